This is an optimization exercise on Yosys and OpenROAD, whose aim is small area, a short achievable clock period and few clock cycles per item, not a production implementation.
At most, simulation tests tie the RTL to the original design; equivalence was not proved.
The runs stand in the order in which they began. Some may have run side by side, so a run need not build on the results above it, and the first need not be the original design.
The series may have gaps, and a smaller design here may also do less where the tests do not look.
No functional check of the RTL was part of runs 1 and 6.

File: flow/run.sh
#!/bin/bash
# synth_recipe.tcl (not shown) runs the flow's synth.tcl, then flattens the netlist and writes it again
# the make line also repeats each setting of config.mk as NAME=value (left out here)
make -C /OpenROAD-flow-scripts/flow DESIGN_CONFIG=/design/flow/config.mk WORK_HOME=/design/flow/orfs CLKGATE_MAP_FILE= SYNTH_SCRIPT=/design/flow/synth_recipe.tcl finish
File: flow/config.mk
export PLATFORM = sky130hd
export DESIGN_NAME = param_wallace_multiplier
export DESIGN_NICKNAME = param_wallace_multiplier
export VERILOG_FILES = /design/flow/design.v
export SDC_FILE = /design/flow/constraint.sdc
export NUM_CORES = 4
export LEC_CHECK = 0
export CAP_MARGIN = 20
export CORE_MARGIN = 2
export CORE_UTILIZATION = 40
export SLEW_MARGIN = 20
File: flow/constraint.sdc
create_clock -name core_clock -period 5.0 [get_ports {clk}]
set_input_delay 1.0000 -clock core_clock [delete_from_list [all_inputs] [get_ports {clk}]]
set_output_delay 1.0000 -clock core_clock [all_outputs]
set_load 0.01 [all_outputs]
File: flow/design.v
package wallace_pkg;
    localparam int WIDTH_MIN = 32'sd4;
    localparam int WIDTH_MAX = 32'sd64;
    function automatic int rows_next(input int rows);
        rows_next = (32'sd2 * (rows / 32'sd3)) + (rows % 32'sd3);
    endfunction
    function automatic int rows_at(input int rows, input int level);
        integer r, k;
        r = rows;
        for (k = 0; k < 64; k = k + 1) begin
            if (k < level) begin
                r = (2 * (r / 3)) + (r % 3);
            end
        end
        rows_at = r;
    endfunction
    function automatic int wallace_levels(input int rows);
        integer r, n, k;
        r = rows;
        n = 0;
        for (k = 0; k < 64; k = k + 1) begin
            if (r > 2) begin
                r = (2 * (r / 3)) + (r % 3);
                n = n + 1;
            end
        end
        wallace_levels = n;
    endfunction
    function automatic int latency(input int width);
        latency = wallace_levels(width) + 32'sd2;
    endfunction
endpackage
module csa_level
#(
    parameter int ROWS_IN = 3,
    parameter int W       = 16,
    localparam int ROWS_OUT = wallace_pkg::rows_next(ROWS_IN)
) (
    input  logic                  clk,
    input  logic                  rst,
    input  logic                  en_i,
    input  logic                  valid_i,
    input  logic [ROWS_IN*W-1:0]  rows_i,
    output logic                  valid_o,
    output logic [ROWS_OUT*W-1:0] rows_o
);
    localparam int GROUPS = ROWS_IN / 3;
    localparam int LEFT   = ROWS_IN % 3;
    logic [ROWS_OUT*W-1:0] rows_d;
    logic [ROWS_OUT*W-1:0] rows_q;
    logic                  valid_q;
    function automatic logic [W-1:0] carry3(input logic [W-1:0] x,
                                            input logic [W-1:0] y,
                                            input logic [W-1:0] z);
        logic [W-1:0] m;
        m = (x & y) | (x & z) | (y & z);
        carry3 = {m[W-2:0], 1'b0};
    endfunction
    always_comb begin
        rows_d = '0;
        for (int g = 0; g < GROUPS; g++) begin
            rows_d[(2*g)*W +: W]   = rows_i[(3*g)*W +: W] ^ rows_i[(3*g+1)*W +: W]
                                   ^ rows_i[(3*g+2)*W +: W];
            rows_d[(2*g+1)*W +: W] = carry3(rows_i[(3*g)*W +: W], rows_i[(3*g+1)*W +: W],
                                            rows_i[(3*g+2)*W +: W]);
        end
        for (int k = 0; k < LEFT; k++) begin
            rows_d[(2*GROUPS+k)*W +: W] = rows_i[(3*GROUPS+k)*W +: W];
        end
    end
    always_ff @(posedge clk) begin
        if (rst) begin
            valid_q <= 1'b0;
        end else if (en_i) begin
            valid_q <= valid_i;
            rows_q  <= rows_d;
        end
    end
    assign valid_o = valid_q;
    assign rows_o  = rows_q;
endmodule
module param_wallace_multiplier
#(
    parameter int WIDTH = 32
) (
    input  logic                 clk,
    input  logic                 rst,
    input  logic [WIDTH-1:0]     a,
    input  logic [WIDTH-1:0]     b,
    input  logic                 signed_mode,
    input  logic                 in_valid,
    output logic                 in_ready,
    output logic [2*WIDTH-1:0]   product,
    output logic                 out_valid,
    input  logic                 out_ready
);
    localparam int PW = 2 * WIDTH;
    localparam int L  = wallace_pkg::wallace_levels(WIDTH);
    if ((WIDTH < wallace_pkg::WIDTH_MIN) || (WIDTH > wallace_pkg::WIDTH_MAX)) begin : g_width_check
        $error("param_wallace_multiplier: WIDTH out of range");
    end
    logic             stall_s;
    logic             adv_s;
    logic [WIDTH-1:0] a_q;
    logic [WIDTH-1:0] b_q;
    logic             mode_q;
    logic             v0_q;
    logic [WIDTH*PW-1:0] pp_s;
    logic [PW-1:0]    product_d;
    logic [PW-1:0]    product_q;
    logic             out_valid_q;
    assign stall_s  = out_valid_q & ~out_ready;
    assign adv_s    = ~stall_s;
    assign in_ready = adv_s;
    always_ff @(posedge clk) begin
        if (rst) begin
            v0_q <= 1'b0;
        end else if (adv_s) begin
            v0_q   <= in_valid;
            a_q    <= a;
            b_q    <= b;
            mode_q <= signed_mode;
        end
    end
    always_comb begin
        pp_s = '0;
        for (int i = 0; i < WIDTH; i++) begin
            for (int j = 0; j < WIDTH; j++) begin
                pp_s[i*PW + i + j] = (a_q[j] & b_q[i])
                                   ^ (mode_q & ((i == WIDTH - 1) != (j == WIDTH - 1)));
            end
        end
        pp_s[WIDTH]  = mode_q;
        pp_s[PW - 1] = mode_q;
    end
    for (genvar k = 0; k < L; k++) begin : g_lvl
        localparam int RIN  = wallace_pkg::rows_at(WIDTH, k);
        localparam int ROUT = wallace_pkg::rows_next(RIN);
        logic [RIN*PW-1:0]  rows_in_s;
        logic               valid_in_s;
        logic [ROUT*PW-1:0] rows_out_s;
        logic               valid_out_s;
        if (k == 0) begin : g_first
            assign rows_in_s  = pp_s;
            assign valid_in_s = v0_q;
        end else begin : g_next
            assign rows_in_s  = g_lvl[k-1].rows_out_s;
            assign valid_in_s = g_lvl[k-1].valid_out_s;
        end
        csa_level #(
            .ROWS_IN (RIN),
            .W       (PW)
        ) u_csa (
            .clk     (clk),
            .rst     (rst),
            .en_i    (adv_s),
            .valid_i (valid_in_s),
            .rows_i  (rows_in_s),
            .valid_o (valid_out_s),
            .rows_o  (rows_out_s)
        );
    end
    assign product_d = g_lvl[L-1].rows_out_s[PW-1:0] + g_lvl[L-1].rows_out_s[2*PW-1:PW];
    always_ff @(posedge clk) begin
        if (rst) begin
            out_valid_q <= 1'b0;
            product_q   <= '0;
        end else if (adv_s) begin
            out_valid_q <= g_lvl[L-1].valid_out_s;
            if (g_lvl[L-1].valid_out_s) begin
                product_q <= product_d;
            end
        end
    end
    assign product   = product_q;
    assign out_valid = out_valid_q;
endmodule
==> flow_summary.toml, run 1 <==
[timing]
skew_ps = 74.0
fin_crit_sh = 0.812
slew_viol_final = 0
period_needed_ps = 4060
max_freq_ghz = 0.246
rsz0062_at_grt = "false"
tns_ps = 0
hold_viol = 0
final-setup-viol-count = 0
relSlewSlack = 0.346
tightest_slew_ps = 966

[clock_tree]
cts_setup_buffers = 0
hold_buffers = 0
cts-htree-levels = 5
cts_buffers = 290
worstSkewPairLatency_ps = 850
ctsLongestPathBuffers = 4
cts.sinks = 2686
ctsResizeCount = 0
clkTransAtPathRegs_ps = 60
cts_tree = "done"
cts-root-buf = "clkbuf_16"

[hold_path]
hp-class = "reg -> reg"
hp-start = "g_lvl[0].u_csa.rows_q[557]$_DFFE_PP_"

[flow_run]
maxCapViolCount = 0

[critical_path]
crit_path_frequent_cell = "clkdlybuf4s50_1"
startpoint = "out_ready"
worst_ep_required_time_ps = 4000
cp_slowest_stage_delay_ps = 670
crit_type = "in -> out"
critPathCaptureType = "output pin"
crit_slowest_cell = "nor2b_1"
r2r_start = "g_lvl[7].u_csa.rows_q[10]$_DFFE_PP_"
path_cells = "clkdlybuf4s50_1, nor2b_1, inv_1, clkdlybuf4s50_1"
reg2reg_slack_ps = 1050
path_max_fanout = 12
start_kind = "input port"
crit_arrival_ps = 3060

[yosys]
yosys-top-cells-count = "2,612 x edfxtp_1, 966 x and2_1, 907 x fa_1"
synth_cell_types = 72
synth_ff_type = "edfxtp_1"
ys_seq_area_frac = 0.713
syn_area_um2 = 112000
synthTopCellsByArea = "edfxtp_1 70%, fa_1 16%, and2_1 5.4%"
synthCells = 5758
synth_edf_count = 2612
synth_top_area_frac = 0.700
synth.largest_area_cell = "edfxtp_1"
yosys_warnings = 9
synthMostInstantiatedCell = "edfxtp_1"
avgSynthCellArea_um2 = 19.5
ys_seq_elements = 2686
ys_async_sr_fraction = 0

[global_routing]
grt.overflow.total = 0
grt_max_degree = 152
grt_pass1_vias = 52904
antenna_found_initial = 10
grt_pass1_wl_mm = 331
grt_use_total = 0.153

[detailed_routing]
via_count = 48953
avgViaCountPerCell = 4.89
drt-total-wl_mm = 214
drtIter0Drc = 3829
dr.pass1.iters = 5
drc = 0
wl_per_cell_um = 21.4
postRouteAntennaNets = 0

[floorplanning]
die_y_um = 533
dieArea_um2 = 284000
die_w_um = 533
start_util = 0.402
rows = 194
num_io_pins = 135
fp.coreArea_um2 = 279000

[finish]
drive_above_1_share = 0.0876
syn2layout_area_growth_pct = 14.1
n_fill_cell = 23191
finish.net_count = 7262

[place]
gp_congestion = 0.780
dp_hpwl_mm = 142
io_buffers = 134

[status]
status = "timing/DRC/antenna clean"
[kinds of logic (layout without fill, tap and decap cells)]
logic type,count (synthesis),in the layout,share of synthesized area
compound gates,276,276,0.0157
fa+ha+maj,1120,1120,0.186
simple gates,1314,1314,0.0686
flops,2686,2686,0.713
mux,1,1,0.0000894
other cells,0,2,0
buf+inv,268,803,0.00903
xor+xnor,93,93,0.00727
[cells in the final DEF, fill, tap and decap left out, types with 23 or more instances in the layout]
master / instances
buf_12: 26
buf_4: 107
xnor2_1: 81
inv_1: 23
clkbuf_16: 302
o21ai_0: 33
nor2_1: 25
nand2_1: 204
fa_1: 907
nand3_1: 24
edfxtp_1: 2612
a21oi_1: 121
clkbuf_1: 51
and2_1: 965
a21o_1: 33
bufinv_16: 30
clkinv_2: 39
clkdlybuf4s50_1: 133
clkinv_1: 62
dfxtp_1: 74
ha_1: 213
[sequential cells by signal, indices dropped and copies added, names as in the netlist]
name and flops:
g_lvl.u_csa.rows_q 2547, product_q 64, a_q 32, b_q 32, g_lvl.u_csa.valid_q 8, mode_q 1
out_valid_q 1, v0_q 1
[metal layers]
metal	global-route usage	up-vias	share of wire
met5	0	-	0
met4	0.0420	0	0.023
met3	0.0237	346	0.048
met2	0.234	1174	0.46
met1	0.227	26080	0.47
li1	-	21353	-
[worst max-delay path, delay by kind of cell]
kind | cells | cell delay, ps
AND/OR/NAND/NOR | 1 | 670
buffers and inverters | 3 | 1380
[stage by stage]
| stage | setup slack [ps] | util | area, µm² | instances | hold WS (ps) |
|---|---|---|---|---|---|
| after global routing | 690 | 0.458 | 128000 | 10018 | 378 |
| after global placement | 1020 | 0.425 | 118000 | 9504 | 401 |
| after floorplan | -35390 | - | 112000 | 5758 | 400 |
| after detailed placement | 962 | 0.425 | 118000 | 9505 | 405 |
| final | 941 | 0.458 | 128000 | 10019 | 377 |
| after CTS | 944 | 0.458 | 128000 | 10017 | 374 |
[cell type report]
type	instances	area, µm²	area share
diodes	2	5.00	0.0000392
clock buffers	354	7760	0.0607
clock inverters	158	1590	0.0125
inverters	23	86.3	0.000676
multi-input cells	2804	31100	0.243
flip-flops and latches	2686	79900	0.625
well taps	3724	4660	0.0365
repair buffers	268	2690	0.0210
[path summary, 6_finish.rpt]
| kind | depth (start not counted) | to |
|---|---|---|
| hold / removal | 0 | g_lvl[1].u_csa.rows_q[301]$_DFFE_PP_ |
| setup reg to reg | 11 | product_q[60]$_SDFFE_PP0P_ |
| hold reg to reg | 0 | g_lvl[1].u_csa.rows_q[301]$_DFFE_PP_ |
| setup / recovery | 4 | in_ready |
Power of run 1 is not shown: the default activity estimate is doubtful for this run.
--- run 2: outline of the changes from run 1 ---
flow/design.v: 177 -> 2925 lines; modules unchanged: 1
  param_wallace_multiplier: edited, 96 -> 2844 lines, shown in part
==> module param_wallace_multiplier, changes in run 2, first 79 of 2900 lines <==
@@ -14,80 +14,2828 @@
     input  logic                 out_ready
 );
-    localparam int PW = 2 * WIDTH;
-    localparam int L  = wallace_pkg::wallace_levels(WIDTH);
-    if ((WIDTH < wallace_pkg::WIDTH_MIN) || (WIDTH > wallace_pkg::WIDTH_MAX)) begin : g_width_check
-        $error("param_wallace_multiplier: WIDTH out of range");
-    end
-    logic             stall_s;
-    logic             adv_s;
-    logic [WIDTH-1:0] a_q;
-    logic [WIDTH-1:0] b_q;
-    logic             mode_q;
-    logic             v0_q;
-    logic [WIDTH*PW-1:0] pp_s;
-    logic [PW-1:0]    product_d;
-    logic [PW-1:0]    product_q;
-    logic             out_valid_q;
-    assign stall_s  = out_valid_q & ~out_ready;
-    assign adv_s    = ~stall_s;
-    assign in_ready = adv_s;
+    logic adv;
+    logic out_valid_q;
+    logic [63:0] product_q;
+    logic [0:0] v_q;
+    logic asx;
+    logic [15:0] one, two, neg;
+    logic        top;
+    logic [33:0] pp [0:15];
+    logic pn1;
+    logic pn2;
+    logic pn3;
+    logic pn4;
+    logic pn5;
+    logic pn6;
+    logic pn7;
+    logic pn8;
+    logic pn9;
+    logic pn10;
+    logic pn11;
+    logic pn12;
+    logic pn13;
+    logic pn14;
+    logic pn15;
+    logic pn16;
+    logic pt17;
+    logic pt18;
+    logic pt19;
+    logic pt20;
+    logic pt21;
+    logic pt22;
+    logic pt23;
+    logic pt24;
+    logic pt25;
+    logic pt26;
+    logic pt27;
+    logic pt28;
+    logic pt29;
+    logic pt30;
+    logic pt31;
+    logic pt32;
+    logic pt33;
+    logic pt34;
+    logic pt35;
+    logic pt36;
+    logic pt37;
+    logic pt38;
+    logic pt39;
+    logic pt40;
+    logic pt41;
+    logic pt42;
+    logic pt43;
+    logic pt44;
+    logic pt45;
+    logic pt46;
+    logic pt47;
+    logic pt48;
+    logic s49;
+    logic c50;
--- a/flow/config.mk
+++ b/flow/config.mk
@@ -8,4 +8,5 @@
 export CAP_MARGIN = 20
 export CORE_MARGIN = 2
-export CORE_UTILIZATION = 40
+export CORE_UTILIZATION = 55
+export SETUP_SLACK_MARGIN = 2.2
 export SLEW_MARGIN = 20
==> run 2 against run 1 <==
  * Synthesized cell count shrank 1.4%
  * Die area shrank 70%
  * Critical path depth grew 11
  * Global-route usage grew 29 points
  * Clock skew shrank 52 ps
  * Maximum frequency shrank 4.8%
  * Non-clock buffer count grew 527
  * Critical endpoint is now product_q[57]$_DFFE_PN_
  * Largest cell class is now multi-input combinational cells
  * Highest routed layer is now met5
==> flow_summary.toml, run 2 <==
[status]
status = "timing/DRC/antenna clean"

[detailed_routing]
drc = 0
via_count = 47183
postRouteAntennaNets = 0
wl_per_cell_um = 28.5
drt-total-wl_mm = 197
dr.pass1.iters = 10
avgViaCountPerCell = 6.82
drtIter0Drc = 6898

[floorplanning]
dieArea_um2 = 84300
rows = 104
start_util = 0.558
die_y_um = 290
fp.coreArea_um2 = 80800
num_io_pins = 135
die_w_um = 290

[global_routing]
grt_pass1_wl_mm = 280
grt_use_total = 0.441
top_usage_layer = "met1"
grt_pass1_vias = 42350
grt_use_met1 = 0.608
grt_max_degree = 148
met2_usage = 0.604
met3_usage = 0.187
antenna_found_initial = 11
grt.overflow.total = 0

[critical_path]
start_kind = "flip-flop"
worstRegToRegCells = 15
reg2reg_slack_ps = 730
worst_ep_required_time_ps = 5390
path_max_fanout = 6
crit_type = "reg -> reg"
crit_arrival_ps = 4660
critPathCaptureType = "flip-flop"

[flow_run]
maxCapViolCount = 0

[clock_tree]
cts_buffers = 36
cts_tree = "done"
clkTransAtPathRegs_ps = 60
worstSkewPairLatency_ps = 570
cts-root-buf = "clkbuf_16"
cts-htree-levels = 2
ctsLongestPathBuffers = 3
hold_buffers = 0
cts.sinks = 308

[timing]
relSlewSlack = 0.407
period_needed_ps = 4270
slew_viol_final = 0
fin_crit_sh = 0.853
tightest_slew_ps = 890
max_freq_ghz = 0.234
skew_ps = 21.9
final-setup-viol-count = 0
tns_ps = 0
hold_viol = 0
rsz0062_at_grt = "true"

[yosys]
avgSynthCellArea_um2 = 7.94
ys_seq_area_frac = 0.205
synth_cell_types = 68
ys_seq_elements = 308
ys_async_sr_fraction = 0
yosys_warnings = 2
syn_area_um2 = 45100
synth.largest_area_cell = "edfxtp_1"
synthCells = 5680
synthTopCellsByArea = "edfxtp_1 20%, fa_1 20%, a21oi_1 6.1%"
synth_top_area_frac = 0.204
yosys-top-cells-count = "584 x inv_1, 553 x a21oi_1, 550 x clkbuf_1"
synthMostInstantiatedCell = "inv_1"
synth_edf_count = 306
synth_ff_type = "edfxtp_1"

[finish]
top_regs = "st4_q x242, product_q x64"
finish.net_count = 6471
largest_register = "st4_q"
drive_above_1_share = 0.284
final_cell_mix = "501 x a21oi_1, 492 x nand2_1, 479 x nor2_1"
syn2layout_area_growth_pct = 31.0
mostFrequentLayoutCell = "a21oi_1"
largest_register_ffs = 242

[place]
io_buffers = 134
gp_congestion = 0.989
dp_hpwl_mm = 131

[hold_path]
holdPathStages = 2
hp-class = "reg -> reg"
[run 2: cell count changes after synthesis, sizes merged, moves of 363 or more]
cell    change
edfxtp   -2306
nor2      +478
and2      -918
inv       +561
a21oi     +434
o21ai     +363
fa        -450
[run 2: critical path, cell delays in order, from the launching register on]
cell and delay [ps]:
edfxtp_1 430, inv_2 90, fa_1 430, fa_2 620
inv_2 70, ha_4 270, buf_6 110, nand4_1 130
o221ai_2 240, nand2_2 100, a31o_1 260, a21o_1 240
o31a_1 380, o31a_1 350, o21ai_2 150, xor2_1 210
[run 2: metrics by stage]
step | worst slack, ps | instance area [µm²] | hold slack (ps) | instances | utilization
final | 734 | 59100 | 456 | 6917 | 0.731
after global placement | 80.7 | 47700 | 437 | 6488 | 0.591
after CTS | 808 | 56700 | 454 | 6808 | 0.701
after detailed placement | 115 | 47700 | 445 | 6488 | 0.591
after global routing | 651 | 59000 | 488 | 6913 | 0.731
after floorplan | 831 | 46100 | 423 | 5680 | -
[run 2: worst paths after layout]
path | start | end
max reg2reg | st4_q[39]$_DFFE_PN_ | product_q[57]$_DFFE_PN_
max | st4_q[39]$_DFFE_PN_ | product_q[57]$_DFFE_PN_
min reg2reg | v_q$_SDFFE_PP0N_ | out_valid_q$_SDFFE_PP0N_
min | v_q$_SDFFE_PP0N_ | out_valid_q$_SDFFE_PP0N_
[run 2: kinds of logic after synthesis]
family	share of synthesized area
flops	0.205
xor+xnor	0.0245
compound gates	0.278
simple gates	0.121
buf+inv	0.107
fa+ha+maj	0.263
mux	0.00139
[run 2: layout make-up]
type / instances / area [µm²]
flip-flops and latches: 308 / 9230
clock inverters: 25 / 267
inverters: 593 / 2330
multi-input cells: 4090 / 34500
fillers: 5932 / 21700
clock buffers: 41 / 920
diodes: 5 / 12.5
well taps: 1060 / 1330
repair buffers: 795 / 10400
[run 2: per-layer routing]
metal,up-vias,share of wire
li1,20129,-
met1,22586,0.38
met2,3630,0.39
met3,822,0.16
met4,16,0.063
met5,-,0.00073
[run 2: repair_timing]
action	4_1_cts	5_1_grt
gates cloned	64	16
pin swaps	340	213
setup buffers	190	88
setup endpoints to repair	250	226
gates resized for setup	1261	353
Testbench counts for the RTL of run 2, summed over its fixed seeds: cycles 8,016, items 8,000.
Power of run 2 is not shown: the default activity estimate is doubtful for this run.
==> run 3, diff against run 2 <==
--- a/flow/config.mk
+++ b/flow/config.mk
@@ -8,5 +8,4 @@
 export CAP_MARGIN = 20
 export CORE_MARGIN = 2
-export CORE_UTILIZATION = 55
-export SETUP_SLACK_MARGIN = 2.2
+export CORE_UTILIZATION = 40
 export SLEW_MARGIN = 20
==> run 3 against run 2 <==
  * Worst setup slack worse by 430 ps
  * Maximum frequency is 9.1% lower
  * Area after synthesis stayed put
  * Synthesized cell count stayed put
  * Register-to-register slack worse by 430 ps
  * Hold slack worse by 10 ps
==> flow_summary.toml, run 3 <==
[finish]
largest_register = "st4_q"
final_cell_mix = "584 x inv_1, 553 x a21oi_1, 513 x nand2_1"
mostFrequentLayoutCell = "inv_1"
top_regs = "st4_q x242, product_q x64"
drive_above_1_share = 0.0883
seqCellArea_um2 = 9230
n_fill_cell = 11022
multiInputGateArea_um2 = 31100
final_cells = 7037
final_area_um2 = 49700
largest_register_ffs = 242
finish.net_count = 6154
syn2layout_area_growth_pct = 10.4

[critical_path]
path_cells = "inv_1, fa_1, inv_1, fa_1, ha_1, a21oi_1, o21ai_0, a221o_1, a21o_1, a21oi_2, o41ai_1, a21oi_1, o21ai_0, xor2_1"
crit_type = "reg -> reg"
crit_arrival_ps = 5020
cp_num_buf_inv = 2
crit_slowest_cell = "fa_1"
critPathCaptureType = "flip-flop"
worst_ep_required_time_ps = 5320
path_max_fanout = 8
cp_slowest_stage_delay_ps = 530
cp_top_family = "compound AO/OA/AOI/OAI gates"
start_kind = "flip-flop"

[place]
gp_congestion = 0.986
placed_cells = 6967
io_buffers = 134
dpl_cell_area_um2 = 48400
dp_hpwl_mm = 133

[clock_tree]
ctsLongestPathBuffers = 3
cts-htree-levels = 2
ctsResizeCount = 0
cts_tree = "done"
clkTransAtPathRegs_ps = 60
hold_buffers = 0
worstSkewPairLatency_ps = 600
cts_setup_buffers = 0
cts.sinks = 308
cts_buffers = 38
cts-root-buf = "clkbuf_16"

[detailed_routing]
drt-total-wl_mm = 173
drtIter0Drc = 6643
dr.pass1.iters = 7
avgViaCountPerCell = 6.09
drc = 0
via_count = 42874
wl_per_cell_um = 24.6
postRouteAntennaNets = 0

[global_routing]
grt.overflow.total = 0
grt_use_total = 0.291
antenna_found_initial = 6
grt_max_degree = 125
grt_pass1_vias = 38337
grt_pass1_wl_mm = 256

[yosys]
ys_seq_area_frac = 0.205
synthAdderAreaFrac = 0.263
ys_seq_elements = 308
synth_edf_count = 306
syn_area_um2 = 45100
synth-compound-area-share = 0.278
ys_async_sr_fraction = 0
synthCells = 5680
synth.largest_area_cell = "edfxtp_1"
yosys_warnings = 2
synthMostInstantiatedCell = "inv_1"
synth_top_area_frac = 0.204
synth_ff_type = "edfxtp_1"
synth_xor_area_frac = 0.0245
avgSynthCellArea_um2 = 7.94
synth-simple-area-share = 0.121
yosys-top-cells-count = "584 x inv_1, 553 x a21oi_1, 550 x clkbuf_1"
synth_cell_types = 68
synthMuxAreaShare = 0.00139
synth_comb_area_leader = "compound AO/OA/AOI/OAI gates"
synthTopCellsByArea = "edfxtp_1 20%, fa_1 20%, a21oi_1 6.1%"

[status]
status = "timing/DRC/antenna clean"

[timing]
final-setup-viol-count = 0
fin_crit_sh = 0.939
max_freq_ghz = 0.213
skew_ps = 36.5
period_needed_ps = 4690
relSlewSlack = 0.352
tightest_slew_ps = 972
slew_viol_final = 0
hold_viol = 0
rsz0062_at_grt = "false"

[hold_path]
hp-class = "reg -> reg"

[floorplanning]
die_w_um = 340
dieArea_um2 = 115000
fp.coreArea_um2 = 112000
rows = 123
num_io_pins = 135
die_y_um = 340
start_util = 0.402

[flow_run]
maxCapViolCount = 0
[run 3: changes by cell type in the layout (fill, tap and decap cells not counted), sizes merged]
cell / before / now
bufbuf: 40 / 0
and2: 53 / 50
inv: 577 / 586
buf: 670 / 402
diode: 5 / 2
clkdlybuf4s50: 67 / 78
clkinv: 23 / 16
nor2: 505 / 504
clkbuf: 56 / 48
clkdlybuf4s18: 1 / 0
clkinvlp: 15 / 4
bufinv: 3 / 7
dlygate4sd2: 2 / 0
[run 3: cell families (layout without fill, tap and decap cells)]
kind of cell / count (synthesis) / in the layout
compound gates: 1969 / 1969
flops: 308 / 308
xor+xnor: 126 / 126
other cells: 0 / 2
simple gates: 1287 / 1287
buf+inv: 1286 / 1141
mux: 6 / 6
fa+ha+maj: 698 / 698
[run 3: area by class of cell]
class | instances | share of cell area
repair buffers | 480 | 0.0804
clock buffers | 48 | 0.0209
clock inverters | 20 | 0.00621
multi-input cells | 4086 | 0.624
flip-flops and latches | 308 | 0.186
well taps | 1500 | 0.0377
inverters | 593 | 0.0447
diodes | 2 | 0.000101
[run 3: path summary, 6_finish.rpt]
check | startpoint | to | slack (ps) | depth (start not counted)
setup / recovery | st4_q[27]$_DFFE_PN_ | product_q[56]$_DFFE_PN_ | 310 | 14
hold / removal | v_q$_SDFFE_PP0N_ | out_valid_q$_SDFFE_PP0N_ | 450 | 2
setup reg to reg | st4_q[27]$_DFFE_PN_ | product_q[56]$_DFFE_PN_ | 310 | 14
hold reg to reg | v_q$_SDFFE_PP0N_ | out_valid_q$_SDFFE_PP0N_ | 450 | 2
[run 3: through the flow]
| step | hold slack (ps) | utilization | TNS (ps) | worst slack, ps |
|---|---|---|---|---|
| finish | 446 | 0.443 | 0 | 306 |
| CTS | 448 | 0.443 | 0 | 340 |
| detailed placement | 439 | 0.431 | -192 | -115 |
| global route | 455 | 0.443 | 0 | 114 |
| floorplan | 419 | - | 0 | 423 |
| global placement | 432 | 0.431 | -193 | -122 |
[run 3: worst register-to-register path, cell delays in order (launching register included)]
cell and delay, ps:
edfxtp_1 320, inv_1 60, fa_1 530, inv_1 50, fa_1 520, ha_1 450
a21oi_1 390, o21ai_0 230, a221o_1 350, a21o_1 210, a21oi_2 420, o41ai_1 210
a21oi_1 350, o21ai_0 170, xor2_1 160
[run 3: routing by layer]
layer	up-vias	track usage	wire (µm)
met5	-	0	86
met4	12	0.0693	4520
met3	238	0.0913	23800
met2	2543	0.396	68600
met1	20685	0.441	76100
li1	19396	-	-
Power of run 3 is not shown: the default activity estimate is doubtful for this run.
--- run 4: outline of the changes from run 3 ---
flow/design.v: 2925 -> 4022 lines; modules unchanged: 0
  csa_fa: new, 10 lines
  csa_ha: new, 9 lines
  csa_pg: new, 11 lines
  csa_gc: new, 8 lines
  csa_bsel: new, 9 lines
  param_wallace_multiplier: edited, 2844 -> 3943 lines, shown in part
  removed: csa_level
==> module csa_fa as of run 4 <==
module csa_fa (
    input  logic x,
    input  logic y,
    input  logic z,
    output logic s,
    output logic c
);
    assign s = x ^ y ^ z;
    assign c = (x & y) | (x & z) | (y & z);
endmodule
==> module csa_ha as of run 4 <==
module csa_ha (
    input  logic x,
    input  logic y,
    output logic s,
    output logic c
);
    assign s = x ^ y;
    assign c = x & y;
endmodule
==> module csa_pg as of run 4 <==
module csa_pg (
    input  logic gh,
    input  logic ph,
    input  logic gl,
    input  logic pl,
    output logic g,
    output logic p
);
    assign g = gh | (ph & gl);
    assign p = ph & pl;
endmodule
==> module csa_gc as of run 4 <==
module csa_gc (
    input  logic gh,
    input  logic ph,
    input  logic gl,
    output logic g
);
    assign g = gh | (ph & gl);
endmodule
==> module csa_bsel as of run 4 <==
module csa_bsel (
    input  logic one,
    input  logic two,
    input  logic t,
    input  logic tp,
    output logic pp
);
    assign pp = (one & t) | (two & tp);
endmodule
==> module param_wallace_multiplier, changes in run 4, first 89 of 4506 lines <==
@@ -17,9 +17,13 @@
     logic out_valid_q;
     logic [63:0] product_q;
-    logic [0:0] v_q;
+    logic [1:0] v_q;
+    logic [31:0] a_q;
+    logic asx_d, top_d;
+    logic [15:0] one_d, two_d, neg_d;
     logic asx;
     logic [15:0] one, two, neg;
     logic        top;
     logic [33:0] pp [0:15];
+    logic [33:0] t [0:15];
     logic pn1;
     logic pn2;
@@ -1124,1703 +1128,2792 @@
     logic c1100;
     logic [63:0] fx, fy, sum_d;
+    logic hp1101;
+    logic hg1102;
+    logic hp1103;
+    logic hg1104;
+    logic hp1105;
+    logic hg1106;
+    logic hp1107;
+    logic hg1108;
+    logic hp1109;
+    logic hg1110;
+    logic hp1111;
+    logic hg1112;
+    logic hp1113;
+    logic hg1114;
+    logic hp1115;
+    logic hg1116;
+    logic hp1117;
+    logic hg1118;
+    logic hp1119;
+    logic hg1120;
+    logic hp1121;
+    logic hg1122;
+    logic hp1123;
+    logic hg1124;
+    logic hp1125;
+    logic hg1126;
+    logic hp1127;
+    logic hg1128;
+    logic hp1129;
+    logic hg1130;
+    logic hp1131;
+    logic hg1132;
+    logic hp1133;
+    logic hg1134;
+    logic hp1135;
+    logic hg1136;
+    logic hp1137;
+    logic hg1138;
+    logic hp1139;
+    logic hg1140;
+    logic hp1141;
+    logic hg1142;
+    logic hp1143;
+    logic hg1144;
+    logic hp1145;
+    logic hg1146;
+    logic hp1147;
+    logic hg1148;
+    logic hp1149;
+    logic hg1150;
+    logic hp1151;
+    logic hg1152;
+    logic hp1153;
+    logic hg1154;
+    logic hp1155;
+    logic hg1156;
+    logic hp1157;
+    logic hg1158;
+    logic hp1159;
+    logic hg1160;
+    logic hp1161;
+    logic hg1162;
+    logic hp1163;
+    logic hg1164;
+    logic hp1165;
+    logic hg1166;
+    logic hp1167;
+    logic hg1168;
+    logic hp1169;
+    logic hg1170;
+    logic hp1171;
--- a/flow/config.mk
+++ b/flow/config.mk
@@ -10,2 +10,4 @@
 export CORE_UTILIZATION = 40
 export SLEW_MARGIN = 20
+export SYNTH_HIERARCHICAL = 1
+export SYNTH_MINIMUM_KEEP_SIZE = 0
==> run 4 against run 3 <==
  * Area after synthesis is 13% lower
  * Critical path depth decreased by 7
  * Maximum frequency rose by 21%
  * Register-to-register slack gained 800 ps
  * Still clean on timing, DRC and antenna
  * Critical endpoint is now st4_q[111]$_DFFE_PN_
  * Synthesized cell count decreased by 48%
  * Global-route usage down 4.5 points
  * Die area decreased by 13%
  * Utilization grew 0.10 points
==> flow_summary.toml, run 4 <==
[finish]
largest_register = "st4_q"
mostFrequentLayoutCell = "xor2_1"
top_regs = "st4_q x242, product_q x64, a_q x32"
drive_above_1_share = 0.0652
syn2layout_area_growth_pct = 9.94
final_cell_mix = "591 x xor2_1, 544 x a22o_1, 480 x fa_1"
antenna_cells = 0
finish.net_count = 3791
largest_register_ffs = 242
n_fill_cell = 8840

[floorplanning]
rows = 114
num_io_pins = 135
dieArea_um2 = 100000
fp.coreArea_um2 = 96900
die_y_um = 317
die_w_um = 317
start_util = 0.404

[yosys]
avgSynthCellArea_um2 = 13.3
ys_seq_elements = 391
synth.largest_area_cell = "edfxtp_1"
yosys-top-cells-count = "591 x xor2_1, 544 x a22o_1, 480 x fa_1"
synthCells = 2952
synthMostInstantiatedCell = "xor2_1"
synthTopCellsByArea = "edfxtp_1 30%, fa_1 25%, xor2_1 13%"
ys_seq_area_frac = 0.299
ys_async_sr_fraction = 0
synth_cell_types = 23
syn_area_um2 = 39200
synth_top_area_frac = 0.298
synth_edf_count = 388
yosys_warnings = 10
synth_ff_type = "edfxtp_1"

[critical_path]
path_cells = "buf_4, xor2_1, a22o_1, ha_1, fa_1, fa_1, fa_1"
crit_arrival_ps = 4250
crit_path_frequent_cell = "fa_1"
cp_slowest_stage_delay_ps = 810
crit_slowest_cell = "edfxtp_1"
path_max_fanout = 11
critPathCaptureType = "flip-flop"
start_kind = "flip-flop"
crit_type = "reg -> reg"
worst_ep_required_time_ps = 5360

[status]
status = "timing/DRC/antenna clean"

[clock_tree]
hold_buffers = 0
ctsLongestPathBuffers = 3
cts-root-buf = "clkbuf_16"
cts_setup_buffers = 0
worstSkewPairLatency_ps = 650
cts.sinks = 391
clkTransAtPathRegs_ps = 60
ctsResizeCount = 0
cts_buffers = 48
cts_tree = "done"
cts-htree-levels = 2

[timing]
period_needed_ps = 3890
skew_ps = 34.2
tightest_slew_ps = 1050
final-setup-viol-count = 0
fin_crit_sh = 0.778
hold_viol = 0
holdWs_ps = 466
rsz0062_at_grt = "false"
max_freq_ghz = 0.257
tns_ps = 0
slew_viol_final = 0
relSlewSlack = 0.298
fin_ws_ps = 1110

[global_routing]
grt.overflow.total = 0
grt_use_total = 0.246
top_usage_layer = "met2"
met2_usage = 0.395
grt_max_degree = 117
met3_usage = 0.0374
grt_pass1_wl_mm = 181
grt_use_met1 = 0.340
grt_pass1_vias = 26882
antenna_found_initial = 2

[detailed_routing]
drtIter0Drc = 2453
drc = 0
dr.pass1.iters = 5
wl_per_cell_um = 27.6
via_count = 25660
postRouteAntennaNets = 0
avgViaCountPerCell = 5.79
drt-total-wl_mm = 122

[place]
dp_slack_ps = 1200
gp_congestion = 0.967
dp_hpwl_mm = 99.6
io_buffers = 134

[hold_path]
hp-class = "reg -> reg"

[flow_run]
maxCapViolCount = 0
## run 4: final cells by class
cell class                      count  area [µm²]  share of cell area
Inverter                           17        63.8             0.00148
Timing Repair Buffer              234        2130              0.0495
Sequential cell                   391       11700               0.272
Clock buffer                       58        1270              0.0295
Multi-Input combinational cell   2426       25800               0.599
Tap cell                         1276        1600              0.0371
Clock inverter                     32         474              0.0110
## run 4: path summary, 6_finish.rpt
kind | startpoint | endpoint | slack, ps | depth (start not counted)
setup / recovery | a_q[10]$_DFFE_PN_ | st4_q[111]$_DFFE_PN_ | 1110 | 7
hold / removal | v_q[1]$_SDFFE_PP0N_ | out_valid_q$_SDFFE_PP0N_ | 470 | 2
setup reg to reg | a_q[10]$_DFFE_PN_ | st4_q[111]$_DFFE_PN_ | 1110 | 7
hold reg to reg | v_q[1]$_SDFFE_PP0N_ | out_valid_q$_SDFFE_PP0N_ | 470 | 2
## run 4: per-layer routing
layer,up-vias,wire (µm)
li1,11106,-
met1,13343,53600
met2,1005,56300
met4,4,4250
met5,-,29
met3,202,8010
## run 4: through the flow
stage / utilization / instance area [µm²] / instances
global route: 0.444 / 43000 / 4434
CTS: 0.444 / 43000 / 4434
floorplan: - / 39200 / 2967
finish: 0.444 / 43000 / 4434
detailed placement: 0.426 / 41300 / 4344
global placement: 0.426 / 41300 / 4344
## run 4: worst max-delay path: cells and delay by family (launching register included)
kind                     cells  cell delay [ps]
XOR/XNOR                     1              390
AO/OA/AOI/OAI                1              220
adder cells (fa/ha/maj)      4             1740
flip-flops                   1              810
buffers and inverters        1              430
## run 4: per-module statistics from Yosys (local to each module, per instance)
| module | copies in the design | cells |
|---|---|---|
| csa_gc | 62 | 1 |
| csa_ha | 109 | 1 |
| csa_bsel | 544 | 1 |
| csa_pg | 252 | 2 |
| csa_fa | 480 | 1 |
| param_wallace_multiplier | 1 | 1253 |
## run 4: logic make-up after synthesis
group	synth area share
other cells	0.000192
fa+ha+maj	0.285
compound gates	0.184
buf+inv	0.0436
simple gates	0.0553
flops	0.299
xor+xnor	0.132
mux	0.000511
Testbench counts for the RTL of run 4, summed over its fixed seeds: cycles 8,024, items 8,000.
Power of run 4 is not shown: default switching activity piles up to over one toggle a cycle in this logic, so the estimate is an artifact.
==> run 5, diff against run 4 <==
--- a/flow/config.mk
+++ b/flow/config.mk
@@ -8,5 +8,6 @@
 export CAP_MARGIN = 20
 export CORE_MARGIN = 2
-export CORE_UTILIZATION = 40
+export CORE_UTILIZATION = 60
+export SETUP_SLACK_MARGIN = 1.5
 export SLEW_MARGIN = 20
 export SYNTH_HIERARCHICAL = 1
==> run 5 against run 4 <==
  * Global-route usage grew 12 points
  * Area after synthesis is the same
  * Via count up 5.5%
  * Maximum frequency grew 11%
  * Critical endpoint is now product_q[31]$_DFFE_PN_
  * First-iteration DRC count grew 28%
  * Highest routed layer unchanged
  * Sequential cell count unchanged
  * Critical path type unchanged
  * Worst setup slack better by 370 ps
==> flow_summary.toml, run 5 <==
[global_routing]
top_usage_layer = "met2"
grt_pass1_wl_mm = 181
grt_pass1_vias = 28274
grt_use_total = 0.365
met3_usage = 0.0973
grt_use_met1 = 0.484
met2_usage = 0.568
grt_max_degree = 58
antenna_found_initial = 4
grt.overflow.total = 0

[yosys]
synth_xor_area_frac = 0.132
yosys-top-cells-count = "591 x xor2_1, 544 x a22o_1, 480 x fa_1"
ys_seq_elements = 391
synthAdderAreaFrac = 0.285
synth-compound-area-share = 0.184
ys_seq_area_frac = 0.299
synth.largest_area_cell = "edfxtp_1"
synthMostInstantiatedCell = "xor2_1"
synth-simple-area-share = 0.0553
synth_comb_area_leader = "adder cells"
synth_ff_type = "edfxtp_1"
avgSynthCellArea_um2 = 13.3
synthMuxAreaShare = 0.000511
syn_area_um2 = 39200
synthTopCellsByArea = "edfxtp_1 30%, fa_1 25%, xor2_1 13%"
yosys_warnings = 10
synth_cell_types = 23
synth_edf_count = 388
ys_async_sr_fraction = 0
synthCells = 2952
synth_top_area_frac = 0.298

[critical_path]
cp_slowest_stage_delay_ps = 640
crit_slowest_cell = "fa_2"
r2r_start = "st4_q[48]$_DFFE_PN_"
crit_arrival_ps = 3850
crit_path_frequent_cell = "a21o_1"
cp_num_buf_inv = 0
path_max_fanout = 4
r2r-end = "product_q[31]$_DFFE_PN_"
reg2reg_slack_ps = 1480
worst_ep_required_time_ps = 5330
cp_top_family = "adder cells"
crit_type = "reg -> reg"
worstRegToRegCells = 9
path_cells = "fa_2, fa_2, ha_4, a21o_1, a21o_1, a21o_1, a21o_1, a21o_1, xor2_1"
critPathCaptureType = "flip-flop"
start_kind = "flip-flop"

[clock_tree]
cts_buffers = 47
cts-htree-levels = 2
cts.sinks = 391
cts-root-buf = "clkbuf_16"
clkTransAtPathRegs_ps = 60
ctsLongestPathBuffers = 3
cts_tree = "done"
worstSkewPairLatency_ps = 600

[timing]
max_freq_ghz = 0.284
final-setup-viol-count = 0
relSlewSlack = 0.304
holdWs_ps = 456
hold_viol = 0
tns_ps = 0
period_needed_ps = 3520
slew_viol_final = 0
fin_crit_sh = 0.704
skew_ps = 23.1
fin_ws_ps = 1480
tightest_slew_ps = 1040
rsz0062_at_grt = "true"

[floorplanning]
die_y_um = 259
num_io_pins = 135
dieArea_um2 = 67300
start_util = 0.607
rows = 93
fp.coreArea_um2 = 64500
die_w_um = 259

[place]
io_buffers = 134
dp_hpwl_mm = 95.0
gp_congestion = 0.993
dp_slack_ps = 1150
placed_cells = 3931

[detailed_routing]
postRouteAntennaNets = 0
wl_per_cell_um = 29.5
dr.pass1.iters = 5
avgViaCountPerCell = 6.56
drtIter0Drc = 3142
via_count = 27069
drt-total-wl_mm = 122
drc = 0

[hold_path]
holdPathEnd = "out_valid_q$_SDFFE_PP0N_"
hp-start = "v_q[1]$_SDFFE_PP0N_"
holdPathStages = 2
hp-class = "reg -> reg"

[finish]
syn2layout_area_growth_pct = 13.3
largest_register_ffs = 242
top_regs = "st4_q x242, product_q x64, a_q x32"
finish.net_count = 3908
mostFrequentLayoutCell = "xor2_1"
n_fill_cell = 4598
largest_register = "st4_q"
drive_above_1_share = 0.120
final_cells = 4128
final_cell_mix = "587 x xor2_1, 544 x a22o_1, 458 x fa_1"

[status]
status = "timing/DRC/antenna clean"

[flow_run]
maxCapViolCount = 0
## run 5: kinds of logic (layout without fill, tap and decap cells)
logic type / Yosys count / in the layout
AOI/OAI and AO/OA: 874 / 874
adders and majority gates: 604 / 604
xor gates and xnor gates: 591 / 591
DFF: 391 / 391
and+or+nand+nor: 338 / 338
buffers and inverters: 150 / 455
other: 2 / 18
muxes: 2 / 2
## run 5: metrics by stage
stage	area, µm²	util
2_1_floorplan	39200	-
3_3_place_gp	40900	0.634
3_5_place_dp	40900	0.634
4_1_cts	43700	0.679
5_1_grt	44400	0.688
6_report	44400	0.688
## run 5: area by class of cell
class | instances | area [µm²] | area share
multi-input combinational | 2426 | 26300 | 0.594
sequential | 391 | 11700 | 0.264
timing repair buffer | 352 | 3500 | 0.0790
clock buffer | 55 | 1250 | 0.0282
tap | 855 | 1070 | 0.0241
clock inverter | 31 | 405 | 0.00914
inverter | 17 | 63.8 | 0.00144
antenna | 1 | 2.50 | 0.0000564
## run 5: repair_timing
action	in CTS	in global routing
gates resized for setup	61	45
setup endpoints to repair	149	67
setup buffers	79	31
hold buffers	0	0
pin swaps	25	81
endpoints found under the hold margin	0	0
## run 5: Yosys stat by module, one instance, submodules excluded
module / flip-flops and latches / copies in the design / area (µm²)
csa_pg: 0 / 252 / 13.8
csa_ha: 0 / 109 / 12.5
csa_fa: 0 / 480 / 20.0
csa_gc: 0 / 62 / 7.51
csa_bsel: 0 / 544 / 8.76
param_wallace_multiplier: 391 / 1 / 19500
## run 5: worst register-to-register path, cell delays in order, from the launching register on
cell	delay, ps
edfxtp_1	440
fa_2	640
fa_2	490
ha_4	290
a21o_1	210
a21o_1	190
a21o_1	170
a21o_1	210
a21o_1	210
xor2_1	410
## run 5: worst max-delay path by stage
stage                         from                 endpoint  slack (ps)  depth (start not counted)
3_3_place_gp      neg[5]$_DFFE_PN_     st4_q[103]$_DFFE_PN_        1190                          6
4_1_cts           one[9]$_DFFE_PN_     st4_q[139]$_DFFE_PN_        1490                          5
5_1_grt        st4_q[48]$_DFFE_PN_  product_q[63]$_DFFE_PN_        1440                         10
6_report       st4_q[48]$_DFFE_PN_  product_q[31]$_DFFE_PN_        1480                          9
2_1_floorplan            out_ready         a_q[0]$_DFFE_PN_         840                          1
3_5_place_dp      neg[5]$_DFFE_PN_     st4_q[151]$_DFFE_PN_        1150                          6
## run 5: layer usage
metal  wire [µm]  vias up
met4        6470        4
met5          32        -
li1            -    11331
met2       54800     1611
met3       12700      358
met1       47800    13765
Power of run 5 is left out for the same reason.
==> run 6: too many edits to list; what changed since run 5 <==
flow/design.v: 4022 -> 4029 lines; modules unchanged: 5
  param_wallace_multiplier: edited, 3943 -> 3950 lines, shown in part
==> module param_wallace_multiplier, changes in run 6, first 94 of 1795 lines <==
@@ -17,5 +17,5 @@
     logic out_valid_q;
     logic [63:0] product_q;
-    logic [1:0] v_q;
+    logic [2:0] v_q;
     logic [31:0] a_q;
     logic asx_d, top_d;
@@ -676,4 +676,5 @@
     logic s649;
     logic c650;
+    logic [305:0] st2_q;
     logic s651;
     logic c652;
@@ -884,5 +885,4 @@
     logic s857;
     logic c858;
-    logic [241:0] st4_q;
     logic s859;
     logic c860;
@@ -1127,4 +1127,5 @@
     logic s1099;
     logic c1100;
+    logic [124:0] st6_q;
     logic [63:0] fx, fy, sum_d;
     logic hp1101;
@@ -1250,8 +1251,8 @@
     logic hp1221;
     logic hg1222;
-    logic hp1223;
-    logic hg1224;
-    logic hp1225;
-    logic hg1226;
+    logic g1223;
+    logic p1224;
+    logic p1225;
+    logic p1226;
     logic g1227;
     logic p1228;
@@ -1371,11 +1372,11 @@
     logic p1342;
     logic g1343;
-    logic p1344;
-    logic g1345;
+    logic g1344;
+    logic p1345;
     logic p1346;
     logic g1347;
     logic p1348;
     logic g1349;
-    logic g1350;
+    logic p1350;
     logic g1351;
     logic p1352;
@@ -1489,7 +1490,7 @@
     logic p1460;
     logic g1461;
-    logic p1462;
+    logic g1462;
     logic g1463;
-    logic p1464;
+    logic g1464;
     logic g1465;
     logic p1466;
@@ -1497,7 +1498,7 @@
     logic p1468;
     logic g1469;
-    logic g1470;
+    logic p1470;
     logic g1471;
-    logic g1472;
+    logic p1472;
     logic g1473;
     logic p1474;
@@ -1603,19 +1604,19 @@
     logic p1574;
     logic g1575;
-    logic p1576;
+    logic g1576;
     logic g1577;
-    logic p1578;
+    logic g1578;
     logic g1579;
-    logic p1580;
+    logic g1580;
     logic g1581;
-    logic p1582;
+    logic g1582;
     logic g1583;
-    logic g1584;
+    logic p1584;
     logic g1585;
-    logic g1586;
+    logic p1586;
     logic g1587;
--- a/flow/config.mk
+++ b/flow/config.mk
@@ -9,5 +9,5 @@
 export CORE_MARGIN = 2
 export CORE_UTILIZATION = 60
-export SETUP_SLACK_MARGIN = 1.5
+export SETUP_SLACK_MARGIN = 2.2
 export SLEW_MARGIN = 20
 export SYNTH_HIERARCHICAL = 1
==> run 6 against run 5 <==
  * Still clean on timing, DRC and antenna
  * Sequential share of layout area is 9.6 points higher
  * Via count increased by 13%
  * Utilization down 0.41 points
  * First-iteration DRC count grew 17%
  * Non-clock buffer count decreased by 52
  * Clock-buffer cell count up 36
  * Final cell count up 13%
  * Sequential cell count up 255
  * Clock skew grew 1.8 ps
  * Hold slack worse by 33 ps
  * Wire length up 12%
==> flow_summary.toml, run 6 <==
[finish]
largest_register_ffs = 306
syn2layout_area_growth_pct = 12.7
mostFrequentLayoutCell = "edfxtp_1"
final_cell_mix = "577 x edfxtp_1, 544 x a22o_1, 528 x xor2_1"
drive_above_1_share = 0.0897
largest_register = "st2_q"
top_regs = "st2_q x306, st6_q x125"
n_fill_cell = 5372
finish.net_count = 4260
antenna_cells = 0

[clock_tree]
cts-htree-levels = 3
clkTransAtPathRegs_ps = 60
worstSkewPairLatency_ps = 630
cts.sinks = 646
ctsLongestPathBuffers = 3
cts-root-buf = "clkbuf_16"
cts_tree = "done"
hold_buffers = 0
cts_buffers = 73

[global_routing]
grt_pass1_wl_mm = 204
antenna_found_initial = 1
grt.overflow.total = 0
grt_use_total = 0.353
grt_pass1_vias = 32188
grt_max_degree = 177

[critical_path]
cp_slowest_stage_delay_ps = 610
crit_type = "reg -> reg"
path_cells = "fa_1, fa_1, fa_2, fa_2"
cp.depth = 4
critPathCaptureType = "flip-flop"
crit_arrival_ps = 3190
crit_slowest_cell = "fa_1"
start_kind = "flip-flop"
path_max_fanout = 1
cp_num_buf_inv = 0
cp_top_family = "adder cells"
worst_ep_required_time_ps = 5340
worstRegToRegCells = 4

[timing]
period_needed_ps = 2850
final-setup-viol-count = 0
max_freq_ghz = 0.351
slew_viol_final = 0
relSlewSlack = 0.340
rsz0062_at_grt = "true"
tightest_slew_ps = 991
hold_viol = 0
fin_crit_sh = 0.569
skew_ps = 24.9
holdWs_ps = 422

[yosys]
synthTopCellsByArea = "edfxtp_1 38%, fa_1 21%, a22o_1 10%"
ys_seq_area_frac = 0.406
synth.largest_area_cell = "edfxtp_1"
synthMostInstantiatedCell = "edfxtp_1"
avgSynthCellArea_um2 = 13.8
synth_cell_types = 26
syn_area_um2 = 46100
synth_ff_type = "edfxtp_1"
ys_seq_elements = 646
synth_edf_count = 577
ys_async_sr_fraction = 0
yosys-top-cells-count = "577 x edfxtp_1, 544 x a22o_1, 528 x xor2_1"
yosys_warnings = 10
synthCells = 3344
synth_top_area_frac = 0.376

[floorplanning]
start_util = 0.607
rows = 101
die_w_um = 281
fp.coreArea_um2 = 75900
num_io_pins = 135
dieArea_um2 = 79000
die_y_um = 281

[hold_path]
hp-class = "reg -> reg"
holdPathStages = 0

[flow_run]
maxCapViolCount = 0

[detailed_routing]
drc = 0
dr.pass1.iters = 7
drtIter0Drc = 3677
drt-total-wl_mm = 137
avgViaCountPerCell = 6.51
wl_per_cell_um = 29.3
postRouteAntennaNets = 0
via_count = 30464

[place]
io_buffers = 134
dp_hpwl_mm = 99.0
gp_congestion = 0.985

[status]
status = "timing/DRC/antenna clean"
-- run 6: stage by stage --
stage	cells	instance area [µm²]	setup TNS, ps	setup WS, ps	util
after floorplan	3361	46100	-1943880	-3780	-
after global placement	4470	48400	0	1830	0.638
after detailed placement	4476	48500	0	1890	0.639
after CTS	4665	51700	0	2050	0.681
after global routing	4676	51900	0	2060	0.684
final	4676	51900	0	2150	0.684
-- run 6: cell families (layout without fill, tap and decap cells) --
family | after synthesis | after routing | synth area share
and+or+nand+nor | 402 | 402 | 0.0513
adders and majority gates | 602 | 602 | 0.242
xor gates and xnor gates | 591 | 591 | 0.112
other | 2 | 19 | 0.000163
muxes | 4 | 4 | 0.000896
DFF | 646 | 646 | 0.406
buffers and inverters | 164 | 449 | 0.0247
AOI/OAI and AO/OA | 933 | 933 | 0.163
-- run 6: modules after synthesis, one instance, submodules excluded --
module | cells | flops+latches | cell area (µm²)
csa_pg | 2 | 0 | 13.8
csa_gc | 1 | 0 | 7.51
csa_fa | 1 | 0 | 20.0
param_wallace_multiplier | 1655 | 646 | 26500
csa_bsel | 1 | 0 | 8.76
csa_ha | 1 | 0 | 12.5
-- run 6: timing repair --
item	in CTS	in global routing
pin swaps	8	20
endpoints found under the hold margin	0	0
cloned	0	0
gates resized for setup	18	35
setup buffers	57	11
setup endpoints to repair	259	60
-- run 6: final timing paths --
check                       start                  end  slack [ps]
max          st2_q[144]$_DFFE_PN_  st6_q[61]$_DFFE_PN_        2150
min            st2_q[0]$_DFFE_PN_   st6_q[0]$_DFFE_PN_         420
max reg2reg  st2_q[144]$_DFFE_PN_  st6_q[61]$_DFFE_PN_        2150
min reg2reg    st2_q[0]$_DFFE_PN_   st6_q[0]$_DFFE_PN_         420
-- run 6: final cells by class --
type | instances | area (µm²) | share of cell area
Clock buffer | 91 | 2000 | 0.0385
Clock inverter | 41 | 443 | 0.00853
Inverter | 17 | 67.6 | 0.00130
Multi-Input combinational cell | 2551 | 26500 | 0.510
Sequential cell | 646 | 18700 | 0.360
Tap cell | 1030 | 1290 | 0.0248
Timing Repair Buffer | 300 | 2920 | 0.0563
-- run 6: per-layer routing --
metal  global-route usage  wire (µm)  vias up  part of all wire
li1                     -          -    12695                 -
met1                0.460      52900    15398              0.39
met2                0.561      62800     1936              0.46
met3               0.0968      14600      435              0.11
met4                0.147       6580        0             0.048
met5                    0          0        -                 0
Power of run 6 is not shown: the default activity estimate is doubtful for this run.
--- run 7: outline of the changes from run 6 ---
flow/design.v: 4029 -> 4025 lines; modules unchanged: 5
  csa_bseln: new, 9 lines
  param_wallace_multiplier: edited, 3950 -> 3937 lines, shown in part
==> module csa_bseln as of run 7 <==
module csa_bseln (
    input  logic onen,
    input  logic twon,
    input  logic tn,
    input  logic tpn,
    output logic pp
);
    assign pp = ~((onen | tn) & (twon | tpn));
endmodule
==> module param_wallace_multiplier, changes in run 7, first 45 of 2334 lines <==
@@ -20,10 +20,10 @@
     logic [31:0] a_q;
     logic asx_d, top_d;
-    logic [15:0] one_d, two_d, neg_d;
+    logic [15:0] onen_d, twon_d, neg_d;
     logic asx;
-    logic [15:0] one, two, neg;
+    logic [15:0] onen, twon, neg;
     logic        top;
     logic [33:0] pp [0:15];
-    logic [33:0] t [0:15];
+    logic [33:0] tn [0:15];
     logic pn1;
     logic pn2;
@@ -1814,1163 +1814,1159 @@
     logic g1784;
     logic g1785;
-    logic skid_v_q, head_free, last_v;
-    logic [63:0] skid_q;
-    assign adv       = ~skid_v_q;
-    assign in_ready  = adv;
-    assign head_free = ~out_valid_q | out_ready;
-    assign last_v    = v_q[2];
+    assign adv      = ~(out_valid_q & ~out_ready);
+    assign in_ready = adv;
     assign asx_d = signed_mode & a[31];
-    assign one_d[0] = b[0] ^ 1'b0;
-    assign two_d[0] = (b[1] & ~b[0] & ~1'b0) | (~b[1] & b[0] & 1'b0);
+    assign onen_d[0] = ~(b[0] ^ 1'b0);
+    assign twon_d[0] = ~((b[1] & ~b[0] & ~1'b0) | (~b[1] & b[0] & 1'b0));
     assign neg_d[0] = b[1] & ~(b[0] & 1'b0);
-    assign one_d[1] = b[2] ^ b[1];
-    assign two_d[1] = (b[3] & ~b[2] & ~b[1]) | (~b[3] & b[2] & b[1]);
+    assign onen_d[1] = ~(b[2] ^ b[1]);
+    assign twon_d[1] = ~((b[3] & ~b[2] & ~b[1]) | (~b[3] & b[2] & b[1]));
     assign neg_d[1] = b[3] & ~(b[2] & b[1]);
-    assign one_d[2] = b[4] ^ b[3];
-    assign two_d[2] = (b[5] & ~b[4] & ~b[3]) | (~b[5] & b[4] & b[3]);
+    assign onen_d[2] = ~(b[4] ^ b[3]);
+    assign twon_d[2] = ~((b[5] & ~b[4] & ~b[3]) | (~b[5] & b[4] & b[3]));
     assign neg_d[2] = b[5] & ~(b[4] & b[3]);
-    assign one_d[3] = b[6] ^ b[5];
-    assign two_d[3] = (b[7] & ~b[6] & ~b[5]) | (~b[7] & b[6] & b[5]);
+    assign onen_d[3] = ~(b[6] ^ b[5]);
+    assign twon_d[3] = ~((b[7] & ~b[6] & ~b[5]) | (~b[7] & b[6] & b[5]));
--- a/flow/config.mk
+++ b/flow/config.mk
@@ -9,5 +9,5 @@
 export CORE_MARGIN = 2
 export CORE_UTILIZATION = 60
-export SETUP_SLACK_MARGIN = 2.2
+export SETUP_SLACK_MARGIN = 1.9
 export SLEW_MARGIN = 20
 export SYNTH_HIERARCHICAL = 1
==> run 7 against run 6 <==
  * Sequential share of layout area rose by 0.38 points
  * First-iteration DRC count rose by 15%
  * Clock-buffer cell count fell by 11
  * Hold slack got worse by 3.2 ps
  * Largest cell class unchanged
  * Highest routed layer is now met5
  * Worst setup slack got worse by 260 ps
  * Still clean on timing, DRC and antenna
  * Critical path depth rose by 1
  * Global-route usage fell by 0.84 points
  * Cell area fell by 7.9%
==> flow_summary.toml, run 7 <==
[critical_path]
cp_slowest_stage_delay_ps = 1110
worst_ep_required_time_ps = 5350
crit_slowest_cell = "edfxtp_1"
cp_num_buf_inv = 1
path_cells = "buf_4, xnor2_1, o22ai_1, fa_1, fa_1"
crit_arrival_ps = 3460
path_max_fanout = 13
crit_path_frequent_cell = "fa_1"
cp_top_family = "flip-flops"
critPathCaptureType = "flip-flop"
crit_type = "reg -> reg"
start_kind = "flip-flop"

[finish]
largest_register = "st2_q"
top_regs = "st2_q x306, st6_q x125, product_q x64"
drive_above_1_share = 0.0692
final_area_um2 = 47800
finish.net_count = 4077
syn2layout_area_growth_pct = 9.44
mostFrequentLayoutCell = "edfxtp_1"
final_cell_mix = "577 x edfxtp_1, 544 x o22ai_1, 528 x xnor2_1"
n_fill_cell = 5258
largest_register_ffs = 306

[timing]
tightest_slew_ps = 1160
slew_viol_final = 0
period_needed_ps = 3110
relSlewSlack = 0.225
hold_viol = 0
rsz0062_at_grt = "false"
final-setup-viol-count = 0
max_freq_ghz = 0.322
skew_ps = 31.4
fin_ws_ps = 1890
fin_crit_sh = 0.621

[detailed_routing]
postRouteAntennaNets = 0
avgViaCountPerCell = 6.56
via_count = 28907
drtIter0Drc = 4218
wl_per_cell_um = 28.7
dr.pass1.iters = 6
drc = 0
drt-total-wl_mm = 127

[floorplanning]
dieArea_um2 = 75000
die_y_um = 274
rows = 98
start_util = 0.609
fp.coreArea_um2 = 71700
die_w_um = 274
num_io_pins = 135

[yosys]
synth.largest_area_cell = "edfxtp_1"
avgSynthCellArea_um2 = 13.8
synth_ff_type = "edfxtp_1"
ys_seq_area_frac = 0.398
yosys-top-cells-count = "577 x edfxtp_1, 544 x o22ai_1, 528 x xnor2_1"
ys_async_sr_fraction = 0
synth_edf_count = 577
synthCells = 3171
synthTopCellsByArea = "edfxtp_1 40%, fa_1 22%, xnor2_1 11%"
ys_seq_elements = 581
synth_top_area_frac = 0.397
syn_area_um2 = 43700
synthMostInstantiatedCell = "edfxtp_1"
synth_cell_types = 27
yosys_warnings = 10

[place]
dp_slack_ps = 1730
dp_hpwl_mm = 92.7
dpl_cell_area_um2 = 45400
io_buffers = 134
gp_congestion = 0.956

[clock_tree]
ctsLongestPathBuffers = 3
cts-htree-levels = 3
hold_buffers = 0
cts_tree = "done"
clkTransAtPathRegs_ps = 50
worstSkewPairLatency_ps = 620
cts.sinks = 581
cts-root-buf = "clkbuf_16"
cts_buffers = 67

[global_routing]
antenna_found_initial = 6
grt_max_degree = 114
grt.overflow.total = 0
grt_pass1_wl_mm = 189
grt_use_total = 0.345
grt_pass1_vias = 29772

[hold_path]
hp-class = "reg -> reg"

[flow_run]
maxCapViolCount = 0

[status]
status = "timing/DRC/antenna clean"
-- run 7: changes by cell type in the layout (fill, tap and decap cells not counted), moves of 15 or more --
cell,change
a22o_1,-544
o22ai_1,+544
xnor2_1,+476
xor2_1,-465
o21ai_0,-77
dfxtp_1,-64
nand2_1,-62
inv_1,+33
ha_1,+20
a21oi_1,+15
ha_2,-15
nand3b_1,-15
-- run 7: kinds of logic (layout without fill, tap and decap cells) --
group / count (synthesis) / count (layout) / share of synthesized area
compound gates: 871 / 871 / 0.133
fa+ha+maj: 602 / 602 / 0.255
xor+xnor: 591 / 591 / 0.118
flops: 581 / 581 / 0.398
simple gates: 338 / 338 / 0.0490
buf+inv: 184 / 452 / 0.0452
other cells: 2 / 20 / 0.000172
mux: 2 / 2 / 0.000458
-- run 7: layout make-up --
cell class	count	area (µm²)	share of cell area
clock buffers	80	1750	0.0365
well taps	950	1190	0.0249
flip-flops and latches	581	17400	0.364
multi-input cells	2423	24400	0.510
diodes	1	2.50	0.0000523
clock inverters	39	236	0.00495
inverters	51	195	0.00408
repair buffers	282	2660	0.0557
-- run 7: what timing repair did --
action,in CTS,in global routing
setup endpoints to repair,11,32
resized for setup,1,0
setup buffers,5,34
cloned,0,0
-- run 7: path summary, 6_finish.rpt --
check | slack (ps) | from | depth (start not counted) | end
min reg2reg | 420 | st2_q[1]$_DFFE_PN_ | 0 | st6_q[1]$_DFFE_PN_
min | 420 | st2_q[1]$_DFFE_PN_ | 0 | st6_q[1]$_DFFE_PN_
max | 1890 | a_q[23]$_DFFE_PN_ | 5 | st2_q[85]$_DFFE_PN_
max reg2reg | 1890 | a_q[23]$_DFFE_PN_ | 5 | st2_q[85]$_DFFE_PN_
-- run 7: routing by layer --
layer  vias to the layer above  track usage  wire, µm
met5                         -            0        23
met4                         4        0.159      6350
met3                       420        0.104     15500
met2                      2032        0.519     56000
met1                     14324        0.463     48600
li1                      12127            -         -
-- run 7: Yosys stat by module, one instance, submodules excluded --
module / cells / flops+latches / times used / cell area (µm²)
csa_bseln: 1 / 0 / 544 / 6.26
csa_fa: 1 / 0 / 482 / 20.0
csa_gc: 1 / 0 / 62 / 7.51
csa_ha: 1 / 0 / 105 / 12.5
csa_pg: 2 / 0 / 248 / 13.8
param_wallace_multiplier: 1482 / 581 / 1 / 25400
-- run 7: metrics by stage --
step / utilization / setup TNS, ps / cells / hold slack [ps]
floorplan: - / -3014930 / 3188 / 400
global placement: 0.632 / 0 / 4243 / 404
detailed placement: 0.633 / 0 / 4244 / 408
CTS: 0.661 / 0 / 4368 / 421
global route: 0.667 / 0 / 4406 / 439
finish: 0.667 / 0 / 4407 / 419
Testbench counts for the RTL of run 7, summed over its fixed seeds: cycles 8,032, items 8,000.
Power of run 7 is not shown: the default activity estimate is doubtful for this run.
==> run 8, diff against run 7 <==
--- a/flow/config.mk
+++ b/flow/config.mk
@@ -9,5 +9,5 @@
 export CORE_MARGIN = 2
 export CORE_UTILIZATION = 60
-export SETUP_SLACK_MARGIN = 1.9
+export SETUP_SLACK_MARGIN = 2.2
 export SLEW_MARGIN = 20
 export SYNTH_HIERARCHICAL = 1
==> run 8 against run 7 <==
  * Register-to-register slack gained 260 ps
  * Sequential share of layout area shrank 0.20 points
  * Still clean
  * Highest routed layer unchanged
  * Wire length grew 1.5%
  * Cell area grew 0.55%
  * Synthesized cell count is the same
  * Maximum frequency grew 9.0%
  * Sequential cell count is the same
==> flow_summary.toml, run 8 <==
[critical_path]
path_max_fanout = 1
reg2reg_slack_ps = 2150
critPathCaptureType = "flip-flop"
crit_slowest_cell = "fa_1"
crit_type = "reg -> reg"
crit_arrival_ps = 3170
path_cells = "fa_1, fa_1, fa_1, fa_2"
worst_ep_required_time_ps = 5320
cp_slowest_stage_delay_ps = 620
crit_path_frequent_cell = "fa_1"
start_kind = "flip-flop"

[timing]
max_freq_ghz = 0.351
hold_viol = 0
slew_viol_final = 0
fin_crit_sh = 0.570
skew_ps = 27.9
period_needed_ps = 2850
relSlewSlack = 0.456
rsz0062_at_grt = "true"
final-setup-viol-count = 0
tightest_slew_ps = 816

[detailed_routing]
dr.pass1.iters = 9
via_count = 29232
avgViaCountPerCell = 6.61
postRouteAntennaNets = 0
drt-total-wl_mm = 128
wl_per_cell_um = 29.0
drc = 0
drtIter0Drc = 4076

[finish]
top_regs = "st2_q x306, st6_q x125, product_q x64"
final_area_um2 = 48100
syn2layout_area_growth_pct = 10.0
largest_register = "st2_q"
final_cells = 4425
mostFrequentLayoutCell = "edfxtp_1"
finish.net_count = 4096
drive_above_1_share = 0.0768
utilization = 0.670
largest_register_ffs = 306
antenna_cells = 0
final_cell_mix = "577 x edfxtp_1, 544 x o22ai_1, 528 x xnor2_1"

[global_routing]
grt_pass1_vias = 30078
grt.overflow.total = 0
grt_max_degree = 114
antenna_found_initial = 9
grt_pass1_wl_mm = 191
grt_use_total = 0.349

[status]
status = "timing/DRC/antenna clean"

[place]
dpl_cell_area_um2 = 45400
dp_hpwl_mm = 92.7
gp_congestion = 0.956
placed_cells = 4244
io_buffers = 134

[floorplanning]
rows = 98
die_y_um = 274
fp.coreArea_um2 = 71700
die_w_um = 274
num_io_pins = 135
start_util = 0.609
dieArea_um2 = 75000

[yosys]
yosys_warnings = 10
avgSynthCellArea_um2 = 13.8
synthCells = 3171
synthTopCellsByArea = "edfxtp_1 40%, fa_1 22%, xnor2_1 11%"
syn_area_um2 = 43700
synth_edf_count = 577
synth_ff_type = "edfxtp_1"
ys_seq_elements = 581
synth_top_area_frac = 0.397
yosys-top-cells-count = "577 x edfxtp_1, 544 x o22ai_1, 528 x xnor2_1"
ys_seq_area_frac = 0.398
ys_async_sr_fraction = 0
synth.largest_area_cell = "edfxtp_1"
synth_cell_types = 27
synthMostInstantiatedCell = "edfxtp_1"

[clock_tree]
clkTransAtPathRegs_ps = 60
cts-root-buf = "clkbuf_16"
worstSkewPairLatency_ps = 620
cts_tree = "done"
cts.sinks = 581
hold_buffers = 0
ctsLongestPathBuffers = 3
cts-htree-levels = 3
cts_buffers = 67

[flow_run]
maxCapViolCount = 0

[hold_path]
hp-class = "reg -> reg"
-- run 8: modules after synthesis, one instance, submodules excluded --
| module | cell area (µm²) | flip-flops and latches | times used | cells inside |
|---|---|---|---|---|
| csa_gc | 7.51 | 0 | 62 | 1 |
| csa_ha | 12.5 | 0 | 105 | 1 |
| csa_fa | 20.0 | 0 | 482 | 1 |
| param_wallace_multiplier | 25400 | 581 | 1 | 1482 |
| csa_bseln | 6.26 | 0 | 544 | 1 |
| csa_pg | 13.8 | 0 | 248 | 2 |
-- run 8: path summary, 6_finish.rpt --
path / startpoint / end / depth (start not counted)
hold / removal: st2_q[1]$_DFFE_PN_ / st6_q[1]$_DFFE_PN_ / 0
setup reg to reg: st2_q[126]$_DFFE_PN_ / st6_q[57]$_DFFE_PN_ / 4
hold reg to reg: st2_q[1]$_DFFE_PN_ / st6_q[1]$_DFFE_PN_ / 0
setup / recovery: st2_q[126]$_DFFE_PN_ / st6_q[57]$_DFFE_PN_ / 4
-- run 8: critical path, delay by kind of cell, from the launching register on --
| kind | cells | cell delay [ps] |
|---|---|---|
| DFF | 1 | 400 |
| adders and majority gates | 4 | 2150 |
-- run 8: routing by layer --
metal	GRT usage	up-vias	share of wire
met5	0	-	0.00042
li1	-	12165	-
met3	0.108	468	0.12
met2	0.520	2110	0.44
met1	0.468	14481	0.38
met4	0.169	8	0.055
-- run 8: final cells by class --
cell class | count | area [µm²]
inverter | 51 | 195
timing repair buffer | 301 | 2910
clock buffer | 80 | 1750
clock inverter | 39 | 236
multi-input combinational | 2423 | 24400
tap | 950 | 1190
sequential | 581 | 17400
fill | 5220 | 23700
-- run 8: kinds of logic after synthesis --
kind of cell	share of synthesized area
AOI/OAI and AO/OA	0.133
xor gates and xnor gates	0.118
adders and majority gates	0.255
buffers and inverters	0.0452
DFF	0.398
muxes	0.000458
other	0.000172
and+or+nand+nor	0.0490
-- run 8: timing repair --
item,in CTS,in global routing
pin swaps,8,11
endpoints found under the setup margin,231,52
resized for setup,7,8
setup buffers,56,6
-- run 8: metrics by stage --
stage               worst slack, ps  hold WS, ps  TNS (ps)
detailed placement             1730          408         0
global route                   2080          439         0
CTS                            2060          421         0
global placement               1770          404         0
floorplan                     -5230          400  -3014930
finish                         2150          419         0
Power of run 8 is not shown: the default activity estimate is doubtful for this run.
--- run 9: outline of the changes from run 8 ---
flow/design.v: 4025 -> 3641 lines; modules unchanged: 6
  param_wallace_multiplier: edited, 3937 -> 3553 lines, shown in part
==> module param_wallace_multiplier, changes in run 9, first 98 of 1564 lines <==
@@ -1253,5 +1253,5 @@
     logic g1223;
     logic p1224;
-    logic p1225;
+    logic g1225;
     logic p1226;
     logic g1227;
@@ -1370,8 +1370,8 @@
     logic p1340;
     logic g1341;
-    logic p1342;
+    logic g1342;
     logic g1343;
-    logic g1344;
-    logic p1345;
+    logic p1344;
+    logic g1345;
     logic p1346;
     logic g1347;
@@ -1426,7 +1426,7 @@
     logic p1396;
     logic g1397;
-    logic p1398;
+    logic g1398;
     logic g1399;
-    logic p1400;
+    logic g1400;
     logic g1401;
     logic p1402;
@@ -1476,11 +1476,11 @@
     logic p1446;
     logic g1447;
-    logic p1448;
+    logic g1448;
     logic g1449;
-    logic p1450;
+    logic g1450;
     logic g1451;
-    logic p1452;
+    logic g1452;
     logic g1453;
-    logic p1454;
+    logic g1454;
     logic g1455;
     logic p1456;
@@ -1490,7 +1490,7 @@
     logic p1460;
     logic g1461;
-    logic g1462;
+    logic p1462;
     logic g1463;
-    logic g1464;
+    logic p1464;
     logic g1465;
     logic p1466;
@@ -1514,304 +1514,49 @@
     logic p1484;
     logic g1485;
-    logic p1486;
+    logic g1486;
     logic g1487;
-    logic p1488;
+    logic g1488;
     logic g1489;
-    logic p1490;
+    logic g1490;
     logic g1491;
-    logic p1492;
+    logic g1492;
     logic g1493;
-    logic p1494;
+    logic g1494;
     logic g1495;
-    logic p1496;
+    logic g1496;
     logic g1497;
-    logic p1498;
+    logic g1498;
     logic g1499;
-    logic p1500;
+    logic g1500;
     logic g1501;
-    logic p1502;
+    logic g1502;
     logic g1503;
-    logic p1504;
+    logic g1504;
     logic g1505;
-    logic p1506;
+    logic g1506;
     logic g1507;
-    logic p1508;
+    logic g1508;
     logic g1509;
-    logic p1510;
+    logic g1510;
     logic g1511;
-    logic p1512;
--- a/flow/config.mk
+++ b/flow/config.mk
@@ -9,5 +9,5 @@
 export CORE_MARGIN = 2
 export CORE_UTILIZATION = 60
-export SETUP_SLACK_MARGIN = 2.2
+export SETUP_SLACK_MARGIN = 2.5
 export SLEW_MARGIN = 20
 export SYNTH_HIERARCHICAL = 1
==> run 9 against run 8 <==
  * Still clean
  * Utilization is 3.9 points higher
  * Worst setup slack better by 130 ps
  * Via count is 4.8% lower
  * Critical path depth stayed put
  * Register-to-register slack better by 130 ps
  * Synthesized cell count is 8.0% lower
  * Clock-buffer cell count is 2 higher
  * Cell area is 1.7% higher
  * Non-clock buffer count is 11 higher
  * Critical endpoint is now st6_q[85]$_DFFE_PN_
  * Largest cell class unchanged
==> flow_summary.toml, run 9 <==
[yosys]
synthMuxAreaShare = 0.000477
synthCells = 2916
synth_edf_count = 577
synth-compound-area-share = 0.116
synth_top_area_frac = 0.413
ys_seq_elements = 581
yosys_warnings = 10
syn_area_um2 = 41900
avgSynthCellArea_um2 = 14.4
synth_xor_area_frac = 0.123
synth_cell_types = 27
synthTopCellsByArea = "edfxtp_1 41%, fa_1 23%, xnor2_1 11%"
synth.largest_area_cell = "edfxtp_1"
ys_seq_area_frac = 0.415
ys_async_sr_fraction = 0
synth-simple-area-share = 0.0318
synthMostInstantiatedCell = "edfxtp_1"
synth_ff_type = "edfxtp_1"
synthAdderAreaFrac = 0.266
yosys-top-cells-count = "577 x edfxtp_1, 544 x o22ai_1, 528 x xnor2_1"
synth_comb_area_leader = "adder cells"

[timing]
max_freq_ghz = 0.368
final-setup-viol-count = 0
slew_viol_final = 0
rsz0062_at_grt = "true"
tns_ps = 0
relSlewSlack = 0.465
holdWs_ps = 423
fin_crit_sh = 0.544
skew_ps = 33.7
tightest_slew_ps = 802
period_needed_ps = 2720
hold_viol = 0

[global_routing]
grt_use_total = 0.351
grt_pass1_wl_mm = 181
grt_pass1_vias = 28097
grt.overflow.total = 0
grt_max_degree = 137
antenna_found_initial = 4

[hold_path]
hp-class = "reg -> reg"

[critical_path]
cp_slowest_stage_delay_ps = 570
crit_path_frequent_cell = "fa_2"
path_max_fanout = 1
start_kind = "flip-flop"
worst_ep_required_time_ps = 5300
crit_arrival_ps = 3030
crit_type = "reg -> reg"
crit_slowest_cell = "fa_2"
critPathCaptureType = "flip-flop"
path_cells = "fa_2, fa_1, fa_2, fa_2"

[place]
gp_congestion = 0.959
dp_hpwl_mm = 85.0
dpl_cell_area_um2 = 43600
io_buffers = 134

[clock_tree]
cts-htree-levels = 3
cts.sinks = 581
cts-root-buf = "clkbuf_16"
ctsLongestPathBuffers = 3
cts_tree = "done"
cts_buffers = 69
hold_buffers = 0
clkTransAtPathRegs_ps = 60
worstSkewPairLatency_ps = 630

[finish]
largest_register = "st2_q"
final_cell_mix = "577 x edfxtp_1, 529 x o22ai_1, 430 x fa_1"
multiInputGateArea_um2 = 24800
seqCellArea_um2 = 17400
n_fill_cell = 4787
drive_above_1_share = 0.176
largest_register_ffs = 306
top_regs = "st2_q x306, st6_q x125, product_q x64"
finish.net_count = 3854
mostFrequentLayoutCell = "edfxtp_1"
syn2layout_area_growth_pct = 16.6
final_area_um2 = 48900

[detailed_routing]
wl_met1_mm = 48.1
drt-total-wl_mm = 125
via_count = 27829
maxUsedRoutingLayer = "met5"
drtIter0Drc = 3984
avgViaCountPerCell = 6.68
wl_per_cell_um = 30.1
wl_met3_mm = 16.7
drc = 0
dr.pass1.iters = 7
postRouteAntennaNets = 0
wl_met2_mm = 54.6

[status]
status = "timing/DRC/antenna clean"

[floorplanning]
start_util = 0.608
dieArea_um2 = 72000
rows = 96
fp.coreArea_um2 = 68900
die_w_um = 268
num_io_pins = 135
die_y_um = 268

[flow_run]
maxCapViolCount = 0
-- run 9: kinds of logic after synthesis --
family	Yosys count
muxes	2
xor gates and xnor gates	591
other	2
DFF	581
buffers and inverters	184
AOI/OAI and AO/OA	745
adders and majority gates	602
and+or+nand+nor	209
-- run 9: routing by layer --
metal / track usage / up-vias
met4: 0.148 / 2
met1: 0.482 / 13924
li1: - / 11340
met3: 0.123 / 406
met2: 0.510 / 2157
met5: 0.00541 / -
-- run 9: repair_timing --
item	in CTS	in global routing
pin swaps	65	76
setup buffers	67	12
setup endpoints to repair	365	182
gates resized for setup	193	254
-- run 9: cell type report --
class / instances / share of cell area
Multi-Input combinational cell: 2168 / 0.507
Inverter: 51 / 0.00399
Clock buffer: 82 / 0.0367
Antenna cell: 1 / 0.0000512
Clock inverter: 40 / 0.00755
Tap cell: 931 / 0.0238
Timing Repair Buffer: 312 / 0.0647
Sequential cell: 581 / 0.356
-- run 9: worst max-delay path: cells and delay by family, from the launching register on --
| kind | cells | cell delay (ps) |
|---|---|---|
| adders and majority gates | 4 | 1980 |
| DFF | 1 | 420 |
-- run 9: metrics by stage --
step / util / worst slack [ps] / std cells
2_1_floorplan: - / -5230 / 2933
3_3_place_gp: 0.631 / 1790 / 3960
3_5_place_dp: 0.632 / 1780 / 3964
4_1_cts: 0.685 / 2300 / 4153
5_1_grt: 0.709 / 2280 / 4165
6_report: 0.709 / 2280 / 4166
-- run 9: per-module statistics from Yosys, one instance, submodules excluded --
module,cell area (µm²),cells,flops+latches,times used
csa_bseln,6.26,1,0,544
csa_pg,13.8,2,0,122
csa_gc,7.51,1,0,62
csa_fa,20.0,1,0,482
param_wallace_multiplier,25400,1479,581,1
csa_ha,12.5,1,0,105
-- run 9: final timing paths --
check | start | endpoint | slack, ps | cells after the start
hold reg to reg | st2_q[2]$_DFFE_PN_ | st6_q[2]$_DFFE_PN_ | 420 | 0
hold / removal | st2_q[2]$_DFFE_PN_ | st6_q[2]$_DFFE_PN_ | 420 | 0
setup reg to reg | st2_q[223]$_DFFE_PN_ | st6_q[85]$_DFFE_PN_ | 2280 | 4
setup / recovery | st2_q[223]$_DFFE_PN_ | st6_q[85]$_DFFE_PN_ | 2280 | 4
Testbench counts for the RTL of run 9, summed over its fixed seeds: cycles 8,032, items 8,000.
Power of run 9 is not shown: the default activity estimate is doubtful for this run.
==> run 10, diff against run 9 <==
--- a/flow/config.mk
+++ b/flow/config.mk
@@ -9,5 +9,5 @@
 export CORE_MARGIN = 2
 export CORE_UTILIZATION = 60
-export SETUP_SLACK_MARGIN = 2.5
+export SETUP_SLACK_MARGIN = 2.2
 export SLEW_MARGIN = 20
 export SYNTH_HIERARCHICAL = 1
==> run 10 against run 9 <==
  * Largest cell class unchanged
  * Sequential share of layout area grew 2.2 points
  * Maximum frequency decreased by 1.4%
  * Hold slack got worse by 2.6 ps
  * Non-clock buffer count decreased by 44
  * Area after synthesis unchanged
  * Wire length is 1.6% lower
  * Register-to-register slack got worse by 40 ps
  * Via count fell by 0.86%
  * Critical endpoint is now st2_q[212]$_DFFE_PN_
  * First-iteration DRC count rose by 5.9%
  * Critical path depth increased by 1
  * Sequential cell count did not move
==> flow_summary.toml, run 10 <==
[status]
status = "timing/DRC/antenna clean"

[detailed_routing]
drc = 0
drtIter0Drc = 4218
dr.pass1.iters = 8
avgViaCountPerCell = 6.70
via_count = 27589
wl_met2_mm = 51.9
maxUsedRoutingLayer = "met5"
postRouteAntennaNets = 0
wl_met3_mm = 17.0
wl_met1_mm = 47.3
wl_per_cell_um = 30.0
drt-total-wl_mm = 123

[finish]
largest_register_ffs = 306
mostFrequentLayoutCell = "edfxtp_1"
final_cells = 4115
syn2layout_area_growth_pct = 9.78
antenna_cells = 0
finish.net_count = 3808
top_regs = "st2_q x306, st6_q x125, product_q x64"
largest_register = "st2_q"
final_cell_mix = "577 x edfxtp_1, 544 x o22ai_1, 528 x xnor2_1"
n_fill_cell = 5051
drive_above_1_share = 0.0741
final_area_um2 = 46000

[yosys]
synth.largest_area_cell = "edfxtp_1"
synth_ff_type = "edfxtp_1"
synthCells = 2916
ys_seq_elements = 581
synth-simple-area-share = 0.0318
synth-compound-area-share = 0.116
syn_area_um2 = 41900
synth_edf_count = 577
synth_cell_types = 27
ys_seq_area_frac = 0.415
yosys-top-cells-count = "577 x edfxtp_1, 544 x o22ai_1, 528 x xnor2_1"
synthTopCellsByArea = "edfxtp_1 41%, fa_1 23%, xnor2_1 11%"
synthAdderAreaFrac = 0.266
ys_async_sr_fraction = 0
avgSynthCellArea_um2 = 14.4
synth_top_area_frac = 0.413
synth_xor_area_frac = 0.123
synthMuxAreaShare = 0.000477
synthMostInstantiatedCell = "edfxtp_1"
yosys_warnings = 10
synth_comb_area_leader = "adder cells"

[place]
gp_congestion = 0.964
dp_hpwl_mm = 84.7
dpl_cell_area_um2 = 43500
placed_cells = 3961
io_buffers = 134
dp_slack_ps = 1750

[timing]
final-setup-viol-count = 0
rsz0062_at_grt = "false"
relSlewSlack = 0.476
max_freq_ghz = 0.362
tightest_slew_ps = 786
hold_viol = 0
slew_viol_final = 0
skew_ps = 21.7
fin_ws_ps = 2240
period_needed_ps = 2760
fin_crit_sh = 0.552

[floorplanning]
die_y_um = 268
start_util = 0.608
rows = 96
fp.coreArea_um2 = 68900
dieArea_um2 = 72000
num_io_pins = 135
die_w_um = 268

[critical_path]
worst_ep_required_time_ps = 5350
critPathCaptureType = "flip-flop"
start_kind = "flip-flop"
crit_arrival_ps = 3110
path_max_fanout = 35
crit_type = "reg -> reg"

[global_routing]
grt.overflow.total = 0
grt_pass1_vias = 28301
antenna_found_initial = 8
grt_max_degree = 123
grt_pass1_wl_mm = 181
grt_use_total = 0.348

[clock_tree]
worstSkewPairLatency_ps = 620
cts-htree-levels = 3
hold_buffers = 0
cts_buffers = 67
cts.sinks = 581
cts-root-buf = "clkbuf_16"
ctsLongestPathBuffers = 3
clkTransAtPathRegs_ps = 60
cts_tree = "done"

[flow_run]
maxCapViolCount = 0

[hold_path]
hp-class = "reg -> reg"
run 10: path summary, 6_finish.rpt:
check / from / end / slack (ps) / depth (start not counted)
min reg2reg: st2_q[3]$_DFFE_PN_ / st6_q[3]$_DFFE_PN_ / 420 / 0
min: st2_q[3]$_DFFE_PN_ / st6_q[3]$_DFFE_PN_ / 420 / 0
max reg2reg: neg[9]$_DFFE_PN_ / st2_q[212]$_DFFE_PN_ / 2240 / 5
max: neg[9]$_DFFE_PN_ / st2_q[212]$_DFFE_PN_ / 2240 / 5
run 10: what timing repair did:
item                       4_1_cts  5_1_grt
setup endpoints to repair      166       68
resized for setup                3       14
cloned                           0        0
pin swaps                        0        0
setup buffers                   28       10
run 10: final cells by class:
type	instances	area, µm²	share of cell area
Tap cell	931	1160	0.0253
Multi-Input combinational cell	2168	22700	0.492
Inverter	51	195	0.00424
Clock inverter	37	383	0.00832
Sequential cell	581	17400	0.378
Clock buffer	79	1720	0.0374
Timing Repair Buffer	268	2510	0.0546
run 10: layer usage:
layer / vias to the layer above / GRT usage
met5: - / 0.00135
met4: 4 / 0.163
met1: 13626 / 0.483
li1: 11179 / -
met2: 2289 / 0.498
met3: 491 / 0.119
run 10: cells by family after synthesis:
family | count (synthesis)
AO/OA/AOI/OAI | 745
adder cells (fa/ha/maj) | 602
XOR/XNOR | 591
flip-flops | 581
AND/OR/NAND/NOR | 209
buffers and inverters | 184
other | 2
multiplexers | 2
run 10: through the flow:
stage	TNS [ps]	hold WS (ps)	utilization
finish	0	420	0.668
global route	0	437	0.668
CTS	0	421	0.665
detailed placement	0	408	0.631
global placement	0	403	0.631
floorplan	-3014930	400	-
run 10: worst max-delay path, stage by stage (launching register included):
cell and delay (ps):
edfxtp_1 320, buf_4 530, xnor2_1 230, o22ai_1 350, fa_1 530, fa_1 460
run 10: Yosys stat by module (local to each module, per instance):
module / cells inside / flip-flops and latches / cell area (µm²)
csa_bseln: 1 / 0 / 6.26
csa_fa: 1 / 0 / 20.0
csa_gc: 1 / 0 / 7.51
csa_ha: 1 / 0 / 12.5
csa_pg: 2 / 0 / 13.8
param_wallace_multiplier: 1479 / 581 / 25400
Power of run 10 is not shown: the default activity estimate is doubtful for this run.
==> run 11, diff against run 10 <==
--- a/flow/config.mk
+++ b/flow/config.mk
@@ -9,5 +9,5 @@
 export CORE_MARGIN = 2
 export CORE_UTILIZATION = 60
-export SETUP_SLACK_MARGIN = 2.2
+export SETUP_SLACK_MARGIN = 2.0
 export SLEW_MARGIN = 20
 export SYNTH_HIERARCHICAL = 1
==> run 11 against run 10 <==
  * Register-to-register slack lost 190 ps
  * Sequential share of layout area is 0.060 points higher
  * Final cell count about the same
  * Global-route usage fell by 0.19 points
  * Worst setup slack lost 190 ps
  * Area after synthesis stayed put
  * Maximum frequency is 6.3% lower
  * Synthesized cell count unchanged
  * Critical path depth unchanged
  * Utilization decreased by 0.11 points
  * Non-clock buffer count fell by 3
  * Via count decreased by 0.32%
  * Critical path type unchanged
  * Still clean on timing, DRC and antenna
==> flow_summary.toml, run 11 <==
[finish]
drive_above_1_share = 0.0710
final_area_um2 = 46000
final_cell_mix = "577 x edfxtp_1, 544 x o22ai_1, 528 x xnor2_1"
largest_register_ffs = 306
top_regs = "st2_q x306, st6_q x125, product_q x64"
seqCellArea_um2 = 17400
finish.net_count = 3805
largest_register = "st2_q"
final_cells = 4114
multiInputGateArea_um2 = 22600
syn2layout_area_growth_pct = 9.60
n_fill_cell = 5073
mostFrequentLayoutCell = "edfxtp_1"

[critical_path]
path_cells = "buf_4, xnor2_1, o22ai_1, fa_1, fa_1"
cp.depth = 5
crit_arrival_ps = 3270
critPathCaptureType = "flip-flop"
crit_path_frequent_cell = "fa_1"
start_kind = "flip-flop"
cp_top_family = "adder cells"
crit_slowest_cell = "edfxtp_1"
worst_ep_required_time_ps = 5330
worstRegToRegCells = 5
cp_num_buf_inv = 1
cp_slowest_stage_delay_ps = 950
path_max_fanout = 10
crit_type = "reg -> reg"

[floorplanning]
rows = 96
fp.coreArea_um2 = 68900
start_util = 0.608
die_y_um = 268
die_w_um = 268
dieArea_um2 = 72000
num_io_pins = 135

[global_routing]
grt.overflow.total = 0
grt_use_total = 0.347
grt_max_degree = 123
top_usage_layer = "met2"
grt_use_met1 = 0.484
met3_usage = 0.115
met2_usage = 0.497
antenna_found_initial = 7
grt_pass1_wl_mm = 180
grt_pass1_vias = 28021

[clock_tree]
clkTransAtPathRegs_ps = 60
worstSkewPairLatency_ps = 620
hold_buffers = 0
ctsLongestPathBuffers = 3
cts.sinks = 581
cts_buffers = 67
cts-root-buf = "clkbuf_16"
cts-htree-levels = 3
cts_tree = "done"

[yosys]
avgSynthCellArea_um2 = 14.4
ys_async_sr_fraction = 0
synth_edf_count = 577
ys_seq_elements = 581
syn_area_um2 = 41900
synth_ff_type = "edfxtp_1"
synth_top_area_frac = 0.413
synthCells = 2916
ys_seq_area_frac = 0.415
synth.largest_area_cell = "edfxtp_1"
synthTopCellsByArea = "edfxtp_1 41%, fa_1 23%, xnor2_1 11%"
synthMostInstantiatedCell = "edfxtp_1"
yosys-top-cells-count = "577 x edfxtp_1, 544 x o22ai_1, 528 x xnor2_1"
synth_cell_types = 27
yosys_warnings = 10

[timing]
period_needed_ps = 2950
hold_viol = 0
max_freq_ghz = 0.339
skew_ps = 20.9
tightest_slew_ps = 996
slew_viol_final = 0
fin_crit_sh = 0.589
final-setup-viol-count = 0
tns_ps = 0
relSlewSlack = 0.336
rsz0062_at_grt = "false"

[detailed_routing]
via_count = 27502
avgViaCountPerCell = 6.68
postRouteAntennaNets = 0
drt-total-wl_mm = 123
wl_per_cell_um = 29.9
drtIter0Drc = 4182
drc = 0
dr.pass1.iters = 6

[place]
gp_congestion = 0.964
io_buffers = 134
dpl_cell_area_um2 = 43500
placed_cells = 3961
dp_hpwl_mm = 84.7

[status]
status = "timing/DRC/antenna clean"

[hold_path]
holdPathStages = 0
hp-class = "reg -> reg"

[flow_run]
maxCapViolCount = 0
run 11: changes by cell type in the layout (fill, tap and decap cells not counted), sizes merged:
| cell | before | now |
|---|---|---|
| buf | 134 | 131 |
| clkdlybuf4s50 | 132 | 133 |
| diode | 0 | 2 |
| dlygate4sd2 | 2 | 1 |
run 11: cell families (layout without fill, tap and decap cells):
| family | Yosys count | in the layout | synth area share |
|---|---|---|---|
| buf+inv | 184 | 432 | 0.0471 |
| flops | 581 | 581 | 0.415 |
| simple gates | 209 | 209 | 0.0318 |
| compound gates | 745 | 745 | 0.116 |
| fa+ha+maj | 602 | 602 | 0.266 |
| xor+xnor | 591 | 591 | 0.123 |
| other cells | 2 | 21 | 0.000179 |
| mux | 2 | 2 | 0.000477 |
run 11: layout make-up:
type,count,share of cell area
multi-input cells,2168,0.492
clock buffers,79,0.0375
well taps,931,0.0253
diodes,2,0.000109
flip-flops and latches,581,0.379
clock inverters,37,0.00833
inverters,51,0.00425
repair buffers,265,0.0537
run 11: what timing repair did:
item,4_1_cts,5_1_grt
endpoints found under the setup margin,36,34
endpoints found under the hold margin,0,0
setup buffers,7,27
resized for setup,1,0
run 11: per-module statistics from Yosys (local to each module, per instance):
module,area [µm²],cells inside,flip-flops and latches,times used
csa_ha,12.5,1,0,105
csa_pg,13.8,2,0,122
csa_bseln,6.26,1,0,544
csa_gc,7.51,1,0,62
param_wallace_multiplier,25400,1479,581,1
csa_fa,20.0,1,0,482
run 11: worst paths after layout:
path | slack, ps | from | to
min | 420 | st2_q[3]$_DFFE_PN_ | st6_q[3]$_DFFE_PN_
min reg2reg | 420 | st2_q[3]$_DFFE_PN_ | st6_q[3]$_DFFE_PN_
max reg2reg | 2050 | a_q[15]$_DFFE_PN_ | st2_q[160]$_DFFE_PN_
max | 2050 | a_q[15]$_DFFE_PN_ | st2_q[160]$_DFFE_PN_
run 11: per-stage QoR:
| stage | setup slack (ps) | hold WS (ps) | utilization |
|---|---|---|---|
| floorplan | -5230 | 400 | - |
| detailed placement | 1750 | 408 | 0.631 |
| CTS | 2000 | 421 | 0.662 |
| global route | 2020 | 437 | 0.667 |
| global placement | 1790 | 403 | 0.631 |
| finish | 2050 | 421 | 0.667 |
run 11: routing by layer:
layer | wire [µm] | vias to the layer above
met4 | 6700 | 4
met5 | 62 | -
met2 | 52200 | 2211
met3 | 16300 | 478
met1 | 47900 | 13641
li1 | - | 11168
run 11: worst register-to-register path, stage by stage (launching register included):
cell	delay [ps]
edfxtp_1	950
buf_4	360
xnor2_1	190
o22ai_1	160
fa_1	490
fa_1	520
Power of run 11 is not shown: the default activity estimate is doubtful for this run.
==> run 12, diff against run 11 <==
--- a/flow/config.mk
+++ b/flow/config.mk
@@ -9,5 +9,5 @@
 export CORE_MARGIN = 2
 export CORE_UTILIZATION = 60
-export SETUP_SLACK_MARGIN = 2.0
+export SETUP_SLACK_MARGIN = 2.4
 export SLEW_MARGIN = 20
 export SYNTH_HIERARCHICAL = 1
==> run 12 against run 11 <==
  * Final cell count is 0.41% higher
  * Via count grew 0.65%
  * Sequential share of layout area decreased by 0.87 points
  * Utilization increased by 1.6 points
  * Cell area up 2.4%
  * Wire length rose by 1.3%
  * Worst setup slack better by 250 ps
  * Maximum frequency up 9.3%
  * Clock-buffer cell count stayed put
  * Global-route usage is 0.42 points higher
  * Register-to-register slack improved by 250 ps
  * Sequential cell count unchanged
  * Largest cell class unchanged
==> flow_summary.toml, run 12 <==
[status]
status = "timing/DRC/antenna clean"

[global_routing]
met3_usage = 0.117
grt_max_degree = 123
grt_use_total = 0.351
grt_use_met1 = 0.490
met2_usage = 0.501
grt_pass1_wl_mm = 182
grt_pass1_vias = 28381
antenna_found_initial = 6
top_usage_layer = "met2"
grt.overflow.total = 0

[finish]
final_cells = 4131
antenna_cells = 0
mostFrequentLayoutCell = "edfxtp_1"
drive_above_1_share = 0.116
finish.net_count = 3824
largest_register = "st2_q"
n_fill_cell = 4924
top_regs = "st2_q x306, st6_q x125, product_q x64"
largest_register_ffs = 306
final_cell_mix = "577 x edfxtp_1, 542 x o22ai_1, 488 x xnor2_1"
syn2layout_area_growth_pct = 12.2

[yosys]
synthCells = 2916
synth_ff_type = "edfxtp_1"
syn_area_um2 = 41900
ys_seq_elements = 581
synthTopCellsByArea = "edfxtp_1 41%, fa_1 23%, xnor2_1 11%"
yosys-top-cells-count = "577 x edfxtp_1, 544 x o22ai_1, 528 x xnor2_1"
synth_top_area_frac = 0.413
synth_cell_types = 27
synth_edf_count = 577
ys_seq_area_frac = 0.415
yosys_warnings = 10
synth.largest_area_cell = "edfxtp_1"
synthMostInstantiatedCell = "edfxtp_1"
ys_async_sr_fraction = 0
avgSynthCellArea_um2 = 14.4

[floorplanning]
die_y_um = 268
num_io_pins = 135
fp.coreArea_um2 = 68900
rows = 96
start_util = 0.608
dieArea_um2 = 72000
die_w_um = 268

[place]
io_buffers = 134
dp_hpwl_mm = 84.7
gp_congestion = 0.964
placed_cells = 3961

[detailed_routing]
drtIter0Drc = 4033
via_count = 27680
avgViaCountPerCell = 6.70
drc = 0
dr.pass1.iters = 8
wl_per_cell_um = 30.2
drt-total-wl_mm = 125
postRouteAntennaNets = 0

[clock_tree]
worstSkewPairLatency_ps = 620
cts-root-buf = "clkbuf_16"
cts-htree-levels = 3
cts_tree = "done"
cts_buffers = 67
cts.sinks = 581
hold_buffers = 0
clkTransAtPathRegs_ps = 60
ctsLongestPathBuffers = 3

[timing]
rsz0062_at_grt = "true"
fin_crit_sh = 0.539
relSlewSlack = 0.456
hold_viol = 0
final-setup-viol-count = 0
slew_viol_final = 0
skew_ps = 24.9
period_needed_ps = 2700
max_freq_ghz = 0.371
tightest_slew_ps = 816

[critical_path]
crit_arrival_ps = 3040
start_kind = "flip-flop"
crit_type = "reg -> reg"
path_cells = "fa_1, fa_2, fa_1, fa_2"
crit_slowest_cell = "fa_1"
cp_slowest_stage_delay_ps = 600
worst_ep_required_time_ps = 5340
path_max_fanout = 1
critPathCaptureType = "flip-flop"

[flow_run]
maxCapViolCount = 0

[hold_path]
hp-class = "reg -> reg"
==> run 12: critical path: cells and delay by family (launching register included) <==
kind	cells	cell delay [ps]
fa+ha+maj	4	1980
flops	1	430
==> run 12: logic make-up after synthesis <==
| logic type | after synthesis | share of synthesized area |
|---|---|---|
| xor+xnor | 591 | 0.123 |
| other cells | 2 | 0.000179 |
| fa+ha+maj | 602 | 0.266 |
| simple gates | 209 | 0.0318 |
| flops | 581 | 0.415 |
| mux | 2 | 0.000477 |
| buf+inv | 184 | 0.0471 |
| compound gates | 745 | 0.116 |
==> run 12: through the flow <==
step / hold WS [ps] / utilization / setup TNS [ps] / worst slack (ps) / cell area, µm²
2_1_floorplan: 400 / - / -3014930 / -5230 / 42000
3_3_place_gp: 403 / 0.631 / 0 / 1790 / 43500
3_5_place_dp: 408 / 0.631 / 0 / 1750 / 43500
4_1_cts: 421 / 0.671 / 0 / 2320 / 46300
5_1_grt: 437 / 0.682 / 0 / 2290 / 47100
6_report: 420 / 0.682 / 0 / 2300 / 47100
==> run 12: layer usage <==
metal  routed length [µm]  vias to the layer above  part of all wire
li1                     -                    11225                 -
met1                47900                    13730              0.38
met2                53300                     2251              0.43
met3                16900                      472              0.14
met4                 6760                        2             0.054
met5                   13                        -           0.00010
==> run 12: path summary, 6_finish.rpt <==
check,from,end,slack (ps),cells after the start
worst min-delay path,st2_q[3]$_DFFE_PN_,st6_q[3]$_DFFE_PN_,420,0
worst max register to register,st2_q[185]$_DFFE_PN_,st6_q[73]$_DFFE_PN_,2300,4
worst min register to register,st2_q[3]$_DFFE_PN_,st6_q[3]$_DFFE_PN_,420,0
worst max-delay path,st2_q[185]$_DFFE_PN_,st6_q[73]$_DFFE_PN_,2300,4
==> run 12: modules after synthesis, one instance, submodules excluded <==
module | cell area (µm²) | cells | copies in the design
csa_bseln | 6.26 | 1 | 544
csa_fa | 20.0 | 1 | 482
csa_gc | 7.51 | 1 | 62
csa_ha | 12.5 | 1 | 105
csa_pg | 13.8 | 2 | 122
param_wallace_multiplier | 25400 | 1479 | 1
==> run 12: layout make-up <==
class / count / area [µm²] / share of cell area
multi-input combinational: 2168 / 23500 / 0.499
timing repair buffer: 284 / 2690 / 0.0571
tap: 931 / 1160 / 0.0248
sequential: 581 / 17400 / 0.370
clock buffer: 79 / 1720 / 0.0366
inverter: 51 / 195 / 0.00415
clock inverter: 37 / 383 / 0.00814
==> run 12: timing repair <==
| item | in CTS | in global routing |
|---|---|---|
| setup buffers | 45 | 9 |
| setup endpoints to repair | 258 | 87 |
| hold endpoints to repair | 0 | 0 |
| pin swaps | 14 | 30 |
| gates resized for setup | 67 | 104 |
Power of run 12 is not shown: the default activity estimate is doubtful for this run.
==> run 13, diff against run 12 <==
--- a/flow/config.mk
+++ b/flow/config.mk
@@ -9,5 +9,5 @@
 export CORE_MARGIN = 2
 export CORE_UTILIZATION = 60
-export SETUP_SLACK_MARGIN = 2.4
+export SETUP_SLACK_MARGIN = 2.3
 export SLEW_MARGIN = 20
 export SYNTH_HIERARCHICAL = 1
==> run 13 against run 12 <==
  * Synthesized cell count did not move
  * Still clean
  * Clock-buffer cell count unchanged
  * Critical path depth increased by 5
==> flow_summary.toml, run 13 <==
[floorplanning]
start_util = 0.608
rows = 96
die_y_um = 268
die_w_um = 268
num_io_pins = 135
fp.coreArea_um2 = 68900
dieArea_um2 = 72000

[yosys]
synth_ff_type = "edfxtp_1"
synthTopCellsByArea = "edfxtp_1 41%, fa_1 23%, xnor2_1 11%"
ys_async_sr_fraction = 0
synthCells = 2916
synthMostInstantiatedCell = "edfxtp_1"
synth.largest_area_cell = "edfxtp_1"
synth_xor_area_frac = 0.123
synth_comb_area_leader = "adder cells"
yosys_warnings = 10
syn_area_um2 = 41900
synth_cell_types = 27
ys_seq_elements = 581
synthMuxAreaShare = 0.000477
synth_edf_count = 577
synth-simple-area-share = 0.0318
synth-compound-area-share = 0.116
yosys-top-cells-count = "577 x edfxtp_1, 544 x o22ai_1, 528 x xnor2_1"
synthAdderAreaFrac = 0.266
ys_seq_area_frac = 0.415
synth_top_area_frac = 0.413
avgSynthCellArea_um2 = 14.4

[finish]
top_regs = "st2_q x306, st6_q x125, product_q x64"
largest_register = "st2_q"
largest_register_ffs = 306
finish.net_count = 3814
final_cell_mix = "577 x edfxtp_1, 544 x o22ai_1, 526 x xnor2_1"
syn2layout_area_growth_pct = 10.3
mostFrequentLayoutCell = "edfxtp_1"
antenna_cells = 0
drive_above_1_share = 0.0840
n_fill_cell = 5036

[place]
io_buffers = 134
gp_congestion = 0.964
dp_hpwl_mm = 84.7

[timing]
skew_ps = 20.3
slew_viol_final = 0
tightest_slew_ps = 826
hold_viol = 0
period_needed_ps = 2700
final-setup-viol-count = 0
rsz0062_at_grt = "true"
max_freq_ghz = 0.371
relSlewSlack = 0.449
tns_ps = 0
fin_crit_sh = 0.540

[clock_tree]
cts_buffers = 67
worstSkewPairLatency_ps = 620
cts_tree = "done"
cts.sinks = 581
hold_buffers = 0
ctsLongestPathBuffers = 3
cts-root-buf = "clkbuf_16"
cts-htree-levels = 3
clkTransAtPathRegs_ps = 60

[critical_path]
crit_type = "reg -> reg"
cp_top_family = "compound AO/OA/AOI/OAI gates"
start_kind = "flip-flop"
crit_arrival_ps = 3060
crit_path_frequent_cell = "a21o_1"
crit_slowest_cell = "edfxtp_1"
reg2reg_slack_ps = 2300
cp_num_buf_inv = 0
path_cells = "ha_1, a21o_1, a21o_1, a21o_1, a21o_1, a21o_1, a21o_1, a21o_1, xor2_1"
cp_slowest_stage_delay_ps = 410
critPathCaptureType = "flip-flop"
path_max_fanout = 3
worst_ep_required_time_ps = 5360

[global_routing]
antenna_found_initial = 5
grt_pass1_wl_mm = 181
grt.overflow.total = 0
grt_pass1_vias = 28252
grt_use_total = 0.349
grt_max_degree = 123

[detailed_routing]
drt-total-wl_mm = 124
wl_per_cell_um = 30.1
avgViaCountPerCell = 6.70
drtIter0Drc = 4128
via_count = 27609
postRouteAntennaNets = 0
dr.pass1.iters = 6
drc = 0

[flow_run]
maxCapViolCount = 0

[status]
status = "timing/DRC/antenna clean"

[hold_path]
hp-class = "reg -> reg"
## run 13: stage by stage
step                      utilization  cells  hold slack (ps)  cell area, µm²  worst slack, ps
after global routing            0.671   4121              437           46200             2290
after global placement          0.631   3961              403           43500             1790
final                           0.671   4121              420           46200             2300
after CTS                       0.667   4108              421           46000             2300
after detailed placement        0.631   3961              408           43500             1750
after floorplan                     -   2933              400           42000            -5230
## run 13: worst paths after layout
kind,start,end,cells after the start
worst min-delay path,st2_q[3]$_DFFE_PN_,st6_q[3]$_DFFE_PN_,0
worst min register to register,st2_q[3]$_DFFE_PN_,st6_q[3]$_DFFE_PN_,0
worst max register to register,st6_q[96]$_DFFE_PN_,product_q[63]$_DFFE_PN_,9
worst max-delay path,st6_q[96]$_DFFE_PN_,product_q[63]$_DFFE_PN_,9
## run 13: cells by family after synthesis
kind of cell | Yosys count
buffers and inverters | 184
adders and majority gates | 602
AOI/OAI and AO/OA | 745
xor gates and xnor gates | 591
other | 2
and+or+nand+nor | 209
DFF | 581
muxes | 2
## run 13: modules after synthesis, one instance, submodules excluded
module,flops+latches,times used
csa_bseln,0,544
csa_fa,0,482
csa_gc,0,62
csa_ha,0,105
csa_pg,0,122
param_wallace_multiplier,581,1
## run 13: what timing repair did
item | 4_1_cts | 5_1_grt
resized for setup | 21 | 34
pin swaps | 0 | 14
cloned | 0 | 0
endpoints found under the setup margin | 217 | 83
setup buffers | 31 | 13
## run 13: per-layer routing
layer  track usage  vias to the layer above  wire length, µm
met3         0.118                      462            16600
met2         0.498                     2198            52500
met4         0.161                        2             6800
li1              -                    11200                -
met1         0.487                    13747            48200
met5             0                        -               13
## run 13: final cells by class
type                    count  area (µm²)  area share
well taps                 931        1160      0.0252
flip-flops and latches    581       17400       0.376
repair buffers            274        2580      0.0559
clock buffers              79        1720      0.0372
multi-input cells        2168       22800       0.493
inverters                  51         195     0.00422
clock inverters            37         383     0.00828
Power of run 13 is not shown: the default activity estimate is doubtful for this run.

re-timing with driven ports:
In the flow no input, the clock included, has a driving cell. The finished layouts below were timed again as built, in two steps.
Step 1 assumes that a clkbuf_16 drives the clock port and a buf_2 every other input.
Step 2, shift: input delay + t, output delay - t, t = (earliest + latest rising clock arrival at the registers) / 2. This alone moves slack from input paths to output paths.
a / b / c = ideal ports / drivers / drivers and shift; a / b = the first two.
| run | t (ns) | setup WS [ns] | worst data-port slew with drivers (ns) |
|---|---|---|---|
| run 1 | 0.913 | 0.941 / 0.915 / 0.915 | 0.05 |
| run 2 | 0.632 | 0.734 / 0.734 / 0.511 | 0.32 |
| run 3 | 0.653 | 0.306 / 0.306 / -0.306 | 0.17 |
| run 4 | 0.703 | 1.110 / 1.110 / 1.110 | 0.09 |
| run 5 | 0.657 | 1.481 / 1.481 / 1.481 | 0.05 |
| run 6 | 0.688 | 2.153 / 2.097 / 2.009 | 0.04 |
| run 7 | 0.672 | 1.893 / 1.893 / 1.692 | 0.04 |
| run 8 | 0.672 | 2.151 / 2.151 / 2.010 | 0.04 |
| run 9 | 0.680 | 2.280 / 2.280 / 2.263 | 0.04 |
| run 10 | 0.678 | 2.240 / 2.240 / 2.123 | 0.05 |
| run 11 | 0.674 | 2.053 / 2.040 / 1.876 | 0.05 |
| run 12 | 0.671 | 2.305 / 2.305 / 2.028 | 0.05 |
| run 13 | 0.673 | 2.302 / 2.302 / 2.078 | 0.05 |
With both steps, setup timing fails in run 3, where it was met with ideal ports. For run 3, which loses most, drivers alone change the setup slack by 0.000 ns; drivers and shift together by -0.612 ns.
